Context: an optimization exercise on an open-source flow, tuned for small area and a short achievable clock period. The choices shown serve that exercise and are no tape-out recipe.
RTL that was checked went through simulation tests only; none was proved equivalent to the original.
Order is by start time. A run may have started before the one above it ended, and the first run may already hold edits.
The series may have gaps, and a smaller design here may also do less where the tests do not look.
Only the layout flow was run in runs 2 to 4; the RTL was not checked for function there.

==> run.sh <==
#!/bin/bash
# synth_recipe.tcl (not shown) runs the flow's synth.tcl, then flattens the netlist and writes it again
# the make line also repeats each setting of config.mk as NAME=value (left out here)
make -C /OpenROAD-flow-scripts/flow DESIGN_CONFIG=/design/flow/config.mk WORK_HOME=/design/flow/orfs CLKGATE_MAP_FILE= SYNTH_SCRIPT=/design/flow/synth_recipe.tcl finish
==> config.mk <==
export PLATFORM = sky130hd
export DESIGN_NAME = srpt_grant_top
export DESIGN_NICKNAME = srpt_grant_top
export VERILOG_FILES = /design/flow/design.v
export SDC_FILE = /design/flow/constraint.sdc
export NUM_CORES = 4
export LEC_CHECK = 0
export CAP_MARGIN = 20
export CORE_MARGIN = 2
export CORE_UTILIZATION = 30
export PLACE_DENSITY = 0.45
export SLEW_MARGIN = 20
==> constraint.sdc <==
create_clock -name core_clock -period 9.0 [get_ports {ap_clk}]
set_input_delay 1.8000 -clock core_clock [delete_from_list [all_inputs] [get_ports {ap_clk}]]
set_output_delay 1.8000 -clock core_clock [all_outputs]
set_load 0.01 [all_outputs]
==> design.v <==
`timescale 1ns/1ps
`default_nettype none
module srpt_swap_cell (
   input  wire logic [40:0] upper_i,
   input  wire logic [40:0] lower_i,
   output logic      [40:0] upper_o,
   output logic      [40:0] lower_o
);
   localparam logic [2:0] prio_update_block = 3'd1;
   localparam logic [2:0] prio_invalidate   = 3'd2;
   localparam logic [2:0] prio_unblock      = 3'd3;
   localparam logic [2:0] prio_empty        = 3'd4;
   localparam logic [2:0] prio_blocked      = 3'd5;
   localparam logic [2:0] prio_active       = 3'd6;
   logic        ranks_below_c;
   logic        same_peer_c;
   logic        same_rpc_c;
   logic [40:0] merged_c;
   assign ranks_below_c = (upper_i[2:0] != lower_i[2:0]) ?
                          (upper_i[2:0] < lower_i[2:0]) :
                          (upper_i[12:3] > lower_i[12:3]);
   assign same_peer_c = (upper_i[40:27] == lower_i[40:27]);
   assign same_rpc_c  = same_peer_c && (upper_i[26:13] == lower_i[26:13]);
   always_comb begin
      merged_c = lower_i;
      if ((upper_i[2:0] == prio_update_block) && same_rpc_c) begin
         merged_c[12:3] = upper_i[12:3];
         merged_c[2:0]  = prio_blocked;
      end else if ((upper_i[2:0] == prio_update_block) && same_peer_c) begin
         merged_c[2:0] = prio_blocked;
      end else if ((upper_i[2:0] == prio_unblock) && same_peer_c) begin
         merged_c[2:0] = prio_active;
      end else if ((upper_i[2:0] == prio_invalidate) && same_rpc_c) begin
         merged_c[2:0] = prio_empty;
      end
   end
   assign upper_o = ranks_below_c ? merged_c : upper_i;
   assign lower_o = ranks_below_c ? upper_i : lower_i;
endmodule
`default_nettype wire
`timescale 1ns/1ps
`default_nettype none
module srpt_queue #(
   parameter int unsigned depth_p = 16
) (
   input  wire logic        ap_clk,
   input  wire logic        ap_rst,
   input  wire logic        push_i,
   input  wire logic [40:0] push_entry_i,
   output logic      [40:0] head_o
);
   localparam logic [40:0] empty_entry = {38'd0, 3'd4};
   logic [40:0] store_q [depth_p];
   logic [40:0] even_c [depth_p+1];
   logic [40:0] odd_c  [depth_p+1];
   logic [40:0] top_lower_c;
   srpt_swap_cell u_top_cell (
      .upper_i (push_entry_i),
      .lower_i (store_q[0]),
      .upper_o (even_c[0]),
      .lower_o (top_lower_c)
   );
   assign even_c[1] = push_i ? top_lower_c : store_q[0];
   for (genvar e = 1; e < depth_p - 1; e += 2) begin : g_even
      srpt_swap_cell u_even_cell (
         .upper_i (store_q[e]),
         .lower_i (store_q[e+1]),
         .upper_o (even_c[e+1]),
         .lower_o (even_c[e+2])
      );
   end
   assign even_c[depth_p] = store_q[depth_p-1];
   assign odd_c[0] = even_c[0];
   for (genvar o = 1; o < depth_p; o += 2) begin : g_odd
      srpt_swap_cell u_odd_cell (
         .upper_i (even_c[o]),
         .lower_i (even_c[o+1]),
         .upper_o (odd_c[o]),
         .lower_o (odd_c[o+1])
      );
   end
   always_ff @(posedge ap_clk) begin
      if (ap_rst) begin
         for (int i = 0; i < depth_p; i++) begin
            store_q[i] <= empty_entry;
         end
      end else begin
         for (int i = 0; i < depth_p; i++) begin
            store_q[i] <= push_i ? odd_c[i] : odd_c[i+1];
         end
      end
   end
   assign head_o = store_q[0];
endmodule
`default_nettype wire
`timescale 1ns/1ps
`default_nettype none
module grant_match (
   input  wire logic [79:0]      hdr_i,
   input  wire logic [4*41-1:0]  slots_i,
   input  wire logic [4*41-1:0]  heads_i,
   output logic                  peer_hit_o,
   output logic      [1:0]       peer_slot_o,
   output logic                  rpc_hit_o,
   output logic      [1:0]       rpc_slot_o,
   output logic                  open_hit_o,
   output logic      [1:0]       open_slot_o
);
   localparam int unsigned num_slots = 4;
   localparam logic [2:0] prio_empty  = 3'd4;
   localparam logic [2:0] prio_active = 3'd6;
   logic [num_slots-1:0] occupied_c;
   logic [num_slots-1:0] peer_eq_c;
   logic [num_slots-1:0] rpc_eq_c;
   logic [num_slots-1:0] open_c;
   function automatic logic [1:0] first_set(input logic [num_slots-1:0] vec);
      logic [1:0] idx;
      idx = '0;
      for (int s = num_slots - 1; s >= 0; s--) begin
         if (vec[s]) begin
            idx = s[1:0];
         end
      end
      first_set = idx;
   endfunction
   always_comb begin
      for (int s = 0; s < num_slots; s++) begin
         occupied_c[s] = (slots_i[s*41 +: 3] != prio_empty);
         peer_eq_c[s]  = occupied_c[s] && (slots_i[s*41+27 +: 14] == hdr_i[79:66]);
         rpc_eq_c[s]   = peer_eq_c[s] && (slots_i[s*41+13 +: 14] == hdr_i[65:52]);
         open_c[s]     = !occupied_c[s] && (heads_i[s*41 +: 3] == prio_active);
      end
   end
   assign peer_hit_o  = |peer_eq_c;
   assign peer_slot_o = first_set(peer_eq_c);
   assign rpc_hit_o   = |rpc_eq_c;
   assign rpc_slot_o  = first_set(rpc_eq_c);
   assign open_hit_o  = |open_c;
   assign open_slot_o = first_set(open_c);
endmodule
`default_nettype wire
`timescale 1ns/1ps
`default_nettype none
module grant_ctrl (
   input  wire logic                ap_clk,
   input  wire logic                ap_rst,
   input  wire logic                hdr_valid_i,
   input  wire logic [79:0]         hdr_i,
   output logic                     hdr_read_o,
   input  wire logic                grant_full_i,
   output logic                     grant_write_o,
   output logic      [40:0]         grant_o,
   input  wire logic [4*41-1:0]     heads_i,
   output logic                     push_o,
   output logic      [4*41-1:0]     push_entries_o
);
   localparam int unsigned num_slots = 4;
   localparam logic [2:0] prio_update       = 3'd0;
   localparam logic [2:0] prio_update_block = 3'd1;
   localparam logic [2:0] prio_invalidate   = 3'd2;
   localparam logic [2:0] prio_unblock      = 3'd3;
   localparam logic [2:0] prio_empty        = 3'd4;
   localparam logic [2:0] prio_blocked      = 3'd5;
   localparam logic [2:0] prio_active       = 3'd6;
   localparam logic [40:0] empty_entry      = {38'd0, 3'd4};
   logic [40:0] slots_q [num_slots];
   logic [4*41-1:0] slots_c;
   logic        peer_hit;
   logic [1:0]  peer_slot;
   logic        rpc_hit;
   logic [1:0]  rpc_slot;
   logic        open_hit;
   logic [1:0]  open_slot;
   logic        need_c;
   logic        first_c;
   logic [9:0]  hdr_grantable_c;
   logic        hdr_first_c;
   logic        hdr_later_c;
   logic        grant_go_c;
   logic [40:0] launch_c;
   always_comb begin
      for (int s = 0; s < num_slots; s++) begin
         slots_c[s*41 +: 41] = slots_q[s];
      end
   end
   grant_match u_grant_match (
      .hdr_i       (hdr_i),
      .slots_i     (slots_c),
      .heads_i     (heads_i),
      .peer_hit_o  (peer_hit),
      .peer_slot_o (peer_slot),
      .rpc_hit_o   (rpc_hit),
      .rpc_slot_o  (rpc_slot),
      .open_hit_o  (open_hit),
      .open_slot_o (open_slot)
   );
   assign hdr_read_o = hdr_valid_i;
   assign need_c          = (hdr_i[51:42] > hdr_i[41:32]);
   assign first_c         = (hdr_i[31:0] == 32'd0);
   assign hdr_grantable_c = hdr_i[51:42] - hdr_i[41:32];
   assign hdr_first_c = hdr_valid_i && first_c && need_c;
   assign hdr_later_c = hdr_valid_i && !first_c && rpc_hit;
   assign grant_go_c  = !hdr_valid_i && !grant_full_i && open_hit;
   assign launch_c = heads_i[open_slot*41 +: 41];
   assign push_o = hdr_first_c || hdr_later_c || grant_go_c;
   always_comb begin
      for (int s = 0; s < num_slots; s++) begin
         if (hdr_valid_i) begin
            push_entries_o[s*41+27 +: 14] = hdr_i[79:66];
            push_entries_o[s*41+13 +: 14] = hdr_i[65:52];
            push_entries_o[s*41+3  +: 10] = hdr_grantable_c;
            if (first_c) begin
               if (peer_hit && (s[1:0] != peer_slot)) begin
                  push_entries_o[s*41 +: 3] = prio_blocked;
               end else begin
                  push_entries_o[s*41 +: 3] = prio_active;
               end
            end else begin
               push_entries_o[s*41 +: 3] = need_c ? prio_unblock : prio_invalidate;
            end
         end else begin
            push_entries_o[s*41+3 +: 38] = launch_c[40:3];
            if (s[1:0] == open_slot) begin
               push_entries_o[s*41 +: 3] = prio_update;
            end else begin
               push_entries_o[s*41 +: 3] = prio_update_block;
            end
         end
      end
   end
   always_ff @(posedge ap_clk) begin
      if (ap_rst) begin
         for (int s = 0; s < num_slots; s++) begin
            slots_q[s] <= empty_entry;
         end
         grant_write_o <= 1'b0;
         grant_o       <= '0;
      end else begin
         grant_write_o <= grant_go_c;
         if (grant_go_c) begin
            grant_o <= launch_c;
         end
         for (int s = 0; s < num_slots; s++) begin
            if (grant_go_c && (open_slot == s[1:0])) begin
               slots_q[s] <= launch_c;
            end
            if (hdr_later_c && (rpc_slot == s[1:0])) begin
               slots_q[s][2:0] <= prio_empty;
            end
         end
      end
   end
endmodule
`default_nettype wire
`timescale 1ns/1ps
`default_nettype none
module srpt_grant_top (
   input  wire logic        ap_clk,
   input  wire logic        ap_rst,
   input  wire logic        hdr_valid_i,
   input  wire logic [79:0] hdr_i,
   output logic             hdr_read_o,
   input  wire logic        grant_full_i,
   output logic             grant_write_o,
   output logic      [40:0] grant_o
);
   localparam int unsigned num_slots   = 4;
   localparam int unsigned queue_depth = 8;
   logic                 push;
   logic [4*41-1:0]      push_entries;
   logic [4*41-1:0]      heads;
   grant_ctrl u_grant_ctrl (
      .ap_clk         (ap_clk),
      .ap_rst         (ap_rst),
      .hdr_valid_i    (hdr_valid_i),
      .hdr_i          (hdr_i),
      .hdr_read_o     (hdr_read_o),
      .grant_full_i   (grant_full_i),
      .grant_write_o  (grant_write_o),
      .grant_o        (grant_o),
      .heads_i        (heads),
      .push_o         (push),
      .push_entries_o (push_entries)
   );
   for (genvar s = 0; s < num_slots; s++) begin : g_queue
      srpt_queue #(
         .depth_p (queue_depth)
      ) u_srpt_queue (
         .ap_clk       (ap_clk),
         .ap_rst       (ap_rst),
         .push_i       (push),
         .push_entry_i (push_entries[s*41 +: 41]),
         .head_o       (heads[s*41 +: 41])
      );
   end
endmodule
`default_nettype wire
==> flow_summary_export.csv, run 1 <==
group,metric,value,unit
layout,nets,13900,
yosys,ys_types,105,
grt,grtUsageTotal,0.223,
setup_path,crit_type,"input port to flip-flop",
setup_path,crit_slowest_cell,"clkdlybuf4s50_1",
setup_path,slowest_delay,0.45,ns
clocking,cts_resized,0,
sta,fin_tns_setup,0,ns
detailed_routing,drcViolationCount,0,
grt,grt_pass1_wl,617,mm
yosys,yosysWarnings,11,
yosys,synth-edff-count,0,
sta,fin_skew,0.0725,ns
clocking,cts_max_level,4,
floorplan,die_w,596,µm
grt,grt_max_degree,211,
sta,hold_viol_final,0,
detailed_routing,ant_nets,0,
floorplan,die_y,596,µm
setup_path,crit_top_cell,"o21a_1",
layout,final_cell_mix,"nor2_1, dfxtp_1, nand2_1, a21oi_1, mux2i_1",
floorplan,placementRows,217,
status,outcome,"complete, no violations",
setup_path,startpoint_type,"input port",
clocking,clockBufferDepth,4,
floorplan,io_pins,127,
layout,final_common_cell,"nor2_1",
sta,slew_headroom,0.145,
yosys,synth_flop_cell,"dfxtp_1",
detailed_routing,wl_per_cell,22.7,µm
detailed_routing,via_per_inst,5.47,
sta,period_needed,8.31,ns
placement,port_buffers,126,
min_path,hold_class,"flip-flop to flip-flop",
floorplan,die_area,355000,µm²
clocking,root_buffer,"clkbuf_16",
detailed_routing,wl,412,mm
sta,tightest_slew,1.28,ns
detailed_routing,vias,99200,
clocking,clk_latency,0.92,ns
floorplan,start_util,0.301,
sta,fin_crit_sh,0.924,
yosys,async_reset_ff_frac,0,
clocking,cts_sinks,1478,
setup_path,required,9.73,ns
yosys,synthTopCellsByArea,"dfxtp_1, mux2i_1, nor2_1, ha_1, xnor2_1",
yosys,syn_area_per_cell,7.80,µm²
placement,dpl.hpwl,301,mm
setup_path,worst_setup_path_end_kind,"flip-flop",
clocking,cts_made_buffers,191,
run,drv_cap,0,
floorplan,coreArea,349000,µm²
clocking,cts_tree,"built",
detailed_routing,dr.first_iter.drc_count,8326,
sta,maxSlewViolCount,0,
grt,overflow,0,
sta,setup_viol_count_final,0,
yosys,ys_seq_area_frac,0.282,
setup_path,path_max_fanout,25,
grt,grt_pass1_vias,94900,
clocking,post_cts_buffers,0,
layout,area.growth.synth_to_final,14.2,%
yosys,synthCells,13500,
grt,grt_antenna_before_repair,23,
yosys,yosysTopAreaCell,"dfxtp_1",
yosys,synth_top_area_frac,0.282,
yosys,syn-cell-area,105000,µm²
layout,drive_above_1_share,0.107,
placement,gp_congestion,0.960,
detailed_routing,drt_pass1_iterations,6,
sta,clock.fmax,0.120,GHz
sta,rsz0062_at_grt,"no",
clocking,clk_pin_slew,0.06,ns
setup_path,cp.arrival,9.04,ns
clocking,cts_hold_buf,0,
yosys,synth-seq-cells,1478,
[cells in the mapped netlist, types with 162 or more instances]
cell / count
dfxtp_1: 1478
ha_1: 426
xnor2_1: 583
o21ai_0: 406
nand2_1: 1149
nand3_1: 178
xor2_1: 348
nor3_1: 268
nand4_1: 284
o211ai_1: 350
a21oi_1: 981
a211oi_1: 598
o21a_1: 162
nor2_1: 1722
inv_1: 575
mux2_2: 316
mux2i_1: 923
o22ai_1: 253
clkbuf_1: 755
[sequential cells by signal (all words and copies together) (netlist names)]
| signal | count |
|---|---|
| u_grant_ctrl.grant_write_o | 1 |
| u_grant_ctrl.grant_o | 41 |
| g_queue.u_srpt_queue.store_q | 1312 |
| u_grant_ctrl.slots_q | 124 |
[per-stage QoR]
step / setup WS, ns / cells / area [µm²] / utilization / hold slack, ns
after floorplan: 0.0338 / 13500 / 105000 / - / 0.401
after global placement: -0.192 / 17800 / 114000 / 0.326 / 0.417
after detailed placement: -0.177 / 17800 / 114000 / 0.326 / 0.422
after CTS: 0.758 / 18100 / 120000 / 0.344 / 0.437
after global routing: 0.261 / 18100 / 120000 / 0.344 / 0.448
final: 0.687 / 18100 / 120000 / 0.344 / 0.439
[critical path, delay by kind of cell]
| family | cells | cell delay (ns) |
|---|---|---|
| fa+ha+maj | 3 | 0.88 |
| buf+inv | 7 | 1.46 |
| simple gates | 7 | 1.08 |
| compound gates | 20 | 3.78 |
[per-layer routing]
layer  wire, µm  GRT usage  vias to the layer above
met1     188000      0.302                    47500
li1           -          -                    48500
met3      23500     0.0328                      615
met2     186000      0.361                     2533
met4      14400     0.0710                       10
met5         59          0                        -
[kinds of logic after synthesis]
| kind of cell | count (synthesis) | synth area share |
|---|---|---|
| compound gates | 3632 | 0.231 |
| xor+xnor | 931 | 0.0776 |
| fa+ha+maj | 427 | 0.0509 |
| buf+inv | 1594 | 0.0599 |
| flops | 1478 | 0.282 |
| mux | 1247 | 0.123 |
| simple gates | 4165 | 0.176 |
[cell type report]
class / instances / area, µm²
fill: 36900 / 229000
clock buffer: 289 / 5610
antenna: 3 / 7.51
inverter: 580 / 2180
tap: 4599 / 5750
sequential: 1478 / 29600
multi-input combinational: 10400 / 70000
timing repair buffer: 729 / 6280
clock inverter: 48 / 673
[path summary, 6_finish.rpt]
path / slack (ns) / to / startpoint / cells past startpoint
max: 0.69 / g_queue[0].u_srpt_queue.store_q[2][16] / hdr_i[33] / 37
max reg2reg: 0.90 / g_queue[0].u_srpt_queue.store_q[2][16] / u_grant_ctrl.slots_q[1][2] / 31
min reg2reg: 0.44 / u_grant_ctrl.slots_q[0][2] / u_grant_ctrl.slots_q[0][2] / 1
min: 0.44 / u_grant_ctrl.slots_q[0][2] / u_grant_ctrl.slots_q[0][2] / 1
Power of run 1 is left out: the tool's default activity adds up to more than one toggle a clock period on the data nets, which glitch-free logic cannot reach.
==> run 2, diff against run 1 <==
==> design.v (replaced) <==
`timescale 1ns/1ps
`default_nettype none
module srpt_swap_cell (
   input  wire logic [40:0] upper_i,
   input  wire logic [40:0] lower_i,
   output logic             below_o,
   output logic      [40:0] merged_o
);
   localparam logic [2:0] prio_update_block = 3'd1;
   localparam logic [2:0] prio_invalidate   = 3'd2;
   localparam logic [2:0] prio_unblock      = 3'd3;
   localparam logic [2:0] prio_empty        = 3'd4;
   localparam logic [2:0] prio_blocked      = 3'd5;
   localparam logic [2:0] prio_active       = 3'd6;
   logic same_peer_c;
   logic same_rpc_c;
   function automatic logic key_lt(input logic [12:0] a, input logic [12:0] b);
      logic [15:0] lt;
      logic [15:0] gt;
      lt = {3'b000, ~a & b};
      gt = {3'b000, a & ~b};
      for (int w = 8; w >= 1; w = w / 2) begin
         for (int i = 0; i < w; i++) begin
            lt[i] = lt[2*i+1] | (~gt[2*i+1] & lt[2*i]);
            gt[i] = gt[2*i+1] | (~lt[2*i+1] & gt[2*i]);
         end
      end
      key_lt = lt[0];
   endfunction
   assign below_o = key_lt({upper_i[2:0], ~upper_i[12:3]}, {lower_i[2:0], ~lower_i[12:3]});
   assign same_peer_c = (upper_i[40:27] == lower_i[40:27]);
   assign same_rpc_c  = same_peer_c && (upper_i[26:13] == lower_i[26:13]);
   always_comb begin
      merged_o = lower_i;
      if ((upper_i[2:0] == prio_update_block) && same_rpc_c) begin
         merged_o[12:3] = upper_i[12:3];
         merged_o[2:0]  = prio_blocked;
      end else if ((upper_i[2:0] == prio_update_block) && same_peer_c) begin
         merged_o[2:0] = prio_blocked;
      end else if ((upper_i[2:0] == prio_unblock) && same_peer_c) begin
         merged_o[2:0] = prio_active;
      end else if ((upper_i[2:0] == prio_invalidate) && same_rpc_c) begin
         merged_o[2:0] = prio_empty;
      end
   end
endmodule
`default_nettype wire
`timescale 1ns/1ps
`default_nettype none
module srpt_queue (
   input  wire logic        ap_clk,
   input  wire logic        ap_rst,
   input  wire logic        push_i,
   input  wire logic [40:0] push_entry_i,
   output logic      [40:0] q0_o,
   output logic      [2:0]  head_prio_o
);
   localparam logic [40:0] empty_entry = {38'd0, 3'd4};
   logic [40:0] q [8];
   logic        t_below;
   logic [40:0] t_merged;
   logic        t_rb;
   logic [40:0] t_upper;
   logic [40:0] e1;
   srpt_swap_cell u_top (.upper_i(push_entry_i), .lower_i(q[0]), .below_o(t_below), .merged_o(t_merged));
   assign t_rb    = push_i & t_below;
   assign t_upper = t_rb ? t_merged : push_entry_i;
   assign e1      = t_rb ? push_entry_i : q[0];
   logic [40:0] au [1:3];
   logic [40:0] al [1:3];
   for (genvar k = 1; k <= 3; k++) begin : g_a
      logic        rb;
      logic [40:0] m;
      srpt_swap_cell u_a (.upper_i(q[2*k-1]), .lower_i(q[2*k]), .below_o(rb), .merged_o(m));
      assign au[k] = rb ? m : q[2*k-1];
      assign al[k] = rb ? q[2*k-1] : q[2*k];
   end
   logic [40:0] bu [4];
   logic [40:0] bl [4];
   logic        brb [4];
   logic [40:0] bm [4];
   assign bu[0] = e1;
   assign bl[0] = au[1];
   for (genvar k = 1; k <= 2; k++) begin : g_bin
      assign bu[k] = al[k];
      assign bl[k] = au[k+1];
   end
   assign bu[3] = al[3];
   assign bl[3] = q[7];
   for (genvar k = 0; k < 4; k++) begin : g_b
      srpt_swap_cell u_b (.upper_i(bu[k]), .lower_i(bl[k]), .below_o(brb[k]), .merged_o(bm[k]));
   end
   logic [40:0] n [8];
   assign n[0] = push_i ? t_upper : (brb[0] ? bm[0] : bu[0]);
   for (genvar k = 0; k < 4; k++) begin : g_odd
      assign n[2*k+1] = (push_i ^ brb[k]) ? bu[k] : (push_i ? bm[k] : bl[k]);
   end
   for (genvar k = 0; k < 3; k++) begin : g_even
      assign n[2*k+2] = push_i ? (brb[k] ? bu[k] : bl[k])
                               : (brb[k+1] ? bm[k+1] : bu[k+1]);
   end
   always_ff @(posedge ap_clk) begin
      for (int i = 0; i < 8; i++) begin
         q[i] <= ap_rst ? empty_entry : n[i];
      end
   end
   assign q0_o        = q[0];
   assign head_prio_o = n[0][2:0];
endmodule
`default_nettype wire
`timescale 1ns/1ps
`default_nettype none
module grant_match (
   input  wire logic [79:0]      hdr_i,
   input  wire logic [3:0]       occupied_i,
   input  wire logic [4*28-1:0]  slot_ids_i,
   input  wire logic [4*3-1:0]   head_prios_i,
   output logic                  peer_hit_o,
   output logic      [1:0]       peer_slot_o,
   output logic                  rpc_hit_o,
   output logic      [1:0]       rpc_slot_o,
   output logic                  open_hit_o,
   output logic      [1:0]       open_slot_o
);
   localparam logic [2:0] prio_active = 3'd6;
   logic [3:0] peer_eq_c;
   logic [3:0] rpc_eq_c;
   logic [3:0] open_c;
   function automatic logic [1:0] first_set(input logic [3:0] vec);
      first_set = vec[0] ? 2'd0 : vec[1] ? 2'd1 : vec[2] ? 2'd2 : vec[3] ? 2'd3 : 2'd0;
   endfunction
   always_comb begin
      for (int s = 0; s < 4; s++) begin
         peer_eq_c[s] = occupied_i[s] && (slot_ids_i[s*28+14 +: 14] == hdr_i[79:66]);
         rpc_eq_c[s]  = peer_eq_c[s] && (slot_ids_i[s*28 +: 14] == hdr_i[65:52]);
         open_c[s]    = !occupied_i[s] && (head_prios_i[s*3 +: 3] == prio_active);
      end
   end
   assign peer_hit_o  = |peer_eq_c;
   assign peer_slot_o = first_set(peer_eq_c);
   assign rpc_hit_o   = |rpc_eq_c;
   assign rpc_slot_o  = first_set(rpc_eq_c);
   assign open_hit_o  = |open_c;
   assign open_slot_o = first_set(open_c);
endmodule
`default_nettype wire
`timescale 1ns/1ps
`default_nettype none
module grant_ctrl (
   input  wire logic                ap_clk,
   input  wire logic                ap_rst,
   input  wire logic                hdr_valid_i,
   input  wire logic [79:0]         hdr_i,
   output logic                     hdr_read_o,
   input  wire logic                grant_full_i,
   output logic                     grant_write_o,
   output logic      [40:0]         grant_o,
   input  wire logic [4*41-1:0]     q0s_i,
   input  wire logic [4*3-1:0]      head_prios_i,
   output logic                     push_o,
   output logic      [4*41-1:0]     push_entries_o
);
   localparam logic [2:0] prio_update       = 3'd0;
   localparam logic [2:0] prio_update_block = 3'd1;
   localparam logic [2:0] prio_invalidate   = 3'd2;
   localparam logic [2:0] prio_unblock      = 3'd3;
   localparam logic [2:0] prio_blocked      = 3'd5;
   localparam logic [2:0] prio_active       = 3'd6;
   logic [3:0]      occ_q;
   logic [27:0]     slot_id_q [4];
   logic [4*28-1:0] slot_ids_c;
   logic            pend_push_q;
   logic            pend_grant_q;
   logic            pend_hdr_q;
   logic [3:0]      pend_sel_q;
   logic [37:0]     hdr_data_q;
   logic            hdr_first_q;
   logic            hdr_need_q;
   logic [3:0]      hdr_blk_q;
   logic        peer_hit;
   logic [1:0]  peer_slot;
   logic        rpc_hit;
   logic [1:0]  rpc_slot;
   logic        open_hit;
   logic [1:0]  open_slot;
   logic        need_c;
   logic        first_c;
   logic [9:0]  hdr_grantable_c;
   logic        hdr_first_c;
   logic        hdr_later_c;
   logic        grant_go_c;
   logic [37:0] launch_c;
   always_comb begin
      launch_c = '0;
      for (int s = 0; s < 4; s++) begin
         launch_c = launch_c | ({38{pend_sel_q[s]}} & q0s_i[s*41+3 +: 38]);
      end
   end
   always_comb begin
      for (int s = 0; s < 4; s++) begin
         slot_ids_c[s*28 +: 28] = pend_sel_q[s] ? q0s_i[s*41+13 +: 28] : slot_id_q[s];
      end
   end
   grant_match u_grant_match (
      .hdr_i        (hdr_i),
      .occupied_i   (occ_q),
      .slot_ids_i   (slot_ids_c),
      .head_prios_i (head_prios_i),
      .peer_hit_o   (peer_hit),
      .peer_slot_o  (peer_slot),
      .rpc_hit_o    (rpc_hit),
      .rpc_slot_o   (rpc_slot),
      .open_hit_o   (open_hit),
      .open_slot_o  (open_slot)
   );
   assign hdr_read_o = hdr_valid_i;
   assign need_c          = (hdr_i[51:42] > hdr_i[41:32]);
   assign first_c         = (hdr_i[31:0] == 32'd0);
   assign hdr_grantable_c = hdr_i[51:42] - hdr_i[41:32];
   assign hdr_first_c = hdr_valid_i && first_c && need_c;
   assign hdr_later_c = hdr_valid_i && !first_c && rpc_hit;
   assign grant_go_c  = !hdr_valid_i && !grant_full_i && open_hit;
   assign grant_o = {launch_c, prio_active};
   assign push_o = pend_push_q;
   always_comb begin
      for (int s = 0; s < 4; s++) begin
         push_entries_o[s*41+3 +: 38] = launch_c | ({38{pend_hdr_q}} & hdr_data_q);
         if (pend_grant_q) begin
            push_entries_o[s*41 +: 3] = pend_sel_q[s] ? prio_update : prio_update_block;
         end else if (hdr_first_q) begin
            push_entries_o[s*41 +: 3] = hdr_blk_q[s] ? prio_blocked : prio_active;
         end else begin
            push_entries_o[s*41 +: 3] = hdr_need_q ? prio_unblock : prio_invalidate;
         end
      end
   end
   always_ff @(posedge ap_clk) begin
      hdr_data_q  <= {hdr_i[79:52], hdr_grantable_c};
      hdr_first_q <= first_c;
      hdr_need_q  <= need_c;
      for (int s = 0; s < 4; s++) begin
         hdr_blk_q[s] <= peer_hit && (peer_slot != s[1:0]);
         slot_id_q[s] <= slot_ids_c[s*28 +: 28];
      end
      if (ap_rst) begin
         occ_q         <= '0;
         pend_push_q   <= 1'b0;
         pend_grant_q  <= 1'b0;
         pend_hdr_q    <= 1'b0;
         pend_sel_q    <= '0;
         grant_write_o <= 1'b0;
      end else begin
         pend_push_q   <= hdr_first_c || hdr_later_c || grant_go_c;
         pend_grant_q  <= grant_go_c;
         pend_hdr_q    <= hdr_valid_i;
         grant_write_o <= grant_go_c;
         for (int s = 0; s < 4; s++) begin
            pend_sel_q[s] <= grant_go_c && (open_slot == s[1:0]);
            if (grant_go_c && (open_slot == s[1:0])) begin
               occ_q[s] <= 1'b1;
            end
            if (hdr_later_c && (rpc_slot == s[1:0])) begin
               occ_q[s] <= 1'b0;
            end
         end
      end
   end
endmodule
`default_nettype wire
`timescale 1ns/1ps
`default_nettype none
module srpt_grant_top (
   input  wire logic        ap_clk,
   input  wire logic        ap_rst,
   input  wire logic        hdr_valid_i,
   input  wire logic [79:0] hdr_i,
   output logic             hdr_read_o,
   input  wire logic        grant_full_i,
   output logic             grant_write_o,
   output logic      [40:0] grant_o
);
   logic            push;
   logic [4*41-1:0] push_entries;
   logic [4*41-1:0] q0s;
   logic [4*3-1:0]  head_prios;
   grant_ctrl u_grant_ctrl (
      .ap_clk         (ap_clk),
      .ap_rst         (ap_rst),
      .hdr_valid_i    (hdr_valid_i),
      .hdr_i          (hdr_i),
      .hdr_read_o     (hdr_read_o),
      .grant_full_i   (grant_full_i),
      .grant_write_o  (grant_write_o),
      .grant_o        (grant_o),
      .q0s_i          (q0s),
      .head_prios_i   (head_prios),
      .push_o         (push),
      .push_entries_o (push_entries)
   );
   for (genvar s = 0; s < 4; s++) begin : g_queue
      srpt_queue u_srpt_queue (
         .ap_clk       (ap_clk),
         .ap_rst       (ap_rst),
         .push_i       (push),
         .push_entry_i (push_entries[s*41 +: 41]),
         .q0_o         (q0s[s*41 +: 41]),
         .head_prio_o  (head_prios[s*3 +: 3])
      );
   end
endmodule
`default_nettype wire
==> flow_summary_export.csv, run 2 <==
group,metric,value,unit
clocking,cts_resized,0,
yosys,synth.most_common_cell,"dfxtp_1",
layout,largestRegisters,"g_queue.u_srpt_queue.q (1312), u_grant_ctrl.slot_id_q (112), u_grant_ctrl.hdr_data_q (38)",
grt,grt_pass1_wl,575,mm
clocking,cts_hold_buf,0,
grt,overflow,0,
layout,nets,12200,
yosys,synth-seq-cells,1479,
layout,nFillCells,34000,
grt,grtUsageTotal,0.222,
sta,hold_viol_final,0,
yosys,synth_top_area_frac,0.302,
sta,fin_skew,0.0604,ns
sta,setup_viol_count_final,0,
setup_path,required,9.71,ns
yosys,synthCells,12400,
sta,clock.fmax,0.136,GHz
detailed_routing,vias,92700,
clocking,root_buffer,"clkbuf_16",
setup_path,crit_path_cell_trace,"buf_4 -> a222oi_1 -> and3_1 -> maj3_1 -> a22oi_1 -> nand2_1 -> buf_4 -> nor2_1 -> o221ai_1 -> a2111o_1 -> o2bb2ai_1 -> o211ai_1 -> a311o_1 -> and2_2 -> buf_4 -> nand2_1 -> o21a_1 -> mux2i_1 -> nor2_1",
layout,final_cell_mix,"dfxtp_1, nor2_1, nand2_1, mux2i_1, a21oi_1",
setup_path,path_max_fanout,57,
sta,maxSlewViolCount,0,
layout,area.growth.synth_to_final,11.5,%
placement,port_buffers,123,
floorplan,placementRows,209,
sta,fin_tns_setup,0,ns
clocking,post_cts_buffers,0,
setup_path,crit_slowest_cell,"nor2_1",
yosys,synth-edff-count,0,
setup_path,cp.arrival,8.08,ns
detailed_routing,ant_nets,0,
yosys,synthTopCellsByArea,"dfxtp_1, mux2i_1, nor2_1, xnor2_1, mux2_2",
clocking,cts_sinks,1479,
clocking,cts_made_buffers,189,
clocking,clockBufferDepth,4,
placement,gp_congestion,0.950,
layout,largest_reg_flops,1312,
min_path,hold_class,"flip-flop to flip-flop",
floorplan,die_area,331000,µm²
grt,grt_max_degree,174,
sta,fin_crit_sh,0.819,
floorplan,coreArea,325000,µm²
sta,tightest_slew,1.14,ns
yosys,synth_flop_cell,"dfxtp_1",
clocking,cts_tree,"built",
status,outcome,"complete, no violations",
yosys,ys_seq_area_frac,0.302,
yosys,syn_area_per_cell,7.88,µm²
detailed_routing,dr.first_iter.drc_count,8283,
floorplan,die_w,575,µm
yosys,ys_types,124,
setup_path,crit_type,"flip-flop to flip-flop",
clocking,cts_max_level,4,
clocking,clk_latency,0.89,ns
floorplan,io_pins,127,
floorplan,start_util,0.302,
yosys,synth_common_cells,"dfxtp_1, nor2_1, nand2_1",
floorplan,die_y,575,µm
grt,grt_pass1_vias,88700,
sta,slew_headroom,0.239,
setup_path,startpoint_type,"flip-flop",
yosys,yosysWarnings,19,
placement,dpl.hpwl,280,mm
setup_path,slowest_delay,0.73,ns
layout,top_register,"g_queue.u_srpt_queue.q",
layout,final_common_cell,"dfxtp_1",
clocking,clk_pin_slew,0.07,ns
layout,multi_input_area,63700,µm²
detailed_routing,wl_per_cell,23.3,µm
layout,regArea,29600,µm²
grt,grt_antenna_before_repair,30,
setup_path,worst_setup_path_end_kind,"flip-flop",
sta,rsz0062_at_grt,"no",
yosys,async_reset_ff_frac,0,
detailed_routing,drcViolationCount,0,
run,drv_cap,0,
yosys,yosysTopAreaCell,"dfxtp_1",
detailed_routing,drt_pass1_iterations,7,
yosys,syn-cell-area,97900,µm²
setup_path,critPathBufInv,3,
detailed_routing,wl,385,mm
layout,drive_above_1_share,0.0920,
detailed_routing,via_per_inst,5.60,
sta,period_needed,7.37,ns
setup_path,cp_top_family,"compound AO/OA/AOI/OAI gates",
setup_path,crit_top_cell,"buf_4",
==> run 2: routing by layer <==
metal | track usage | vias to the layer above | wire length [µm]
li1 | - | 44100 | -
met1 | 0.299 | 45100 | 174000
met2 | 0.361 | 2851 | 175000
met3 | 0.0325 | 610 | 23500
met4 | 0.0764 | 16 | 13000
met5 | 0 | - | 115
==> run 2: logic make-up (layout without fill, tap and decap cells) <==
logic type	after synthesis	count (layout)	synth area share
compound gates	3404	3404	0.226
xor+xnor	1009	1009	0.0905
fa+ha+maj	121	121	0.0129
buf+inv	1230	1039	0.0514
flops	1479	1479	0.302
mux	1312	1312	0.140
other cells	2	11	0.0000767
simple gates	3868	3868	0.176
==> run 2: final timing paths <==
| kind | from | endpoint | slack (ns) | depth (start not counted) |
|---|---|---|---|---|
| min reg2reg | g_queue[2].u_srpt_queue.q[7][2] | g_queue[2].u_srpt_queue.q[7][2] | 0.48 | 2 |
| max reg2reg | u_grant_ctrl.pend_sel_q[1] | g_queue[1].u_srpt_queue.q[1][3] | 1.63 | 19 |
| min | g_queue[2].u_srpt_queue.q[7][2] | g_queue[2].u_srpt_queue.q[7][2] | 0.48 | 2 |
| max | u_grant_ctrl.pend_sel_q[1] | g_queue[1].u_srpt_queue.q[1][3] | 1.63 | 19 |
==> run 2: through the flow <==
| stage | hold WS [ns] | std cells | util | setup slack, ns | area [µm²] |
|---|---|---|---|---|---|
| 6_report | 0.478 | 16600 | 0.336 | 1.63 | 109000 |
| 5_1_grt | 0.495 | 16600 | 0.336 | 1.05 | 109000 |
| 4_1_cts | 0.479 | 16600 | 0.336 | 1.73 | 109000 |
| 3_5_place_dp | 0.465 | 16200 | 0.318 | 1.72 | 103000 |
| 3_3_place_gp | 0.455 | 16200 | 0.318 | 1.79 | 103000 |
| 2_1_floorplan | 0.443 | 12400 | - | 3.12 | 97900 |
==> run 2: layout make-up <==
type | instances | area share
Sequential cell | 1479 | 0.271
Timing Repair Buffer | 346 | 0.0277
Clock buffer | 279 | 0.0506
Clock inverter | 50 | 0.00465
Tap cell | 4325 | 0.0496
Antenna cell | 8 | 0.000183
Multi-Input combinational cell | 9717 | 0.583
Inverter | 364 | 0.0126
==> run 2: worst reg2reg max path, cell delays in order, from the launching register on <==
cell       delay (ns)
dfxtp_2          0.48
buf_4            0.57
a222oi_1         0.25
and3_1           0.24
maj3_1           0.39
a22oi_1          0.32
nand2_1          0.09
buf_4            0.25
nor2_1           0.74
o221ai_1         0.33
a2111o_1         0.43
o2bb2ai_1        0.13
o211ai_1         0.22
a311o_1          0.31
and2_2           0.45
buf_4            0.43
nand2_1          0.71
o21a_1           0.55
mux2i_1          0.24
nor2_1           0.06
Power of run 2 is left out for the same reason.
==> run 3, diff against run 2 <==
--- a/design.v
+++ b/design.v
@@ -44,6 +44,31 @@
       end
    end
 endmodule
+module srpt_key_cmp #(
+   parameter int unsigned width_p = 13
+) (
+   input  wire logic [width_p-1:0] a_i,
+   input  wire logic [width_p-1:0] b_i,
+   output logic                    lt_o,
+   output logic                    gt_o
+);
+   logic [31:0] lt;
+   logic [31:0] gt;
+   always_comb begin
+      lt = '0;
+      gt = '0;
+      lt[width_p-1:0] = ~a_i & b_i;
+      gt[width_p-1:0] = a_i & ~b_i;
+      for (int w = 16; w >= 1; w = w / 2) begin
+         for (int i = 0; i < w; i++) begin
+            lt[i] = lt[2*i+1] | (~gt[2*i+1] & lt[2*i]);
+            gt[i] = gt[2*i+1] | (~lt[2*i+1] & gt[2*i]);
+         end
+      end
+   end
+   assign lt_o = lt[0];
+   assign gt_o = gt[0];
+endmodule
 `default_nettype wire
 `timescale 1ns/1ps
 `default_nettype none
@@ -52,18 +77,19 @@
    input  wire logic        ap_rst,
    input  wire logic        push_i,
    input  wire logic [40:0] push_entry_i,
+   input  wire logic        top_below_i,
    output logic      [40:0] q0_o,
    output logic      [2:0]  head_prio_o
 );
    localparam logic [40:0] empty_entry = {38'd0, 3'd4};
    logic [40:0] q [8];
-   logic        t_below;
+   logic        t_below_unused;
    logic [40:0] t_merged;
    logic        t_rb;
    logic [40:0] t_upper;
    logic [40:0] e1;
-   srpt_swap_cell u_top (.upper_i(push_entry_i), .lower_i(q[0]), .below_o(t_below), .merged_o(t_merged));
-   assign t_rb    = push_i & t_below;
+   srpt_swap_cell u_top (.upper_i(push_entry_i), .lower_i(q[0]), .below_o(t_below_unused), .merged_o(t_merged));
+   assign t_rb    = top_below_i;
    assign t_upper = t_rb ? t_merged : push_entry_i;
    assign e1      = t_rb ? push_entry_i : q[0];
    logic [40:0] au [1:3];
@@ -158,7 +184,8 @@
    input  wire logic [4*41-1:0]     q0s_i,
    input  wire logic [4*3-1:0]      head_prios_i,
    output logic                     push_o,
-   output logic      [4*41-1:0]     push_entries_o
+   output logic      [4*41-1:0]     push_entries_o,
+   output logic      [3:0]          top_below_o
 );
    localparam logic [2:0] prio_update       = 3'd0;
    localparam logic [2:0] prio_update_block = 3'd1;
@@ -174,9 +201,8 @@
    logic            pend_hdr_q;
    logic [3:0]      pend_sel_q;
    logic [37:0]     hdr_data_q;
-   logic            hdr_first_q;
-   logic            hdr_need_q;
-   logic [3:0]      hdr_blk_q;
+   logic [2:0]      hdr_prio_q [4];
+   logic [2:0]      hdr_prio_c [4];
    logic        peer_hit;
    logic [1:0]  peer_slot;
    logic        rpc_hit;
@@ -227,19 +253,60 @@
          push_entries_o[s*41+3 +: 38] = launch_c | ({38{pend_hdr_q}} & hdr_data_q);
          if (pend_grant_q) begin
             push_entries_o[s*41 +: 3] = pend_sel_q[s] ? prio_update : prio_update_block;
-         end else if (hdr_first_q) begin
-            push_entries_o[s*41 +: 3] = hdr_blk_q[s] ? prio_blocked : prio_active;
          end else begin
-            push_entries_o[s*41 +: 3] = hdr_need_q ? prio_unblock : prio_invalidate;
+            push_entries_o[s*41 +: 3] = hdr_prio_q[s];
+         end
+      end
+   end
+   logic [3:0] hdr_below_c;
+   logic [3:0] grant_below_c;
+   logic       g_gt_c [4][4];
+   for (genvar s = 0; s < 4; s++) begin : g_hdr_cmp
+      logic lt_unused;
+      srpt_key_cmp #(.width_p(13)) u_cmp (
+         .a_i  ({hdr_prio_q[s], ~hdr_data_q[9:0]}),
+         .b_i  ({q0s_i[s*41 +: 3], ~q0s_i[s*41+3 +: 10]}),
+         .lt_o (hdr_below_c[s]),
+         .gt_o (lt_unused)
+      );
+   end
+   for (genvar a = 0; a < 4; a++) begin : g_pair_a
+      assign g_gt_c[a][a] = 1'b0;
+      for (genvar b = a + 1; b < 4; b++) begin : g_pair_b
+         srpt_key_cmp #(.width_p(10)) u_cmp (
+            .a_i  (q0s_i[a*41+3 +: 10]),
+            .b_i  (q0s_i[b*41+3 +: 10]),
+            .lt_o (g_gt_c[b][a]),
+            .gt_o (g_gt_c[a][b])
+         );
+      end
+   end
+   always_comb begin
+      for (int s = 0; s < 4; s++) begin
+         grant_below_c[s] = pend_sel_q[s] && (q0s_i[s*41 +: 3] != prio_update);
+         for (int o = 0; o < 4; o++) begin
+            if (o != s) begin
+               grant_below_c[s] = grant_below_c[s] || (pend_sel_q[o] &&
+                  ((q0s_i[s*41 +: 3] > prio_update_block) ||
+                   ((q0s_i[s*41 +: 3] == prio_update_block) && g_gt_c[o][s])));
+            end
+         end
+         top_below_o[s] = pend_push_q && (pend_grant_q ? grant_below_c[s] : hdr_below_c[s]);
+      end
+   end
+   always_comb begin
+      for (int s = 0; s < 4; s++) begin
+         if (first_c) begin
+            hdr_prio_c[s] = (peer_hit && (peer_slot != s[1:0])) ? prio_blocked : prio_active;
+         end else begin
+            hdr_prio_c[s] = need_c ? prio_unblock : prio_invalidate;
          end
       end
    end
    always_ff @(posedge ap_clk) begin
       hdr_data_q  <= {hdr_i[79:52], hdr_grantable_c};
-      hdr_first_q <= first_c;
-      hdr_need_q  <= need_c;
       for (int s = 0; s < 4; s++) begin
-         hdr_blk_q[s] <= peer_hit && (peer_slot != s[1:0]);
+         hdr_prio_q[s] <= hdr_prio_c[s];
          slot_id_q[s] <= slot_ids_c[s*28 +: 28];
       end
       if (ap_rst) begin
@@ -283,6 +350,7 @@
    logic [4*41-1:0] push_entries;
    logic [4*41-1:0] q0s;
    logic [4*3-1:0]  head_prios;
+   logic [3:0]      top_below;
    grant_ctrl u_grant_ctrl (
       .ap_clk         (ap_clk),
       .ap_rst         (ap_rst),
@@ -295,7 +363,8 @@
       .q0s_i          (q0s),
       .head_prios_i   (head_prios),
       .push_o         (push),
-      .push_entries_o (push_entries)
+      .push_entries_o (push_entries),
+      .top_below_o    (top_below)
    );
    for (genvar s = 0; s < 4; s++) begin : g_queue
       srpt_queue u_srpt_queue (
@@ -303,6 +372,7 @@
          .ap_rst       (ap_rst),
          .push_i       (push),
          .push_entry_i (push_entries[s*41 +: 41]),
+         .top_below_i  (top_below[s]),
          .q0_o         (q0s[s*41 +: 41]),
          .head_prio_o  (head_prios[s*3 +: 3])
       );
==> flow_summary_export.csv, run 3 <==
group,metric,value,unit
status,outcome,"failed layout checks",
status,so_faults,"max-slew violations",
yosys,synth-edff-count,0,
clocking,cts_made_buffers,192,
layout,fin_util,0.336,
grt,grt_antenna_before_repair,30,
layout,nets,12300,
yosys,synth.most_common_cell,"dfxtp_1",
sta,rsz0062_at_grt,"no",
yosys,synth_common_cells,"dfxtp_1, nor2_1, nand2_1",
floorplan,coreArea,327000,µm²
yosys,yosysWarnings,28,
layout,final_common_cell,"dfxtp_1",
placement,place_inst,16300,
yosys,ys_seq_area_frac,0.302,
sta,fin_crit_sh,0.844,
detailed_routing,topRoutingLayerUsed,"met5",
sta,maxSlewViolCount,48,
detailed_routing,drt-met1-wl,191,mm
sta,tightest_slew,1.53,ns
grt,grt_max_degree,167,
setup_path,cp.arrival,8.32,ns
yosys,syn-cell-area,98300,µm²
sta,hold_viol_final,0,
detailed_routing,vias,94400,
layout,finalNonFillerCells,16700,
detailed_routing,wl_per_cell,24.9,µm
setup_path,startpoint_type,"flip-flop",
clocking,clockBufferDepth,4,
detailed_routing,wl_met2,180,mm
yosys,synth_top_area_frac,0.302,
sta,fin_skew,0.0865,ns
yosys,yosysTopAreaCell,"dfxtp_1",
layout,area.growth.synth_to_final,11.8,%
yosys,syn_area_per_cell,7.85,µm²
detailed_routing,drcViolationCount,0,
sta,fin_tns_setup,0,ns
detailed_routing,ant_nets,0,
min_path,hold_class,"flip-flop to flip-flop",
detailed_routing,drt_pass1_iterations,6,
placement,dpl.hpwl,304,mm
yosys,synthCells,12500,
clocking,clk_latency,0.91,ns
placement,postPlaceCellArea,104000,µm²
layout,drive_above_1_share,0.0844,
clocking,cts_sinks,1482,
setup_path,required,9.73,ns
setup_path,path_max_fanout,50,
layout,finalInstanceArea,110000,µm²
detailed_routing,wl,416,mm
grt,grt_pass1_vias,90200,
yosys,synth-seq-cells,1482,
layout,largestRegisters,"g_queue.u_srpt_queue.q (1312), u_grant_ctrl.slot_id_q (112), u_grant_ctrl.hdr_data_q (38)",
layout,final_cell_mix,"dfxtp_1, nor2_1, nand2_1, a21oi_1, mux2i_1",
placement,port_buffers,123,
sta,clock.fmax,0.132,GHz
clocking,cts_max_level,4,
grt,grt_pass1_wl,610,mm
sta,period_needed,7.60,ns
setup_path,cp-startpoint,"g_queue[3].u_srpt_queue.q[0][8]",
placement,gp_congestion,1.03,
grt,grtUsageTotal,0.240,
min_path,min_from,"g_queue[0].u_srpt_queue.q[7][3]",
yosys,ys_types,116,
floorplan,start_util,0.301,
yosys,synth_flop_cell,"dfxtp_1",
floorplan,die_area,332000,µm²
setup_path,reg2reg_from,"g_queue[3].u_srpt_queue.q[0][8]",
yosys,async_reset_ff_frac,0,
setup_path,worst_setup_path_end_kind,"flip-flop",
detailed_routing,dr.first_iter.drc_count,8785,
grt,overflow,0,
sta,slew_headroom,-0.0203,
yosys,synthTopCellsByArea,"dfxtp_1, mux2i_1, xnor2_1, a211oi_1, nor2_1",
clocking,cts_tree,"built",
sta,setup_viol_count_final,0,
floorplan,placementRows,210,
floorplan,die_w,576,µm
clocking,cts_resized,0,
detailed_routing,wl_met3,31.2,mm
floorplan,io_pins,127,
setup_path,crit_type,"flip-flop to flip-flop",
detailed_routing,via_per_inst,5.65,
layout,top_register,"g_queue.u_srpt_queue.q",
clocking,root_buffer,"clkbuf_16",
layout,largest_reg_flops,1312,
floorplan,die_y,576,µm
clocking,post_cts_buffers,0,
clocking,cts_hold_buf,0,
run,drv_cap,0,
layout,nFillCells,34300,
clocking,clk_pin_slew,0.06,ns
run 3: cell types whose count changed in the layout (fill, tap and decap cells not counted), moves of 36 or more:
cell      delta
nor2_1     -170
inv_1      +107
nor2b_1    +100
nand2_1     -77
a21oi_1     +67
mux2_2      -62
o211ai_1    +58
o21ai_0     +57
o22ai_1     +52
maj3_1      +43
a211oi_1    +39
xnor2_1     -36
run 3: path summary, 6_finish.rpt:
check                                     end  slack, ns  cells after the start
max          g_queue[2].u_srpt_queue.q[0][20]       1.40                     18
min           g_queue[0].u_srpt_queue.q[7][3]       0.48                      2
max reg2reg  g_queue[2].u_srpt_queue.q[0][20]       1.40                     18
min reg2reg   g_queue[0].u_srpt_queue.q[7][3]       0.48                      2
run 3: cell families after synthesis:
kind of cell / after synthesis / synth area share
AO/OA/AOI/OAI: 3653 / 0.241
XOR/XNOR: 991 / 0.0884
adder cells (fa/ha/maj): 159 / 0.0167
buffers and inverters: 1340 / 0.0544
flip-flops: 1482 / 0.302
multiplexers: 1223 / 0.129
other: 2 / 0.0000764
AND/OR/NAND/NOR: 3669 / 0.169
run 3: layout make-up:
| class | instances | area (µm²) | area share |
|---|---|---|---|
| Timing Repair Buffer | 345 | 2990 | 0.0272 |
| Sequential cell | 1482 | 29700 | 0.270 |
| Clock buffer | 293 | 5690 | 0.0518 |
| Multi-Input combinational cell | 9698 | 63800 | 0.581 |
| Clock inverter | 40 | 465 | 0.00424 |
| Antenna cell | 12 | 30.0 | 0.000273 |
| Inverter | 474 | 1790 | 0.0163 |
| Tap cell | 4346 | 5440 | 0.0495 |
run 3: per-layer routing:
layer | global-route usage | up-vias
met5 | 0 | -
met4 | 0.0789 | 26
li1 | - | 44500
met2 | 0.370 | 3229
met3 | 0.0491 | 655
met1 | 0.331 | 46000
run 3: critical path: stages, from the launching register on:
cell      delay [ns]
dfxtp_1         0.68
inv_1           0.21
maj3_1          0.44
a211oi_1        0.41
o21ai_0         0.16
a41oi_1         0.46
nor3_2          0.07
buf_4           0.24
nor2_1          0.82
o21ai_0         0.45
a22oi_1         0.32
o221ai_1        0.18
o211ai_1        0.23
a31oi_1         0.30
nor2_4          0.53
buf_4           0.54
nand2_1         0.71
o21ai_0         0.48
a221oi_1        0.12
run 3: stage by stage:
stage          hold slack (ns)  worst slack [ns]
2_1_floorplan            0.441              3.10
3_3_place_gp             0.457              1.78
3_5_place_dp             0.464              1.81
4_1_cts                  0.487              1.77
5_1_grt                  0.505             0.983
6_report                 0.485              1.40
Power of run 3 is left out for the same reason.
==> run 4, diff against run 3 <==
--- a/config.mk
+++ b/config.mk
@@ -5,8 +5,8 @@
 export SDC_FILE = /design/flow/constraint.sdc
 export NUM_CORES = 4
 export LEC_CHECK = 0
-export CAP_MARGIN = 20
+export CAP_MARGIN = 50
 export CORE_MARGIN = 2
 export CORE_UTILIZATION = 30
 export PLACE_DENSITY = 0.45
-export SLEW_MARGIN = 20
+export SLEW_MARGIN = 70
==> flow_summary_export.csv, run 4 <==
group,metric,value,unit
floorplan,die_w,576,µm
clocking,cts_max_level,4,
setup_path,startpoint_type,"flip-flop",
grt,grt_antenna_before_repair,33,
sta,slew_headroom,0.651,
sta,period_needed,6.37,ns
layout,final_common_cell,"dfxtp_1",
yosys,synth_flop_cell,"dfxtp_1",
yosys,yosysTopAreaCell,"dfxtp_1",
layout,largest_reg_flops,1312,
yosys,synth-seq-cells,1482,
yosys,synthTopCellsByArea,"dfxtp_1, mux2i_1, xnor2_1, a211oi_1, nor2_1",
clocking,root_buffer,"clkbuf_16",
grt,grt_pass1_wl,615,mm
setup_path,crit_path_cell_trace,"inv_1 -> maj3_1 -> a211oi_1 -> o21ai_0 -> a32oi_1 -> or3_1 -> nand2_2 -> buf_8 -> buf_12 -> a21oi_1 -> xor2_1 -> nand4_1 -> or4_1 -> o21a_1 -> o211ai_1 -> o221ai_1 -> a2111o_1 -> and4bb_2 -> nor2_1",
yosys,syn-cell-area,98300,µm²
clocking,cts_sinks,1482,
sta,fin_skew,0.106,ns
setup_path,required,9.82,ns
sta,tightest_slew,0.522,ns
sta,rsz0062_at_grt,"no",
clocking,clk_latency,0.93,ns
clocking,cts_tree,"built",
layout,area.growth.synth_to_final,18.8,%
setup_path,cp_top_family,"compound AO/OA/AOI/OAI gates",
grt,grt_max_degree,80,
layout,largestRegisters,"g_queue.u_srpt_queue.q (1312), u_grant_ctrl.slot_id_q (112), u_grant_ctrl.hdr_data_q (38)",
sta,fin_tns_setup,0,ns
clocking,clk_pin_slew,0.07,ns
layout,final_cell_mix,"dfxtp_1, nor2_1, nand2_1, a21oi_1, o21ai_0",
sta,hold_slack,0.485,ns
placement,pre_cts_slack,2.74,ns
layout,nFillCells,33700,
yosys,synth_common_cells,"dfxtp_1, nor2_1, nand2_1",
run,drv_cap,0,
floorplan,placementRows,210,
clocking,cts_made_buffers,195,
floorplan,die_area,332000,µm²
detailed_routing,vias,95700,
setup_path,crit_type,"flip-flop to flip-flop",
grt,grt.met1_usage,0.335,
sta,maxSlewViolCount,0,
detailed_routing,wl_per_cell,24.8,µm
grt,grtUsageTotal,0.242,
grt,overflow,0,
detailed_routing,drcViolationCount,0,
floorplan,coreArea,327000,µm²
clocking,cts_resized,0,
grt,grt_use_met2,0.372,
sta,setup_viol_count_final,0,
clocking,post_cts_buffers,0,
floorplan,die_y,576,µm
layout,drive_above_1_share,0.158,
floorplan,io_pins,127,
detailed_routing,ant_nets,0,
setup_path,path_max_fanout,42,
floorplan,start_util,0.301,
setup_path,slowest_delay,0.73,ns
sta,fin_crit_sh,0.708,
setup_path,worst_setup_path_end_kind,"flip-flop",
yosys,synth.most_common_cell,"dfxtp_1",
yosys,ys_seq_area_frac,0.302,
layout,top_register,"g_queue.u_srpt_queue.q",
yosys,yosysWarnings,28,
detailed_routing,wl,419,mm
clocking,clockBufferDepth,4,
status,outcome,"complete, no violations",
detailed_routing,dr.first_iter.drc_count,8463,
setup_path,cp.arrival,7.20,ns
sta,layout_setup_ws,2.63,ns
yosys,synth_top_area_frac,0.302,
min_path,hold_class,"flip-flop to flip-flop",
placement,gp_congestion,1.03,
yosys,ys_types,116,
layout,nets,12500,
sta,clock.fmax,0.157,GHz
yosys,synth-edff-count,0,
layout,fin_util,0.358,
setup_path,crit_slowest_cell,"or4_1",
yosys,async_reset_ff_frac,0,
clocking,cts_hold_buf,0,
grt,use_met3,0.0477,
detailed_routing,via_per_inst,5.66,
setup_path,critPathBufInv,3,
grt,busiest_layer,"met2",
placement,dpl.hpwl,312,mm
placement,port_buffers,123,
sta,hold_viol_final,0,
yosys,syn_area_per_cell,7.85,µm²
detailed_routing,drt_pass1_iterations,9,
grt,grt_pass1_vias,91300,
yosys,synthCells,12500,
run 4: worst paths after layout:
check	from	endpoint	slack, ns	depth (start not counted)
max	g_queue[1].u_srpt_queue.q[0][8]	u_grant_ctrl.grant_write_o	2.63	19
min	g_queue[0].u_srpt_queue.q[7][3]	g_queue[0].u_srpt_queue.q[7][3]	0.48	2
max reg2reg	g_queue[1].u_srpt_queue.q[0][8]	u_grant_ctrl.grant_write_o	2.63	19
min reg2reg	g_queue[0].u_srpt_queue.q[7][3]	g_queue[0].u_srpt_queue.q[7][3]	0.48	2
run 4: layer usage:
metal | routed length [µm] | vias to the layer above | part of all wire
met5 | 124 | - | 0.00030
met4 | 14600 | 16 | 0.035
met3 | 31700 | 675 | 0.076
met2 | 181000 | 3218 | 0.43
met1 | 192000 | 46900 | 0.46
li1 | - | 44900 | -
run 4: cell families (layout without fill, tap and decap cells):
group | count (synthesis) | count (layout) | synth area share
compound gates | 3653 | 3653 | 0.241
xor+xnor | 991 | 991 | 0.0884
fa+ha+maj | 159 | 159 | 0.0167
buf+inv | 1340 | 1357 | 0.0544
flops | 1482 | 1482 | 0.302
mux | 1223 | 1223 | 0.129
other cells | 2 | 11 | 0.0000764
simple gates | 3669 | 3669 | 0.169
run 4: worst register-to-register path, stage by stage, from the launching register on:
cell and delay (ns):
dfxtp_2 0.50, inv_1 0.29, maj3_1 0.43, a211oi_1 0.34, o21ai_0 0.19, a32oi_1 0.37, or3_1 0.28, nand2_2 0.11
buf_8 0.21, buf_12 0.24, a21oi_1 0.41, xor2_1 0.19, nand4_1 0.14, or4_1 0.73, o21a_1 0.25, o211ai_1 0.21
o221ai_1 0.21, a2111o_1 0.66, and4bb_2 0.34, nor2_1 0.15
run 4: cell type report:
cell class	count	area (µm²)	share of cell area
Antenna cell	8	20.0	0.000171
Clock buffer	291	5740	0.0492
Clock inverter	62	912	0.00781
Inverter	474	1800	0.0154
Multi-Input combinational cell	9698	67400	0.577
Sequential cell	1482	29700	0.255
Tap cell	4346	5440	0.0465
Timing Repair Buffer	530	5760	0.0493
run 4: per-stage QoR:
stage	cells	instance area (µm²)
after floorplan	12500	98300
after global placement	16300	104000
after detailed placement	16500	109000
after CTS	16900	115000
after global routing	16900	117000
final	16900	117000
Power of run 4 is left out for the same reason.
==> run 5, diff against run 4 <==
--- a/design.v
+++ b/design.v
@@ -119,7 +119,7 @@
    logic [40:0] n [8];
    assign n[0] = push_i ? t_upper : (brb[0] ? bm[0] : bu[0]);
    for (genvar k = 0; k < 4; k++) begin : g_odd
-      assign n[2*k+1] = (push_i ^ brb[k]) ? bu[k] : (push_i ? bm[k] : bl[k]);
+      assign n[2*k+1] = brb[k] ? (push_i ? bm[k] : bu[k]) : (push_i ? bu[k] : bl[k]);
    end
    for (genvar k = 0; k < 3; k++) begin : g_even
       assign n[2*k+2] = push_i ? (brb[k] ? bu[k] : bl[k])
==> flow_summary_export.csv, run 5 <==
group,metric,value,unit
layout,final_cell_mix,"dfxtp_1, nor2_1, nand2_1, a21oi_1, o21ai_0",
sta,maxSlewViolCount,0,
setup_path,worstRegToRegCells,21,
layout,multi_input_area,68500,µm²
setup_path,cp_top_family,"compound AO/OA/AOI/OAI gates",
layout,top_register,"g_queue.u_srpt_queue.q",
sta,setup_viol_count_final,0,
placement,place_inst,16700,
min_path,hold_path_depth,2,
setup_path,startpoint_type,"flip-flop",
clocking,cts_made_buffers,192,
yosys,yosysTopAreaCell,"dfxtp_1",
grt,grt_max_degree,81,
placement,port_buffers,123,
clocking,cts_hold_buf,0,
clocking,post_cts_buffers,0,
sta,tightest_slew,0.534,ns
yosys,synth_compound_area_frac,0.235,
yosys,yosysWarnings,28,
run,drv_cap,0,
layout,final_common_cell,"dfxtp_1",
min_path,min_from,"g_queue[1].u_srpt_queue.q[7][12]",
yosys,synthSimpleGateAreaFrac,0.186,
setup_path,regToRegEndpoint,"u_grant_ctrl.occ_q[3]",
layout,finalNonFillerCells,17100,
sta,layout_setup_ws,2.73,ns
placement,dpl.hpwl,313,mm
sta,fin_crit_sh,0.697,
floorplan,die_y,580,µm
setup_path,crit_type,"flip-flop to flip-flop",
detailed_routing,drt_pass1_iterations,7,
setup_path,cp.arrival,7.10,ns
clocking,cts_sinks,1482,
yosys,synth-xor-area-share,0.0850,
yosys,synth_fa_ha_area_frac,0.0162,
floorplan,placementRows,211,
setup_path,crit_slowest_cell,"or4_1",
layout,nets,12700,
yosys,syn_area_per_cell,7.82,µm²
yosys,ys_types,126,
layout,largest_reg_flops,1312,
grt,overflow,0,
placement,gp_congestion,1.01,
detailed_routing,vias,94700,
setup_path,path_max_fanout,27,
layout,drive_above_1_share,0.165,
clocking,clk_pin_slew,0.06,ns
layout,nFillCells,34800,
sta,slew_headroom,0.643,
floorplan,io_pins,127,
layout,largestRegisters,"g_queue.u_srpt_queue.q (1312), u_grant_ctrl.slot_id_q (112), u_grant_ctrl.hdr_data_q (38)",
grt,grt_antenna_before_repair,33,
clocking,cts_max_level,4,
setup_path,crit_path_cell_trace,"inv_1 -> o311ai_2 -> a21oi_1 -> o221ai_1 -> nor2_1 -> o311ai_2 -> a21boi_2 -> buf_4 -> nor2_4 -> buf_4 -> a21oi_1 -> xnor2_1 -> or4_1 -> o41a_1 -> o21a_1 -> a2111oi_4 -> a2111oi_4 -> clkdlybuf4s15_2 -> buf_2 -> a211o_1 -> o31ai_2",
detailed_routing,ant_nets,0,
yosys,synth_common_cells,"dfxtp_1, nor2_1, nand2_1",
yosys,synth.most_common_cell,"dfxtp_1",
setup_path,reg2reg_from,"g_queue[2].u_srpt_queue.q[0][7]",
yosys,syn-cell-area,99600,µm²
floorplan,die_w,580,µm
floorplan,die_area,337000,µm²
grt,grt_pass1_wl,613,mm
setup_path,reg2reg_slack,2.73,ns
status,outcome,"complete, no violations",
detailed_routing,wl,419,mm
sta,period_needed,6.27,ns
floorplan,coreArea,331000,µm²
yosys,synth_flop_cell,"dfxtp_1",
sta,fin_skew,0.0600,ns
min_path,holdPathEnd,"g_queue[1].u_srpt_queue.q[7][12]",
setup_path,worst_setup_path_end_kind,"flip-flop",
sta,clock.fmax,0.159,GHz
grt,grt_pass1_vias,89600,
yosys,synthCells,12700,
setup_path,slowest_delay,0.60,ns
detailed_routing,drcViolationCount,0,
detailed_routing,wl_per_cell,24.4,µm
floorplan,start_util,0.301,
clocking,cts_resized,0,
yosys,async_reset_ff_frac,0,
clocking,clk_latency,0.93,ns
yosys,synth_top_area_frac,0.298,
grt,grtUsageTotal,0.238,
yosys,synth-seq-cells,1482,
yosys,ys_seq_area_frac,0.298,
sta,fin_tns_setup,0,ns
min_path,hold_class,"flip-flop to flip-flop",
clocking,clockBufferDepth,4,
sta,hold_viol_final,0,
yosys,synth_comb_area_leader,"compound AO/OA/AOI/OAI gates",
detailed_routing,via_per_inst,5.53,
yosys,synth.area.mux_share,0.126,
detailed_routing,dr.first_iter.drc_count,8164,
yosys,synthTopCellsByArea,"dfxtp_1, mux2i_1, nor2_1, mux2_2, a21oi_1",
layout,regArea,29800,µm²
sta,rsz0062_at_grt,"no",
yosys,synth-edff-count,0,
clocking,cts_tree,"built",
layout,area.growth.synth_to_final,18.0,%
placement,pre_cts_slack,2.92,ns
setup_path,required,9.83,ns
clocking,root_buffer,"clkbuf_16",
setup_path,critPathBufInv,5,
-- run 5: cell types whose count changed after synthesis, moves of 45 or more --
| cell | delta |
|---|---|
| nand2b_1 | +97 |
| nand3_1 | +55 |
| mux2_2 | +68 |
| o21ai_0 | -83 |
| or2_2 | +45 |
| mux2i_1 | -123 |
| buf_2 | +76 |
| inv_1 | -58 |
| clkbuf_1 | -107 |
-- run 5: worst max-delay path by stage --
stage | from | endpoint | slack [ns] | cells after the start
after global placement | g_queue[0].u_srpt_queue.q[0][12] | g_queue[0].u_srpt_queue.q[1][3] | 2.02 | 17
after detailed placement | g_queue[2].u_srpt_queue.q[0][7] | u_grant_ctrl.occ_q[3] | 2.92 | 19
after global routing | g_queue[2].u_srpt_queue.q[0][7] | u_grant_ctrl.occ_q[3] | 2.51 | 21
final | g_queue[2].u_srpt_queue.q[0][7] | u_grant_ctrl.occ_q[3] | 2.73 | 21
after CTS | g_queue[2].u_srpt_queue.q[0][7] | u_grant_ctrl.occ_q[3] | 2.87 | 19
after floorplan | g_queue[0].u_srpt_queue.q[6][3] | g_queue[0].u_srpt_queue.q[7][9] | 3.76 | 22
-- run 5: metrics by stage --
| step | cell area [µm²] | hold WS, ns | utilization |
|---|---|---|---|
| final | 118000 | 0.481 | 0.356 |
| after global routing | 117000 | 0.496 | 0.355 |
| after global placement | 105000 | 0.469 | 0.317 |
| after detailed placement | 110000 | 0.472 | 0.332 |
| after floorplan | 99600 | 0.435 | - |
| after CTS | 116000 | 0.485 | 0.352 |
-- run 5: area by class of cell --
| class | count | share of cell area |
|---|---|---|
| Sequential cell | 1482 | 0.253 |
| Clock buffer | 288 | 0.0488 |
| Timing Repair Buffer | 544 | 0.0491 |
| Clock inverter | 55 | 0.00584 |
| Tap cell | 4366 | 0.0465 |
| Multi-Input combinational cell | 9949 | 0.582 |
| Inverter | 421 | 0.0135 |
| Antenna cell | 21 | 0.000447 |
-- run 5: cells by family (layout without fill, tap and decap cells) --
logic type	Yosys count	in the layout
buffers and inverters	1308	1308
other	2	24
AO/OA/AOI/OAI	3628	3628
flip-flops	1482	1482
multiplexers	1190	1190
AND/OR/NAND/NOR	4007	4007
XOR/XNOR	967	967
adder cells (fa/ha/maj)	154	154
-- run 5: worst register-to-register path, stage by stage (launching register included) --
cell,delay [ns]
dfxtp_1,0.55
inv_1,0.27
o311ai_2,0.36
a21oi_1,0.15
o221ai_1,0.19
nor2_1,0.08
o311ai_2,0.41
a21boi_2,0.10
buf_4,0.22
nor2_4,0.29
buf_4,0.39
a21oi_1,0.20
xnor2_1,0.16
or4_1,0.60
o41a_1,0.43
o21a_1,0.22
a2111oi_4,0.48
a2111oi_4,0.06
clkdlybuf4s15_2,0.28
buf_2,0.18
a211o_1,0.35
o31ai_2,0.24
-- run 5: routing by layer --
layer,GRT usage,vias to the layer above,share of wire
li1,-,45600,-
met1,0.328,45600,0.46
met2,0.366,2875,0.43
met3,0.0476,618,0.073
met4,0.0805,8,0.037
met5,0,-,0.00013
Power of run 5 is left out for the same reason.
==> run 6, diff against run 5 <==
--- a/config.mk
+++ b/config.mk
@@ -9,4 +9,5 @@
 export CORE_MARGIN = 2
 export CORE_UTILIZATION = 30
 export PLACE_DENSITY = 0.45
+export SETUP_SLACK_MARGIN = 2.9
 export SLEW_MARGIN = 70
==> flow_summary_export.csv, run 6 <==
group,metric,value,unit
status,outcome,"complete, no violations",
sta,hold_slack,0.481,ns
setup_path,worstRegToRegCells,18,
layout,area.growth.synth_to_final,18.2,%
setup_path,cp-startpoint,"u_grant_ctrl.hdr_data_q[4]",
layout,largest_reg_flops,1312,
grt,grt_pass1_wl,613,mm
layout,largestRegisters,"g_queue.u_srpt_queue.q (1312), u_grant_ctrl.slot_id_q (112), u_grant_ctrl.hdr_data_q (38)",
detailed_routing,dr.first_iter.drc_count,8170,
clocking,cts_sinks,1482,
layout,drive_above_1_share,0.166,
yosys,synth_comb_area_leader,"compound AO/OA/AOI/OAI gates",
run,drv_cap,0,
layout,final_common_cell,"dfxtp_1",
yosys,synth_common_cells,"dfxtp_1, nor2_1, nand2_1",
yosys,synth_fa_ha_area_frac,0.0162,
sta,hold_viol_final,0,
grt,grtUsageTotal,0.237,
grt,grt_max_degree,81,
detailed_routing,via_per_inst,5.55,
sta,period_needed,5.97,ns
yosys,synthSimpleGateAreaFrac,0.186,
floorplan,io_pins,127,
setup_path,startpoint_type,"flip-flop",
floorplan,die_y,580,µm
clocking,clockBufferDepth,4,
yosys,synth_compound_area_frac,0.235,
grt,overflow,0,
clocking,clk_latency,0.94,ns
yosys,synth.area.mux_share,0.126,
placement,port_buffers,123,
clocking,cts_max_level,4,
grt,grt_pass1_vias,89600,
yosys,synthTopCellsByArea,"dfxtp_1, mux2i_1, nor2_1, mux2_2, a21oi_1",
yosys,synth-seq-cells,1482,
clocking,cts_tree,"built",
sta,maxSlewViolCount,0,
min_path,hold_path_depth,2,
sta,fin_tns_setup,0,ns
sta,clock.fmax,0.167,GHz
sta,fin_skew,0.0643,ns
sta,rsz0062_at_grt,"no",
setup_path,cp.arrival,6.80,ns
clocking,clk_pin_slew,0.07,ns
layout,top_register,"g_queue.u_srpt_queue.q",
layout,final_cell_mix,"dfxtp_1, nor2_1, nand2_1, a21oi_1, o21ai_0",
setup_path,reg2reg_slack,3.03,ns
floorplan,die_area,337000,µm²
min_path,hold_class,"flip-flop to flip-flop",
yosys,synth-xor-area-share,0.0850,
detailed_routing,ant_nets,0,
setup_path,crit_type,"flip-flop to flip-flop",
floorplan,start_util,0.301,
sta,fin_crit_sh,0.664,
yosys,async_reset_ff_frac,0,
floorplan,coreArea,331000,µm²
setup_path,worst_setup_path_end_kind,"flip-flop",
yosys,synth_flop_cell,"dfxtp_1",
placement,dpl.hpwl,313,mm
setup_path,required,9.83,ns
min_path,min_from,"g_queue[1].u_srpt_queue.q[7][12]",
yosys,yosysWarnings,28,
yosys,syn_area_per_cell,7.82,µm²
layout,nFillCells,34700,
sta,setup_viol_count_final,0,
clocking,root_buffer,"clkbuf_16",
placement,gp_congestion,1.01,
setup_path,regToRegEndpoint,"u_grant_ctrl.occ_q[3]",
layout,nets,12700,
setup_path,path_max_fanout,23,
detailed_routing,wl,419,mm
min_path,holdPathEnd,"g_queue[1].u_srpt_queue.q[7][12]",
floorplan,die_w,580,µm
sta,tightest_slew,0.612,ns
sta,slew_headroom,0.592,
detailed_routing,drt_pass1_iterations,6,
detailed_routing,wl_per_cell,24.5,µm
yosys,synth_top_area_frac,0.298,
setup_path,reg2reg_from,"u_grant_ctrl.hdr_data_q[4]",
floorplan,placementRows,211,
yosys,synthCells,12700,
yosys,yosysTopAreaCell,"dfxtp_1",
yosys,synth.most_common_cell,"dfxtp_1",
yosys,syn-cell-area,99600,µm²
yosys,synth-edff-count,0,
detailed_routing,drcViolationCount,0,
yosys,ys_types,126,
clocking,cts_made_buffers,192,
yosys,ys_seq_area_frac,0.298,
grt,grt_antenna_before_repair,33,
detailed_routing,vias,95100,
-- run 6: cell counts after synthesis --
Identical to the previous run, type by type.
-- run 6: cell type report --
type                       instances  area, µm²  area share
antenna                           22       55.1    0.000468
clock buffer                     288       5740      0.0487
clock inverter                    55        687     0.00584
inverter                         421       1590      0.0135
multi-input combinational       9951      68600       0.582
sequential                      1482      29800       0.253
tap                             4366       5460      0.0464
timing repair buffer             549       5830      0.0495
-- run 6: worst max-delay path: stages, from the launching register on --
cell,delay (ns)
dfxtp_1,0.58
inv_1,0.30
o221ai_1,0.34
nor4b_2,0.11
o31a_1,0.31
or3_2,0.66
buf_4,0.32
a21oi_1,0.22
a21oi_2,0.08
xnor2_1,0.13
or4_1,0.60
o41a_1,0.44
o21a_1,0.22
a2111oi_4,0.47
a2111oi_4,0.05
clkdlybuf4s15_2,0.28
buf_2,0.18
a211o_1,0.35
o31ai_2,0.24
-- run 6: routing by layer --
metal	global-route usage	vias up	wire length, µm
li1	-	45600	-
met1	0.328	45700	191000
met2	0.366	3034	181000
met3	0.0475	641	30600
met4	0.0805	8	15900
met5	0	-	56
-- run 6: worst max-delay path by stage --
stage          slack (ns)                         endpoint  depth (start not counted)
3_5_place_dp         2.92            u_grant_ctrl.occ_q[3]                         19
3_3_place_gp         2.02  g_queue[0].u_srpt_queue.q[1][3]                         17
6_report             3.03            u_grant_ctrl.occ_q[3]                         18
4_1_cts              2.92            u_grant_ctrl.occ_q[3]                         18
5_1_grt              2.92  g_queue[0].u_srpt_queue.q[1][3]                         22
2_1_floorplan        3.76  g_queue[0].u_srpt_queue.q[7][9]                         22
-- run 6: cell families after synthesis --
| logic type | count (synthesis) |
|---|---|
| AND/OR/NAND/NOR | 4007 |
| AO/OA/AOI/OAI | 3628 |
| flip-flops | 1482 |
| buffers and inverters | 1308 |
| multiplexers | 1190 |
| XOR/XNOR | 967 |
| adder cells (fa/ha/maj) | 154 |
| other | 2 |
-- run 6: metrics by stage --
step                      worst slack [ns]   util  std cells  instance area (µm²)
after floorplan                       3.76      -      12700                99600
after global placement                2.02  0.317      16600               105000
after detailed placement              2.92  0.332      16700               110000
after CTS                             2.92  0.352      17100               116000
after global routing                  2.92  0.356      17100               118000
final                                 3.03  0.356      17100               118000
-- run 6: timing repair --
item,4_1_cts,5_1_grt
setup buffers,0,5
endpoints found under the setup margin,1,52
pin swaps,0,8
hold buffers,0,0
gates resized for setup,4,29
gates cloned,0,2
Power of run 6 is left out for the same reason.
==> run 7, diff against run 6 <==
--- a/config.mk
+++ b/config.mk
@@ -9,5 +9,5 @@
 export CORE_MARGIN = 2
 export CORE_UTILIZATION = 30
 export PLACE_DENSITY = 0.45
-export SETUP_SLACK_MARGIN = 2.9
+export SETUP_SLACK_MARGIN = 3.4
 export SLEW_MARGIN = 70
==> flow_summary_export.csv, run 7 <==
group,metric,value,unit
status,outcome,"complete, no violations",
yosys,synth_common_cells,"dfxtp_1, nor2_1, nand2_1",
sta,hold_slack,0.482,ns
setup_path,slowest_delay,0.56,ns
grt,grt.met1_usage,0.329,
min_path,hold_path_depth,2,
placement,dpl.hpwl,313,mm
grt,grt_use_met2,0.367,
placement,port_buffers,123,
detailed_routing,wl_per_cell,24.7,µm
placement,gp_congestion,1.01,
setup_path,critPathBufInv,5,
yosys,syn_area_per_cell,7.82,µm²
setup_path,startpoint_type,"flip-flop",
detailed_routing,wl,425,mm
setup_path,crit_slowest_cell,"or4_4",
grt,use_met3,0.0472,
clocking,root_buffer,"clkbuf_16",
setup_path,reg2reg_slack,3.43,ns
sta,rsz0062_at_grt,"yes",
yosys,yosysWarnings,28,
yosys,synth_flop_cell,"dfxtp_1",
layout,finalInstanceArea,120000,µm²
setup_path,reg2reg_from,"g_queue[1].u_srpt_queue.q[0][6]",
sta,fin_tns_setup,0,ns
sta,slew_headroom,0.639,
clocking,cts_tree,"built",
detailed_routing,drcViolationCount,0,
clocking,cts_sinks,1482,
clocking,clockBufferDepth,4,
min_path,min_from,"g_queue[1].u_srpt_queue.q[7][3]",
detailed_routing,ant_nets,0,
setup_path,worst_setup_path_end_kind,"flip-flop",
floorplan,placementRows,211,
yosys,synth.most_common_cell,"dfxtp_1",
setup_path,required,9.80,ns
sta,maxSlewViolCount,0,
sta,clock.fmax,0.180,GHz
setup_path,path_max_fanout,11,
setup_path,cp_top_family,"compound AO/OA/AOI/OAI gates",
floorplan,io_pins,127,
clocking,cts_made_buffers,192,
detailed_routing,vias,95700,
sta,hold_viol_final,0,
sta,tightest_slew,0.538,ns
clocking,cts_max_level,4,
detailed_routing,dr.first_iter.drc_count,8419,
yosys,ys_types,126,
grt,overflow,0,
sta,period_needed,5.57,ns
floorplan,die_y,580,µm
clocking,clk_pin_slew,0.06,ns
min_path,hold_class,"flip-flop to flip-flop",
placement,postPlaceCellArea,110000,µm²
run,drv_cap,0,
yosys,synth-edff-count,0,
yosys,synth-seq-cells,1482,
detailed_routing,drt_pass1_iterations,6,
clocking,clk_latency,0.91,ns
sta,fin_skew,0.0616,ns
layout,nets,12800,
yosys,synthCells,12700,
floorplan,start_util,0.301,
yosys,syn-cell-area,99600,µm²
detailed_routing,via_per_inst,5.55,
yosys,synthTopCellsByArea,"dfxtp_1, mux2i_1, nor2_1, mux2_2, a21oi_1",
yosys,synth_top_area_frac,0.298,
layout,final_cell_mix,"dfxtp_1, nor2_1, nand2_1, a21oi_1, o21ai_0",
sta,fin_crit_sh,0.618,
layout,final_common_cell,"dfxtp_1",
floorplan,coreArea,331000,µm²
grt,grt_max_degree,81,
yosys,ys_seq_area_frac,0.298,
floorplan,die_area,337000,µm²
grt,grt_antenna_before_repair,38,
sta,setup_viol_count_final,0,
layout,largestRegisters,"g_queue.u_srpt_queue.q (1312), u_grant_ctrl.slot_id_q (112), u_grant_ctrl.hdr_data_q (38)",
yosys,yosysTopAreaCell,"dfxtp_1",
layout,area.growth.synth_to_final,20.1,%
grt,grt_pass1_wl,615,mm
setup_path,worstRegToRegCells,20,
grt,grt_pass1_vias,89800,
setup_path,regToRegEndpoint,"u_grant_ctrl.occ_q[1]",
setup_path,crit_path_cell_trace,"buf_6 -> inv_1 -> maj3_1 -> nand2_1 -> nand3_2 -> a311oi_4 -> buf_4 -> nor2_2 -> a32o_1 -> maj3_2 -> or4_4 -> o31ai_4 -> clkbuf_4 -> buf_2 -> a22o_1 -> a211oi_2 -> nor4_4 -> and2b_1 -> a21oi_1 -> a211oi_1",
grt,grtUsageTotal,0.238,
layout,drive_above_1_share,0.181,
yosys,async_reset_ff_frac,0,
layout,top_register,"g_queue.u_srpt_queue.q",
min_path,holdPathEnd,"g_queue[1].u_srpt_queue.q[7][3]",
setup_path,cp.arrival,6.37,ns
floorplan,die_w,580,µm
grt,busiest_layer,"met2",
setup_path,crit_type,"flip-flop to flip-flop",
layout,largest_reg_flops,1312,
-- run 7: what timing repair did --
action | 4_1_cts | 5_1_grt
pin swaps | 16 | 54
gates cloned | 3 | 16
setup buffers | 18 | 79
setup endpoints to repair | 215 | 621
resized for setup | 69 | 221
hold buffers | 0 | 0
-- run 7: worst max path at each step --
stage / end / cells past startpoint / from
3_5_place_dp: u_grant_ctrl.occ_q[3] / 19 / g_queue[2].u_srpt_queue.q[0][7]
5_1_grt: u_grant_ctrl.occ_q[1] / 20 / g_queue[1].u_srpt_queue.q[0][6]
6_report: u_grant_ctrl.occ_q[1] / 20 / g_queue[1].u_srpt_queue.q[0][6]
2_1_floorplan: g_queue[0].u_srpt_queue.q[7][9] / 22 / g_queue[0].u_srpt_queue.q[6][3]
3_3_place_gp: g_queue[0].u_srpt_queue.q[1][3] / 17 / g_queue[0].u_srpt_queue.q[0][12]
4_1_cts: u_grant_ctrl.occ_q[3] / 21 / g_queue[2].u_srpt_queue.q[2][13]
-- run 7: metrics by stage --
| step | util | setup slack (ns) | std cells |
|---|---|---|---|
| after floorplan | - | 3.76 | 12700 |
| after global placement | 0.317 | 2.02 | 16600 |
| after detailed placement | 0.332 | 2.92 | 16700 |
| after CTS | 0.353 | 3.37 | 17100 |
| after global routing | 0.362 | 3.30 | 17200 |
| final | 0.362 | 3.43 | 17200 |
-- run 7: kinds of logic after synthesis --
| logic type | count (synthesis) | share of synthesized area |
|---|---|---|
| DFF | 1482 | 0.298 |
| buffers and inverters | 1308 | 0.0546 |
| and+or+nand+nor | 4007 | 0.186 |
| xor gates and xnor gates | 967 | 0.0850 |
| AOI/OAI and AO/OA | 3628 | 0.235 |
| muxes | 1190 | 0.126 |
| other | 2 | 0.0000754 |
| adders and majority gates | 154 | 0.0162 |
-- run 7: layout make-up --
cell class / count / area (µm²)
Antenna cell: 19 / 47.5
Sequential cell: 1482 / 29900
Tap cell: 4366 / 5460
Fill cell: 34600 / 211000
Multi-Input combinational cell: 9957 / 69200
Inverter: 421 / 1610
Clock inverter: 55 / 687
Clock buffer: 288 / 5740
Timing Repair Buffer: 650 / 7020
-- run 7: layer usage --
layer	up-vias	part of all wire
met5	-	0.00022
met3	636	0.073
met4	14	0.038
met2	2960	0.43
li1	45900	-
met1	46200	0.46
-- run 7: worst register-to-register path: cells and delay by family, from the launching register on --
family	cells	cell delay [ns]
AO/OA/AOI/OAI	7	1.64
AND/OR/NAND/NOR	6	1.60
buffers and inverters	5	1.05
adder cells (fa/ha/maj)	2	0.76
flip-flops	1	0.42
Power of run 7 is left out for the same reason.
==> run 8, diff against run 7 <==
--- a/config.mk
+++ b/config.mk
@@ -9,5 +9,5 @@
 export CORE_MARGIN = 2
 export CORE_UTILIZATION = 30
 export PLACE_DENSITY = 0.45
-export SETUP_SLACK_MARGIN = 3.4
+export SETUP_SLACK_MARGIN = 4.0
 export SLEW_MARGIN = 70
==> flow_summary_export.csv, run 8 <==
group,metric,value,unit
detailed_routing,wl_met2,192,mm
yosys,synth_top_area_frac,0.298,
setup_path,crit_slowest_cell,"a2111oi_4",
sta,maxSlewViolCount,0,
setup_path,critPathBufInv,7,
layout,largest_reg_flops,1312,
layout,nets,13300,
detailed_routing,drt-met1-wl,194,mm
sta,slew_headroom,0.587,
grt,grt_max_degree,80,
setup_path,crit_top_cell,"buf_4",
detailed_routing,drt_pass1_iterations,7,
clocking,root_buffer,"clkbuf_16",
yosys,synthCells,12700,
layout,top_register,"g_queue.u_srpt_queue.q",
clocking,clockBufferDepth,4,
yosys,async_reset_ff_frac,0,
yosys,synth.most_common_cell,"dfxtp_1",
yosys,synth-seq-cells,1482,
layout,final_cell_mix,"dfxtp_1, nor2_1, nand2_1, a21oi_1, buf_4",
yosys,synthTopCellsByArea,"dfxtp_1, mux2i_1, nor2_1, mux2_2, a21oi_1",
placement,postPlaceCellArea,109000,µm²
sta,tightest_slew,0.618,ns
placement,dpl.hpwl,299,mm
setup_path,crit_type,"flip-flop to flip-flop",
grt,grt_pass1_wl,619,mm
layout,largestRegisters,"g_queue.u_srpt_queue.q (1312), u_grant_ctrl.slot_id_q (112), u_grant_ctrl.hdr_data_q (38)",
layout,drive_above_1_share,0.240,
setup_path,cp.arrival,5.94,ns
detailed_routing,topRoutingLayerUsed,"met5",
layout,finalInstanceArea,129000,µm²
yosys,synth-edff-count,0,
floorplan,die_area,337000,µm²
detailed_routing,wl_per_cell,24.6,µm
floorplan,die_y,580,µm
clocking,cts_made_buffers,190,
floorplan,io_pins,127,
yosys,syn-cell-area,99600,µm²
yosys,ys_types,126,
sta,fin_crit_sh,0.575,
sta,fin_tns_setup,0,ns
setup_path,startpoint_type,"flip-flop",
sta,setup_viol_count_final,0,
setup_path,required,9.76,ns
layout,final_common_cell,"dfxtp_1",
yosys,yosysWarnings,28,
grt,grt_antenna_before_repair,32,
setup_path,crit_path_cell_trace,"nor2b_1 -> o221ai_1 -> a221oi_2 -> nor4b_2 -> buf_4 -> o31a_1 -> nor3_4 -> a21boi_4 -> nor2_4 -> buf_8 -> buf_4 -> buf_4 -> buf_4 -> o21a_1 -> maj3_2 -> o21ai_4 -> o31ai_4 -> buf_4 -> a2111oi_4 -> a2111oi_4 -> buf_4 -> a211o_4 -> a2bb2oi_2",
status,outcome,"complete, no violations",
detailed_routing,wl_met3,32.5,mm
setup_path,path_max_fanout,6,
grt,grt_pass1_vias,91800,
yosys,synth_flop_cell,"dfxtp_1",
yosys,yosysTopAreaCell,"dfxtp_1",
clocking,cts_max_level,4,
floorplan,die_w,580,µm
layout,area.growth.synth_to_final,29.2,%
sta,period_needed,5.17,ns
detailed_routing,vias,98500,
setup_path,worst_setup_path_end_kind,"flip-flop",
detailed_routing,via_per_inst,5.56,
sta,fin_skew,0.0950,ns
detailed_routing,ant_nets,0,
yosys,ys_seq_area_frac,0.298,
grt,overflow,0,
sta,clock.fmax,0.193,GHz
floorplan,placementRows,211,
detailed_routing,dr.first_iter.drc_count,8208,
setup_path,cp_top_family,"compound AO/OA/AOI/OAI gates",
min_path,hold_class,"flip-flop to flip-flop",
clocking,cts_sinks,1482,
clocking,cts_hold_buf,0,
detailed_routing,wl,437,mm
grt,grtUsageTotal,0.238,
setup_path,reg2reg_slack,3.83,ns
floorplan,coreArea,331000,µm²
sta,rsz0062_at_grt,"yes",
clocking,clk_latency,0.92,ns
placement,port_buffers,123,
floorplan,start_util,0.301,
yosys,syn_area_per_cell,7.82,µm²
run,drv_cap,0,
setup_path,slowest_delay,0.51,ns
clocking,cts_tree,"built",
layout,fin_util,0.389,
detailed_routing,drcViolationCount,0,
sta,hold_slack,0.487,ns
clocking,clk_pin_slew,0.07,ns
yosys,synth_common_cells,"dfxtp_1, nor2_1, nand2_1",
placement,gp_congestion,1.03,
sta,hold_viol_final,0,
run 8: cell types whose count changed in the layout (fill, tap and decap cells not counted), sizes merged, moves of 3 or more:
cell / previous run / this run
buf: 520 / 947
diode: 19 / 5
bufinv: 12 / 17
bufbuf: 0 / 20
o31a: 14 / 18
nand2: 1196 / 1204
clkbuf: 312 / 329
clkinv: 33 / 46
clkdlybuf4s50: 101 / 104
run 8: repair_timing:
item	in CTS	in global routing
endpoints found under the setup margin	1248	1159
pin swaps	131	287
resized for setup	430	705
setup buffers	192	349
cloned	51	63
hold endpoints to repair	0	0
run 8: final timing paths:
path	to	cells past startpoint	startpoint
hold reg to reg	g_queue[1].u_srpt_queue.q[7][4]	2	g_queue[1].u_srpt_queue.q[7][4]
setup / recovery	u_grant_ctrl.pend_push_q	23	g_queue[2].u_srpt_queue.q[0][4]
hold / removal	g_queue[1].u_srpt_queue.q[7][4]	2	g_queue[1].u_srpt_queue.q[7][4]
setup reg to reg	u_grant_ctrl.pend_push_q	23	g_queue[2].u_srpt_queue.q[0][4]
run 8: through the flow:
stage | std cells | setup WS (ns)
floorplan | 12700 | 4.02
global placement | 16500 | 2.07
detailed placement | 16700 | 3.06
CTS | 17300 | 3.86
global route | 17700 | 3.73
finish | 17700 | 3.83
run 8: worst min-delay path, delay by kind of cell (launching register included):
kind | cells | cell delay (ns)
flip-flops | 1 | 0.32
AO/OA/AOI/OAI | 1 | 0.06
AND/OR/NAND/NOR | 1 | 0.05
run 8: final cells by class:
class / instances / area [µm²]
Antenna cell: 5 / 12.5
Clock buffer: 272 / 5440
Clock inverter: 71 / 878
Fill cell: 33900 / 202000
Inverter: 421 / 1640
Multi-Input combinational cell: 9975 / 72300
Sequential cell: 1482 / 29900
Tap cell: 4366 / 5460
Timing Repair Buffer: 1132 / 13000
run 8: cells by family (layout without fill, tap and decap cells):
| family | count (synthesis) | count (layout) | share of synthesized area |
|---|---|---|---|
| adder cells (fa/ha/maj) | 154 | 155 | 0.0162 |
| XOR/XNOR | 967 | 967 | 0.0850 |
| other | 2 | 8 | 0.0000754 |
| buffers and inverters | 1308 | 1896 | 0.0546 |
| flip-flops | 1482 | 1482 | 0.298 |
| AND/OR/NAND/NOR | 4007 | 4021 | 0.186 |
| multiplexers | 1190 | 1191 | 0.126 |
| AO/OA/AOI/OAI | 3628 | 3638 | 0.235 |
run 8: routing by layer:
metal	vias to the layer above	global-route usage
met5	-	0.00255
li1	46900	-
met3	731	0.0461
met1	47700	0.324
met2	3123	0.371
met4	30	0.0877
Power of run 8 is left out for the same reason.

==> re-timing with driven ports <==
The flow's constraints put no driver on any port. The routed layouts listed below were extracted and timed again, unchanged, in two steps.
Step 1, drivers: a clkbuf_16 drives ap_clk and a buf_2 each remaining input, both assumed.
Step 2, shift: input delay + t, output delay - t, t = (earliest + latest rising clock arrival at the registers) / 2. This alone moves slack from input paths to output paths.
Three values: no drivers, after step 1, after step 2; two values: the first two.
| run | t (ns) | setup WS [ns] | latest minus earliest clock arrival (ns) | pins driven straight from the clock port |
|---|---|---|---|---|
| run 1 | 0.986 | 0.687 / 0.764 / -0.223 | 0.073 / 0.073 | 1 |
| run 2 | 0.973 | 1.631 / 1.631 / 1.631 | 0.070 / 0.070 | 1 |
| run 3 | 0.972 | 1.405 / 1.405 / 1.405 | 0.096 / 0.096 | 1 |
| run 4 | 0.976 | 2.628 / 2.628 / 2.628 | 0.114 / 0.114 | 1 |
| run 5 | 0.990 | 2.727 / 2.727 / 2.727 | 0.065 / 0.065 | 1 |
| run 6 | 0.987 | 3.025 / 3.025 / 3.025 | 0.068 / 0.067 | 1 |
| run 7 | 0.991 | 3.434 / 3.434 / 3.434 | 0.066 / 0.067 | 1 |
| run 8 | 0.981 | 3.827 / 3.827 / 3.827 | 0.096 / 0.096 | 1 |
With both steps, setup timing fails in run 1, where it was met with ideal ports. For run 1, which loses most, drivers alone change the setup slack by +0.077 ns; drivers and shift together by -0.910 ns.
